What follows belongs to an exercise in optimizing a design on an open flow for small area; a production flow would make more cautious choices.
In this exercise RTL edits were held to simulation tests only and were not proved equivalent to the original.
Order is by start time. A run may have started before the one above it ended, and the first run may already hold edits.
Not every run is shown, and edits may drop behaviour that the tests do not exercise.
Power is estimated from default activity; no workload was simulated.

**design/flow/config.mk**
```make
export PLATFORM = sky130hd
export DESIGN_NAME = rvvi_trace_top
export DESIGN_NICKNAME = rvvi_trace_top
export VERILOG_FILES = /design/flow/design.v
export SDC_FILE = /design/flow/constraint.sdc
export NUM_CORES = 4
export LEC_CHECK = 0
export CAP_MARGIN = 20
export CORE_MARGIN = 2
export CORE_UTILIZATION = 35
export SLEW_MARGIN = 20
```
**design/flow/constraint.sdc**
```tcl
create_clock -name core_clock -period 6.0 [get_ports {rvvi}]
set_input_delay 1.2000 -clock core_clock [delete_from_list [all_inputs] [get_ports {rvvi}]]
set_output_delay 1.2000 -clock core_clock [all_outputs]
set_load 0.01 [all_outputs]
```
**design/flow/design.v**
```verilog
package rvvi_trace_pkg;
   localparam int XLEN    = 32;
   localparam int ORDER_W = 64;
   localparam int GPR_NUM = 32;
   localparam int GPR_AW  = 5;
   localparam int NUM_CSR = 5;
   typedef enum logic [2:0] {
      CSR_MSTATUS,
      CSR_MIE,
      CSR_MTVEC,
      CSR_MEPC,
      CSR_MCAUSE
   } csr_idx_e;
   localparam int EXC_CAUSE_W  = 6;
   localparam int DBG_CAUSE_W  = 3;
   localparam int INTR_CAUSE_W = 11;
   localparam logic [EXC_CAUSE_W-1:0] EXC_INSTR_BUS_FAULT = 6'd24;
   localparam logic [DBG_CAUSE_W-1:0] DBG_CAUSE_EBREAK  = 3'd1;
   localparam logic [DBG_CAUSE_W-1:0] DBG_CAUSE_TRIGGER = 3'd2;
   localparam logic [INTR_CAUSE_W-1:0] NMI_LOAD_CAUSE  = 11'd1024;
   localparam logic [INTR_CAUSE_W-1:0] NMI_STORE_CAUSE = 11'd1025;
   typedef enum logic {
      FAULT_IDLE,
      FAULT_ACTIVE
   } fault_state_e;
endpackage
`timescale 1ns/10ps
module retire_counter (
   input  logic                                rvvi,
   input  logic                                rst_n_i,
   input  logic                                rvfi_valid_i,
   input  logic [rvvi_trace_pkg::ORDER_W-1:0]  rvfi_order_i,
   input  logic [rvvi_trace_pkg::XLEN-1:0]     rvfi_insn_i,
   input  logic [rvvi_trace_pkg::XLEN-1:0]     rvfi_pc_rdata_i,
   output logic                                retire_new_o,
   output logic                                retire_valid_o,
   output logic [rvvi_trace_pkg::XLEN-1:0]     retire_count_o,
   output logic [rvvi_trace_pkg::XLEN-1:0]     insn_o,
   output logic [rvvi_trace_pkg::XLEN-1:0]     pc_o
);
   logic [rvvi_trace_pkg::ORDER_W-1:0] last_order_q;
   logic               order_seen_q;
   assign retire_new_o = rvfi_valid_i && (!order_seen_q || (rvfi_order_i != last_order_q));
   always_ff @(posedge rvvi) begin
      if (!rst_n_i) begin
         last_order_q   <= '0;
         order_seen_q   <= 1'b0;
         retire_valid_o <= 1'b0;
         retire_count_o <= '0;
      end else begin
         retire_valid_o <= retire_new_o;
         if (retire_new_o) begin
            last_order_q   <= rvfi_order_i;
            order_seen_q   <= 1'b1;
            retire_count_o <= retire_count_o + 1'b1;
         end
      end
   end
   always_ff @(posedge rvvi) begin
      if (retire_new_o) begin
         insn_o <= rvfi_insn_i;
         pc_o   <= rvfi_pc_rdata_i;
      end
   end
endmodule
`timescale 1ns/10ps
module net_event_fsm (
   input  logic                                     rvvi,
   input  logic                                     rst_n_i,
   input  logic                                     retire_new_i,
   input  logic                                     rvfi_trap_i,
   input  logic                                     rvfi_trap_exception_i,
   input  logic                                     rvfi_trap_debug_i,
   input  logic [rvvi_trace_pkg::EXC_CAUSE_W-1:0]   rvfi_exc_cause_i,
   input  logic [rvvi_trace_pkg::DBG_CAUSE_W-1:0]   rvfi_dbg_cause_i,
   input  logic                                     rvfi_intr_i,
   input  logic                                     rvfi_intr_interrupt_i,
   input  logic [rvvi_trace_pkg::INTR_CAUSE_W-1:0]  rvfi_intr_cause_i,
   input  logic                                     rvfi_nmip_i,
   output logic                                     trap_o,
   output logic                                     nmi_o,
   output logic [rvvi_trace_pkg::INTR_CAUSE_W-1:0]  nmi_cause_o,
   output logic                                     ibus_fault_o
);
   rvvi_trace_pkg::fault_state_e nmi_state_q;
   rvvi_trace_pkg::fault_state_e ibus_state_q;
   logic         trap_hit;
   logic         nmi_hit;
   logic         ibus_hit;
   function automatic rvvi_trace_pkg::fault_state_e fault_next(input rvvi_trace_pkg::fault_state_e cur,
                                                               input logic upd,
                                                               input logic hit);
      if (!upd) begin
         fault_next = cur;
      end else begin
         fault_next = hit ? rvvi_trace_pkg::FAULT_ACTIVE : rvvi_trace_pkg::FAULT_IDLE;
      end
   endfunction
   assign trap_hit = rvfi_trap_i &&
                     (rvfi_trap_exception_i ||
                      (rvfi_trap_debug_i && ((rvfi_dbg_cause_i == rvvi_trace_pkg::DBG_CAUSE_EBREAK) ||
                                             (rvfi_dbg_cause_i == rvvi_trace_pkg::DBG_CAUSE_TRIGGER))));
   assign nmi_hit = (rvfi_intr_i && rvfi_intr_interrupt_i &&
                     ((rvfi_intr_cause_i == rvvi_trace_pkg::NMI_LOAD_CAUSE) ||
                      (rvfi_intr_cause_i == rvvi_trace_pkg::NMI_STORE_CAUSE))) ||
                    rvfi_nmip_i;
   assign ibus_hit = rvfi_trap_i && rvfi_trap_exception_i &&
                     (rvfi_exc_cause_i == rvvi_trace_pkg::EXC_INSTR_BUS_FAULT);
   always_ff @(posedge rvvi) begin
      if (!rst_n_i) begin
         trap_o       <= 1'b0;
         nmi_state_q  <= rvvi_trace_pkg::FAULT_IDLE;
         ibus_state_q <= rvvi_trace_pkg::FAULT_IDLE;
         nmi_cause_o  <= '0;
      end else begin
         nmi_state_q  <= fault_next(nmi_state_q, retire_new_i, nmi_hit);
         ibus_state_q <= fault_next(ibus_state_q, retire_new_i, ibus_hit);
         if (retire_new_i) begin
            trap_o <= trap_hit;
         end
         if (retire_new_i && nmi_hit) begin
            nmi_cause_o <= rvfi_intr_cause_i;
         end
      end
   end
   assign nmi_o        = (nmi_state_q == rvvi_trace_pkg::FAULT_ACTIVE);
   assign ibus_fault_o = (ibus_state_q == rvvi_trace_pkg::FAULT_ACTIVE);
endmodule
`timescale 1ns/10ps
module csr_merge (
   input  logic                                                        rvvi,
   input  logic                                                        rst_n_i,
   input  logic                                                        retire_new_i,
   input  logic [rvvi_trace_pkg::NUM_CSR-1:0][rvvi_trace_pkg::XLEN-1:0] csr_rdata_i,
   input  logic [rvvi_trace_pkg::NUM_CSR-1:0][rvvi_trace_pkg::XLEN-1:0] csr_wdata_i,
   input  logic [rvvi_trace_pkg::NUM_CSR-1:0][rvvi_trace_pkg::XLEN-1:0] csr_rmask_i,
   input  logic [rvvi_trace_pkg::NUM_CSR-1:0][rvvi_trace_pkg::XLEN-1:0] csr_wmask_i,
   output logic [rvvi_trace_pkg::NUM_CSR-1:0][rvvi_trace_pkg::XLEN-1:0] csr_value_o,
   output logic [rvvi_trace_pkg::NUM_CSR-1:0]                          csr_wb_o
);
   for (genvar i = 0; i < rvvi_trace_pkg::NUM_CSR; i++) begin : g_csr
      localparam int IDX = i;
      logic [rvvi_trace_pkg::XLEN-1:0] merged;
      logic            touched;
      assign merged  = (csr_wdata_i[IDX] & csr_wmask_i[IDX]) |
                       (csr_rdata_i[IDX] & ~csr_wmask_i[IDX]);
      assign touched = (|csr_rmask_i[IDX]) || (|csr_wmask_i[IDX]);
      always_ff @(posedge rvvi) begin
         if (!rst_n_i) begin
            csr_value_o[IDX] <= '0;
            csr_wb_o[IDX]    <= 1'b0;
         end else begin
            csr_wb_o[IDX] <= retire_new_i && touched;
            if (retire_new_i) begin
               csr_value_o[IDX] <= merged;
            end
         end
      end
   end
endmodule
`timescale 1ns/10ps
module gpr_shadow (
   input  logic                                rvvi,
   input  logic                                rst_n_i,
   input  logic                                retire_new_i,
   input  logic [rvvi_trace_pkg::GPR_AW-1:0]   rvfi_rd_addr_i,
   input  logic [rvvi_trace_pkg::XLEN-1:0]     rvfi_rd_wdata_i,
   input  logic [rvvi_trace_pkg::GPR_AW-1:0]   gpr_raddr_i,
   output logic [rvvi_trace_pkg::XLEN-1:0]     gpr_rdata_o,
   output logic [rvvi_trace_pkg::GPR_NUM-1:0]  gpr_wb_o
);
   logic [rvvi_trace_pkg::XLEN-1:0] regs_q [rvvi_trace_pkg::GPR_NUM];
   logic            rd_write;
   assign rd_write = retire_new_i && (rvfi_rd_addr_i != '0);
   always_ff @(posedge rvvi) begin
      if (!rst_n_i) begin
         for (int r = 0; r < rvvi_trace_pkg::GPR_NUM; r++) begin
            regs_q[r] <= '0;
         end
         gpr_wb_o <= '0;
      end else begin
         gpr_wb_o <= '0;
         if (rd_write) begin
            regs_q[rvfi_rd_addr_i]   <= rvfi_rd_wdata_i;
            gpr_wb_o[rvfi_rd_addr_i] <= 1'b1;
         end
      end
   end
   assign gpr_rdata_o = regs_q[gpr_raddr_i];
endmodule
`timescale 1ns/10ps
module rvvi_trace_top (
   input  logic                                                        rvvi,
   input  logic                                                        rst_n_i,
   input  logic                                                        rvfi_valid_i,
   input  logic [rvvi_trace_pkg::ORDER_W-1:0]                          rvfi_order_i,
   input  logic [rvvi_trace_pkg::XLEN-1:0]                             rvfi_insn_i,
   input  logic [rvvi_trace_pkg::XLEN-1:0]                             rvfi_pc_rdata_i,
   input  logic                                                        rvfi_trap_i,
   input  logic                                                        rvfi_trap_exception_i,
   input  logic                                                        rvfi_trap_debug_i,
   input  logic [rvvi_trace_pkg::EXC_CAUSE_W-1:0]                      rvfi_exc_cause_i,
   input  logic [rvvi_trace_pkg::DBG_CAUSE_W-1:0]                      rvfi_dbg_cause_i,
   input  logic                                                        rvfi_intr_i,
   input  logic                                                        rvfi_intr_interrupt_i,
   input  logic [rvvi_trace_pkg::INTR_CAUSE_W-1:0]                     rvfi_intr_cause_i,
   input  logic                                                        rvfi_nmip_i,
   input  logic [rvvi_trace_pkg::GPR_AW-1:0]                           rvfi_rd_addr_i,
   input  logic [rvvi_trace_pkg::XLEN-1:0]                             rvfi_rd_wdata_i,
   input  logic [rvvi_trace_pkg::NUM_CSR-1:0][rvvi_trace_pkg::XLEN-1:0] csr_rdata_i,
   input  logic [rvvi_trace_pkg::NUM_CSR-1:0][rvvi_trace_pkg::XLEN-1:0] csr_wdata_i,
   input  logic [rvvi_trace_pkg::NUM_CSR-1:0][rvvi_trace_pkg::XLEN-1:0] csr_rmask_i,
   input  logic [rvvi_trace_pkg::NUM_CSR-1:0][rvvi_trace_pkg::XLEN-1:0] csr_wmask_i,
   input  logic [rvvi_trace_pkg::GPR_AW-1:0]                           gpr_raddr_i,
   output logic                                                        retire_valid_o,
   output logic [rvvi_trace_pkg::XLEN-1:0]                             retire_count_o,
   output logic [rvvi_trace_pkg::XLEN-1:0]                             insn_o,
   output logic [rvvi_trace_pkg::XLEN-1:0]                             pc_o,
   output logic                                                        trap_o,
   output logic [rvvi_trace_pkg::NUM_CSR-1:0][rvvi_trace_pkg::XLEN-1:0] csr_value_o,
   output logic [rvvi_trace_pkg::NUM_CSR-1:0]                          csr_wb_o,
   output logic [rvvi_trace_pkg::XLEN-1:0]                             gpr_rdata_o,
   output logic [rvvi_trace_pkg::GPR_NUM-1:0]                          gpr_wb_o,
   output logic                                                        nmi_o,
   output logic [rvvi_trace_pkg::INTR_CAUSE_W-1:0]                     nmi_cause_o,
   output logic                                                        ibus_fault_o
);
   logic retire_new;
   retire_counter u_retire_counter (
      .rvvi            (rvvi),
      .rst_n_i         (rst_n_i),
      .rvfi_valid_i    (rvfi_valid_i),
      .rvfi_order_i    (rvfi_order_i),
      .rvfi_insn_i     (rvfi_insn_i),
      .rvfi_pc_rdata_i (rvfi_pc_rdata_i),
      .retire_new_o    (retire_new),
      .retire_valid_o  (retire_valid_o),
      .retire_count_o  (retire_count_o),
      .insn_o          (insn_o),
      .pc_o            (pc_o)
   );
   net_event_fsm u_net_event_fsm (
      .rvvi                  (rvvi),
      .rst_n_i               (rst_n_i),
      .retire_new_i          (retire_new),
      .rvfi_trap_i           (rvfi_trap_i),
      .rvfi_trap_exception_i (rvfi_trap_exception_i),
      .rvfi_trap_debug_i     (rvfi_trap_debug_i),
      .rvfi_exc_cause_i      (rvfi_exc_cause_i),
      .rvfi_dbg_cause_i      (rvfi_dbg_cause_i),
      .rvfi_intr_i           (rvfi_intr_i),
      .rvfi_intr_interrupt_i (rvfi_intr_interrupt_i),
      .rvfi_intr_cause_i     (rvfi_intr_cause_i),
      .rvfi_nmip_i           (rvfi_nmip_i),
      .trap_o                (trap_o),
      .nmi_o                 (nmi_o),
      .nmi_cause_o           (nmi_cause_o),
      .ibus_fault_o          (ibus_fault_o)
   );
   csr_merge u_csr_merge (
      .rvvi         (rvvi),
      .rst_n_i      (rst_n_i),
      .retire_new_i (retire_new),
      .csr_rdata_i  (csr_rdata_i),
      .csr_wdata_i  (csr_wdata_i),
      .csr_rmask_i  (csr_rmask_i),
      .csr_wmask_i  (csr_wmask_i),
      .csr_value_o  (csr_value_o),
      .csr_wb_o     (csr_wb_o)
   );
   gpr_shadow u_gpr_shadow (
      .rvvi            (rvvi),
      .rst_n_i         (rst_n_i),
      .retire_new_i    (retire_new),
      .rvfi_rd_addr_i  (rvfi_rd_addr_i),
      .rvfi_rd_wdata_i (rvfi_rd_wdata_i),
      .gpr_raddr_i     (gpr_raddr_i),
      .gpr_rdata_o     (gpr_rdata_o),
      .gpr_wb_o        (gpr_wb_o)
   );
endmodule
```
**design/flow/run.sh**
```bash
#!/bin/bash
# synth_recipe.tcl (not shown) runs the flow's synth.tcl, then flattens the netlist and writes it again
# the make line also repeats each setting of config.mk as NAME=value (left out here)
make -C /OpenROAD-flow-scripts/flow DESIGN_CONFIG=/design/flow/config.mk WORK_HOME=/design/flow/orfs CLKGATE_MAP_FILE= SYNTH_SCRIPT=/design/flow/synth_recipe.tcl finish
```
==> impl_metrics.csv, run 1 <==
group,metric,value,unit
status,status,"complete, no violations",
grt,grt_pass1_vias,45600,
detailed_routing,dr.pass1.iters,25,
timing,timing.final.crit_period,5.24,ns
synthesis,synth-seq-cells,1397,
synthesis,syn-num-nets,5541,
synthesis,ys_top_cells_by_area,"edfxtp_1, mux4_2, dfxtp_1",
grt,gr-total-overflow,0,
run,maxCapViolCount,0,
detailed_routing,drt-initial-drc-count,5497,
timing,period_share,0.873,
die,fp.dieH,426,um
layout,area_growth,32.7,%
critical_path,crit_required,4.80,ns
synthesis,synth-edff-count,1088,
synthesis,yosys_warnings,4,
synthesis,yosysTopAreaCellShare,0.525,
detailed_routing,ant_nets,0,
layout,final_area,0.0825,mm^2
power,p_leak,0.0276,uW
synthesis,synth_cell_type_count,57,
critical_path,crit_chain,"buf_8 -> buf_12 -> mux4_2 -> mux4_2 -> mux2_2 -> clkdlybuf4s50_1",
clocking,clk_latency,0.81,ns
clocking,post_cts_buffers,0,
clocking,h-tree-depth,4,
placement,port-buffer-count,1178,
critical_path,cp_common_cell,"mux4_2",
clocking,cts_tree,"done",
clocking,cts_buffer_depth,3,
detailed_routing,wl_per_cell,34.8,um
timing,rsz0062_at_grt,"false",
layout,fill_cells,15800,
critical_path,cp-start-kind,"input pin",
placement,hpwlAfterDp,211,mm
die,core,0.176,mm^2
worst_hold_path,hold_class,"reg2reg",
placement,dpl-instance-area,0.0775,mm^2
synthesis,yosysTopAreaCell,"edfxtp_1",
layout,drive_above_1_share,0.148,
clocking,root_buffer,"clkbuf_16",
grt,antenna_found_initial,114,
clocking,clk_pin_slew,0.06,ns
synthesis,postSynthCellCount,4696,
timing,slew_headroom,0.272,
detailed_routing,vias,46900,
critical_path,cp_data_arrival_time,4.04,ns
synthesis,seq_area_frac_synth,0.625,
layout,area.sequential,0.0389,mm^2
clocking,numCtsBuffers,156,
timing,finalSetupTns,0,ns
critical_path,worstSetupEndpointType,"output port",
timing,max_freq,191,MHz
grt,grt_max_degree,93,
layout,fin_nets,6666,
critical_path,crit_path_top_delay_cell,"clkdlybuf4s50_1",
synthesis,async_flop_share,0,
timing,skew,0.0335,ns
die,die_w,426,um
timing,hold_viol,0,
power,power_density,287,mW/mm^2
critical_path,path_class,"in2out",
clocking,postCtsHoldBufs,0,
timing,slew_viol_final,0,
die,die_area,0.181,mm^2
critical_path,cpPeakStageDelay,0.71,ns
die,io_pins,1179,
die,start_util,0.353,
detailed_routing,viasPerCell,5.63,
layout,multiInputGateArea,0.0221,mm^2
timing,tightest_slew,1.09,ns
synthesis,ys.flop_type,"edfxtp_1",
clocking,clock_sink_count,1397,
clocking,cts_resized,0,
grt,grt_usage,0.312,
synthesis,avgSynthCellArea,13.2,um^2
detailed_routing,drc,0,
placement,globalplace.congestion,1.02,
synthesis,syn_area,0.0622,mm^2
power,peakVddDrop,0.216,mV
die,rows,154,
detailed_routing,drt-total-wl,290,mm
critical_path,path_max_fanout,35,
grt,grt_pass1_wl,386,mm
timing,setup_viol_count_final,0,
cells in the final DEF, fill, tap and decap left out, types with 92 or more instances in the layout:
cell type	instances
clkdlybuf4s50_1	1171
edfxtp_1	1088
nor2_1	995
nand2_1	628
mux4_2	320
dfxtp_1	309
mux2i_1	266
clkbuf_16	159
buf_4	114
nor4_1	92
cell usage after synthesis, drive strengths merged (3+ instances only):
cell type	instances
edfxtp	1088
nor2	997
nand2	628
mux4	320
dfxtp	309
mux2i	266
clkbuf	198
buf	171
o221a	160
nor4	96
and2	68
nand4	57
nand2b	47
xnor2	37
mux2	32
nor3	31
a21oi	30
o21ai	27
nand3	20
xor2	19
inv	14
and3	9
o2111ai	9
o31ai	8
and4	6
ha	6
o211ai	6
nor2b	5
nor4b	4
a211oi	3
a22oi	3
a31oi	3
nor3b	3
state kept, by name, summed over array words and instances, names as in the netlist, 11 cells and up:
signal / flops
u_csr_merge.csr_value_o: 160
u_gpr_shadow.gpr_wb_o: 32
u_gpr_shadow.regs_q: 1024
u_net_event_fsm.nmi_cause_o: 11
u_retire_counter.insn_o: 32
u_retire_counter.last_order_q: 64
u_retire_counter.pc_o: 32
u_retire_counter.retire_count_o: 32
critical path: cells and delay by family:
kind | cells | cell delay [ns]
multiplexers | 3 | 1.37
buffers and inverters | 3 | 1.38
power by group:
group | internal [uW] | leakage (uW) | switching, uW
combinational | 1490 | 0.0123 | 1670
clock | 5280 | 0.00239 | 4060
sequential | 11000 | 0.0129 | 198
total | 17700 | 0.0276 | 5930
worst paths after layout:
kind	start	to	slack, ns	depth (start not counted)
min reg2reg	u_net_event_fsm.nmi_cause_o[2]$_SDFFE_PN0P_	u_net_event_fsm.nmi_cause_o[2]$_SDFFE_PN0P_	0.46	2
max reg2reg	u_retire_counter.last_order_q[31]$_SDFFE_PN0P_	u_csr_merge.csr_value_o[0]$_SDFFE_PN0P_	2.04	8
max	gpr_raddr_i[0]	gpr_rdata_o[4]	0.76	6
min	u_net_event_fsm.nmi_cause_o[2]$_SDFFE_PN0P_	u_net_event_fsm.nmi_cause_o[2]$_SDFFE_PN0P_	0.46	2
routing by layer:
metal | up-vias | global-route usage | share of wire
met1 | 23900 | 0.399 | 0.38
met4 | 64 | 0.142 | 0.047
li1 | 19700 | - | -
met3 | 509 | 0.0803 | 0.093
met2 | 2755 | 0.497 | 0.48
met5 | - | 0 | 0.0014
area by class of cell:
| class | count | share of cell area |
|---|---|---|
| Clock buffer | 205 | 0.0513 |
| Antenna cell | 50 | 0.00152 |
| Tap cell | 2340 | 0.0355 |
| Sequential cell | 1397 | 0.471 |
| Clock inverter | 75 | 0.00795 |
| Inverter | 16 | 0.000819 |
| Timing Repair Buffer | 1336 | 0.164 |
| Multi-Input combinational cell | 2914 | 0.268 |
cell families (layout without fill, tap and decap cells):
group | after synthesis | after routing | share of synthesized area
compound gates | 259 | 259 | 0.0395
xor+xnor | 56 | 56 | 0.00788
fa+ha+maj | 6 | 6 | 0.00121
buf+inv | 385 | 1632 | 0.0291
flops | 1397 | 1397 | 0.625
mux | 618 | 618 | 0.164
other cells | 0 | 50 | 0
simple gates | 1975 | 1975 | 0.133
stage by stage:
step                      utilization  hold WS, ns  total power, uW  setup slack, ns  std cells
final                           0.468        0.460            23700            0.765       8333
after global routing            0.468        0.470            24300            0.682       8310
after CTS                       0.467        0.459            23700            0.757       8283
after detailed placement        0.440        0.450            14500            0.758       8003
after global placement          0.440        0.443            14500            0.752       8003
after floorplan                     -        0.443            12600            0.701       4696
==> run 2: changes to the inputs <==
==> design/flow/design.v (replaced) <==
package rvvi_trace_pkg;
   localparam int XLEN    = 32;
   localparam int ORDER_W = 64;
   localparam int GPR_NUM = 32;
   localparam int GPR_AW  = 5;
   localparam int NUM_CSR = 5;
   typedef enum logic [2:0] {
      CSR_MSTATUS,
      CSR_MIE,
      CSR_MTVEC,
      CSR_MEPC,
      CSR_MCAUSE
   } csr_idx_e;
   localparam int EXC_CAUSE_W  = 6;
   localparam int DBG_CAUSE_W  = 3;
   localparam int INTR_CAUSE_W = 11;
   localparam logic [EXC_CAUSE_W-1:0] EXC_INSTR_BUS_FAULT = 6'd24;
   localparam logic [DBG_CAUSE_W-1:0] DBG_CAUSE_EBREAK  = 3'd1;
   localparam logic [DBG_CAUSE_W-1:0] DBG_CAUSE_TRIGGER = 3'd2;
   localparam logic [INTR_CAUSE_W-1:0] NMI_LOAD_CAUSE  = 11'd1024;
   localparam logic [INTR_CAUSE_W-1:0] NMI_STORE_CAUSE = 11'd1025;
   typedef enum logic {
      FAULT_IDLE,
      FAULT_ACTIVE
   } fault_state_e;
endpackage
`timescale 1ns/10ps
module rvvi_trace_top (
   input  logic                                                        rvvi,
   input  logic                                                        rst_n_i,
   input  logic                                                        rvfi_valid_i,
   input  logic [rvvi_trace_pkg::ORDER_W-1:0]                          rvfi_order_i,
   input  logic [rvvi_trace_pkg::XLEN-1:0]                             rvfi_insn_i,
   input  logic [rvvi_trace_pkg::XLEN-1:0]                             rvfi_pc_rdata_i,
   input  logic                                                        rvfi_trap_i,
   input  logic                                                        rvfi_trap_exception_i,
   input  logic                                                        rvfi_trap_debug_i,
   input  logic [rvvi_trace_pkg::EXC_CAUSE_W-1:0]                      rvfi_exc_cause_i,
   input  logic [rvvi_trace_pkg::DBG_CAUSE_W-1:0]                      rvfi_dbg_cause_i,
   input  logic                                                        rvfi_intr_i,
   input  logic                                                        rvfi_intr_interrupt_i,
   input  logic [rvvi_trace_pkg::INTR_CAUSE_W-1:0]                     rvfi_intr_cause_i,
   input  logic                                                        rvfi_nmip_i,
   input  logic [rvvi_trace_pkg::GPR_AW-1:0]                           rvfi_rd_addr_i,
   input  logic [rvvi_trace_pkg::XLEN-1:0]                             rvfi_rd_wdata_i,
   input  logic [rvvi_trace_pkg::NUM_CSR-1:0][rvvi_trace_pkg::XLEN-1:0] csr_rdata_i,
   input  logic [rvvi_trace_pkg::NUM_CSR-1:0][rvvi_trace_pkg::XLEN-1:0] csr_wdata_i,
   input  logic [rvvi_trace_pkg::NUM_CSR-1:0][rvvi_trace_pkg::XLEN-1:0] csr_rmask_i,
   input  logic [rvvi_trace_pkg::NUM_CSR-1:0][rvvi_trace_pkg::XLEN-1:0] csr_wmask_i,
   input  logic [rvvi_trace_pkg::GPR_AW-1:0]                           gpr_raddr_i,
   output logic                                                        retire_valid_o,
   output logic [rvvi_trace_pkg::XLEN-1:0]                             retire_count_o,
   output logic [rvvi_trace_pkg::XLEN-1:0]                             insn_o,
   output logic [rvvi_trace_pkg::XLEN-1:0]                             pc_o,
   output logic                                                        trap_o,
   output logic [rvvi_trace_pkg::NUM_CSR-1:0][rvvi_trace_pkg::XLEN-1:0] csr_value_o,
   output logic [rvvi_trace_pkg::NUM_CSR-1:0]                          csr_wb_o,
   output logic [rvvi_trace_pkg::XLEN-1:0]                             gpr_rdata_o,
   output logic [rvvi_trace_pkg::GPR_NUM-1:0]                          gpr_wb_o,
   output logic                                                        nmi_o,
   output logic [rvvi_trace_pkg::INTR_CAUSE_W-1:0]                     nmi_cause_o,
   output logic                                                        ibus_fault_o
);
   localparam int XLEN = rvvi_trace_pkg::XLEN;
   localparam int NREG = rvvi_trace_pkg::GPR_NUM;
   localparam int NCSR = rvvi_trace_pkg::NUM_CSR;
   logic [rvvi_trace_pkg::ORDER_W-1:0] last_order_q;
   logic                               order_seen_q;
   logic                               retire_new;
   assign retire_new = rvfi_valid_i && (!order_seen_q || (rvfi_order_i != last_order_q));
   always_ff @(posedge rvvi) begin
      if (rvfi_valid_i) begin
         last_order_q <= rvfi_order_i;
      end
   end
   always_ff @(posedge rvvi) begin
      if (!rst_n_i) begin
         order_seen_q   <= 1'b0;
         retire_valid_o <= 1'b0;
         retire_count_o <= '0;
      end else begin
         retire_valid_o <= retire_new;
         if (rvfi_valid_i) begin
            order_seen_q <= 1'b1;
         end
         if (retire_new) begin
            retire_count_o <= retire_count_o + 1'b1;
         end
      end
   end
   always_ff @(posedge rvvi) begin
      insn_o <= rvfi_insn_i;
      pc_o   <= rvfi_pc_rdata_i;
   end
   logic trap_hit;
   logic nmi_hit;
   logic ibus_hit;
   assign trap_hit = rvfi_trap_i &&
                     (rvfi_trap_exception_i ||
                      (rvfi_trap_debug_i && ((rvfi_dbg_cause_i == rvvi_trace_pkg::DBG_CAUSE_EBREAK) ||
                                             (rvfi_dbg_cause_i == rvvi_trace_pkg::DBG_CAUSE_TRIGGER))));
   assign nmi_hit = (rvfi_intr_i && rvfi_intr_interrupt_i &&
                     ((rvfi_intr_cause_i == rvvi_trace_pkg::NMI_LOAD_CAUSE) ||
                      (rvfi_intr_cause_i == rvvi_trace_pkg::NMI_STORE_CAUSE))) ||
                    rvfi_nmip_i;
   assign ibus_hit = rvfi_trap_i && rvfi_trap_exception_i &&
                     (rvfi_exc_cause_i == rvvi_trace_pkg::EXC_INSTR_BUS_FAULT);
   always_ff @(posedge rvvi) begin
      if (!rst_n_i) begin
         trap_o       <= 1'b0;
         nmi_o        <= 1'b0;
         ibus_fault_o <= 1'b0;
         nmi_cause_o  <= '0;
      end else if (retire_new) begin
         trap_o       <= trap_hit;
         nmi_o        <= nmi_hit;
         ibus_fault_o <= ibus_hit;
         if (nmi_hit) begin
            nmi_cause_o <= rvfi_intr_cause_i;
         end
      end
   end
   for (genvar i = 0; i < NCSR; i++) begin : g_csr
      always_ff @(posedge rvvi) begin
         if (!rst_n_i) begin
            csr_value_o[i] <= '0;
            csr_wb_o[i]    <= 1'b0;
         end else begin
            csr_wb_o[i] <= retire_new && ((|csr_rmask_i[i]) || (|csr_wmask_i[i]));
            if (retire_new) begin
               csr_value_o[i] <= (csr_wdata_i[i] & csr_wmask_i[i]) |
                                 (csr_rdata_i[i] & ~csr_wmask_i[i]);
            end
         end
      end
   end
   logic [XLEN-1:0] wdata;
   logic [NREG-1:0] wsel;
   logic [XLEN-1:0] regs_q [1:NREG-1];
   assign wdata = rst_n_i ? rvfi_rd_wdata_i : '0;
   always_comb begin
      wsel = '0;
      wsel[rvfi_rd_addr_i] = retire_new;
      wsel[0] = 1'b0;
   end
   for (genvar r = 1; r < NREG; r++) begin : g_gpr
      always_ff @(posedge rvvi) begin
         if (!rst_n_i || wsel[r]) begin
            regs_q[r] <= wdata;
         end
      end
   end
   logic [rvvi_trace_pkg::GPR_AW-1:0] wb_addr_q;
   logic                              wb_valid_q;
   always_ff @(posedge rvvi) begin
      wb_addr_q  <= rvfi_rd_addr_i;
      wb_valid_q <= rst_n_i && retire_new && (rvfi_rd_addr_i != '0);
   end
   always_comb begin
      gpr_wb_o = '0;
      gpr_wb_o[wb_addr_q] = wb_valid_q;
   end
   always_comb begin
      gpr_rdata_o = '0;
      for (int r = 1; r < NREG; r++) begin
         if (gpr_raddr_i == r) begin
            gpr_rdata_o = regs_q[r];
         end
      end
   end
endmodule
--- a/design/flow/config.mk
+++ b/design/flow/config.mk
@@ -6,4 +6,5 @@
 export NUM_CORES = 4
 export LEC_CHECK = 0
+export ABC_AREA = 1
 export CAP_MARGIN = 20
 export CORE_MARGIN = 2
==> run 2 against run 1 <==
  * Largest power group unchanged
  * Largest cell class unchanged
  * Routed wire length decreased by 15%
  * Clock power about the same
  * First-iteration DRC count down 25%
  * Highest routed layer unchanged
==> impl_metrics.csv, run 2 <==
group,metric,value,unit
status,status,"complete, no violations",
die,io_pins,1179,
synthesis,seq_area_frac_synth,0.707,
timing,period_share,0.947,
synthesis,yosysMostFrequentCell,"edfxtp_1",
placement,dpl-instance-area,0.0678,mm^2
clocking,clock_sink_count,1339,
critical_path,path_class,"in2out",
placement,hpwlAfterDp,194,mm
die,die_area,0.154,mm^2
timing,setup_viol_count_final,0,
critical_path,crit_required,4.80,ns
timing,max_freq,176,MHz
layout,final_area,0.0733,mm^2
layout,area_growth,38.7,%
synthesis,yosysTopAreaCell,"edfxtp_1",
clocking,postCtsHoldBufs,0,
clocking,numCtsBuffers,149,
clocking,h-tree-depth,4,
layout,final_cell_mix,"clkdlybuf4s50_1, edfxtp_1, nand2_1, nor2_1, inv_1",
grt,gr-total-overflow,0,
placement,globalplace.congestion,0.920,
die,core,0.150,mm^2
clocking,cts_tree,"done",
critical_path,worstSetupEndpointType,"output port",
detailed_routing,drt-total-wl,246,mm
synthesis,synth_cell_type_count,46,
power,finalPower,22900,uW
grt,grt_pass1_vias,39400,
detailed_routing,ant_nets,0,
placement,dp.cells,7733,
layout,layout_commonest_cell,"clkdlybuf4s50_1",
layout,top_register,"regs_q",
placement,port-buffer-count,1178,
synthesis,ys_top_cells_by_area,"edfxtp_1, dfxtp_1, nand2_1",
timing,timing.final.crit_period,5.68,ns
power,power_density,312,mW/mm^2
synthesis,synth_common_cells,"edfxtp_1, nand2_1, nor2_1, inv_1, nand4_1",
grt,antenna_found_initial,140,
die,die_w,393,um
grt,grt_max_degree,215,
detailed_routing,drt-initial-drc-count,4128,
timing,hold_viol,0,
detailed_routing,viasPerCell,5.12,
die,rows,142,
timing,skew,0.0672,ns
synthesis,syn_area,0.0529,mm^2
critical_path,path_max_fanout,20,
clocking,root_buffer,"clkbuf_16",
synthesis,synth-seq-cells,1339,
grt,grt_pass1_wl,323,mm
synthesis,postSynthCellCount,4596,
synthesis,avgSynthCellArea,11.5,um^2
synthesis,ys.flop_type,"edfxtp_1",
synthesis,syn-num-nets,5439,
synthesis,yosysTopAreaCellShare,0.600,
synthesis,synth-edff-count,1056,
layout,reg.largest.list,"regs_q x992, csr_value_o x160, last_order_q x64",
layout,largest_reg_flops,992,
die,start_util,0.352,
synthesis,yosys_warnings,2,
detailed_routing,drc,0,
layout,stdcell_count,8071,
timing,slew_headroom,0.242,
synthesis,async_flop_share,0,
critical_path,cp-start-kind,"input pin",
run,maxCapViolCount,0,
clocking,clk_pin_slew,0.05,ns
detailed_routing,dr.pass1.iters,6,
layout,drive_above_1_share,0.0786,
worst_hold_path,hold_class,"reg2reg",
clocking,cts_buffer_depth,3,
power,p_leak,0.0272,uW
die,fp.dieH,393,um
detailed_routing,vias,41300,
layout,fin_nets,6723,
timing,finalSetupTns,0,ns
power,peakVddDrop,0.282,mV
clocking,clk_latency,0.81,ns
detailed_routing,wl_per_cell,30.5,um
timing,slew_viol_final,0,
grt,grt_usage,0.311,
critical_path,cp_data_arrival_time,4.48,ns
timing,tightest_slew,1.13,ns
## run 2: cell families (layout without fill, tap and decap cells)
| kind of cell | Yosys count | count (layout) | share of synthesized area |
|---|---|---|---|
| xor gates and xnor gates | 47 | 47 | 0.00779 |
| muxes | 143 | 143 | 0.0271 |
| other | 0 | 48 | 0 |
| and+or+nand+nor | 2028 | 2030 | 0.170 |
| buffers and inverters | 571 | 1980 | 0.0416 |
| AOI/OAI and AO/OA | 464 | 464 | 0.0459 |
| adders and majority gates | 4 | 4 | 0.000947 |
| DFF | 1339 | 1339 | 0.707 |
## run 2: path summary, 6_finish.rpt
path	startpoint	endpoint	slack, ns	cells past startpoint
min	nmi_cause_o[0]$_SDFFE_PN0P_	nmi_cause_o[0]$_SDFFE_PN0P_	0.46	2
min reg2reg	nmi_cause_o[0]$_SDFFE_PN0P_	nmi_cause_o[0]$_SDFFE_PN0P_	0.46	2
max	gpr_raddr_i[2]	gpr_rdata_o[24]	0.32	24
max reg2reg	last_order_q[10]$_DFFE_PP_	csr_value_o[97]$_SDFFE_PN0P_	1.74	12
## run 2: repair_timing
item                                   CTS  global route
setup endpoints to repair               32            30
setup buffers                            0             4
gates resized for setup                 14            44
endpoints found under the hold margin    0             0
pin swaps                                1             8
cloned                                   1             3
## run 2: metrics by stage
stage	util	hold slack, ns	setup slack, ns
final	0.489	0.460	0.318
after floorplan	-	0.438	0.639
after global routing	0.488	0.481	-0.00658
after CTS	0.486	0.462	0.0158
after global placement	0.452	0.451	-0.358
after detailed placement	0.452	0.455	-0.348
## run 2: critical path, cell delays in order
cell	delay, ns
buf_2	0.23
buf_4	0.19
inv_1	0.06
nor2_2	0.05
buf_4	0.15
nand2_1	0.11
nor2_2	0.06
buf_12	0.16
buf_4	0.17
nand2_1	0.06
nand4_1	0.10
nor2_1	0.12
nand4_1	0.11
nor2_1	0.12
nand4_1	0.11
nor2_1	0.16
nand4_1	0.09
nor2_1	0.15
nand4_1	0.10
nor2_1	0.11
nand4_1	0.13
nor2_1	0.13
nand4_1	0.09
clkdlybuf4s50_1	0.51
## run 2: power breakdown
part	internal, uW	switching [uW]	total, uW
registers	10800	217	11000
clock network	5410	3950	9350
logic	1060	1430	2480
## run 2: metal layers
metal | vias to the layer above | wire [um] | track usage
met2 | 1954 | 112000 | 0.478
met1 | 20100 | 91700 | 0.375
li1 | 18800 | - | -
met3 | 435 | 29300 | 0.129
met4 | 92 | 12700 | 0.155
met5 | - | 567 | 0
## run 2: layout make-up
type,instances,area (um^2)
Sequential cell,1339,37400
Fill cell,13600,76700
Inverter,387,1460
Timing Repair Buffer,1315,13200
Multi-Input combinational cell,2688,13500
Clock inverter,75,953
Antenna cell,48,120
Clock buffer,203,4110
Tap cell,2016,2520
==> run 3: changes to the inputs <==
==> design/flow/flow/run.sh (new file) <==
#!/bin/bash
# Own layout flow: the standard ORFS flow, step by step, with
#  - port buffers made of the smallest buffer (buf_1) instead of clkdlybuf4s50_1
#  - clock tree synthesis without dummy loads
# Each step's full output goes to its own log file in the work folder.
set -euo pipefail
KNOBS=(
  "BUFFER_PORTS_ARGS=-buffer_cell sky130_fd_sc_hd__buf_1"
  "CTS_ARGS=-sink_clustering_enable -repair_clock_nets -dont_use_dummy_load"
)
for step in synth floorplan place cts route finish; do
  bash standard.sh "${KNOBS[@]}" "$step" > "flow_${step}.log" 2>&1
done
test -f out/final.def
==> design/flow/standard.sh (new file) <==
#!/bin/bash
# synth_recipe.tcl (not shown) runs the flow's synth.tcl, then flattens the netlist and writes it again
# the make line also repeats each setting of config.mk as NAME=value (left out here)
make -C /OpenROAD-flow-scripts/flow DESIGN_CONFIG=/design/flow/config.mk WORK_HOME=/design/flow/orfs CLKGATE_MAP_FILE= SYNTH_SCRIPT=/design/flow/synth_recipe.tcl "${@:-finish}"
--- a/design/flow/config.mk
+++ b/design/flow/config.mk
@@ -9,4 +9,5 @@
 export CAP_MARGIN = 20
 export CORE_MARGIN = 2
-export CORE_UTILIZATION = 35
+export CORE_UTILIZATION = 60
+export PLACE_DENSITY = 0.75
 export SLEW_MARGIN = 20
removed: design/flow/run.sh
==> run 3 against run 2 <==
  * The run now fails in I/O pin placement (3_2_place_iop)
  * Synthesized cell count stayed put
  * Area after synthesis stayed put
==> impl_metrics.csv, run 3 <==
group,metric,value,unit
status,status,"stopped before the end",
status,lastStage,"I/O pin placement (3_2_place_iop)",
status,stop_error,"[ERROR PPL-0024] Number of IO pins (1179) exceeds maximum number of available positions (1084). Increase the die perimeter from 1203.18um to 1603.44um.",
die,rows,108,
synthesis,avgSynthCellArea,11.5,um^2
synthesis,synth_common_cells,"edfxtp_1, nand2_1, nor2_1, inv_1, nand4_1",
synthesis,seq_area_frac_synth,0.707,
synthesis,synth_comb_area_leader,"simple AND/OR/NAND/NOR gates",
synthesis,yosys_warnings,2,
synthesis,synth_adder_area_share,0.000947,
synthesis,yosysTopAreaCell,"edfxtp_1",
synthesis,syn_area,0.0529,mm^2
synthesis,syn-num-nets,5439,
synthesis,async_flop_share,0,
synthesis,synth_xor_area_frac,0.00779,
synthesis,yosysTopAreaCellShare,0.600,
synthesis,synth_simple_gate_area_frac,0.170,
synthesis,synth-seq-cells,1339,
synthesis,ys_top_cells_by_area,"edfxtp_1, dfxtp_1, nand2_1",
synthesis,synth-compound-area-share,0.0459,
die,fp.dieH,301,um
synthesis,ys.flop_type,"edfxtp_1",
synthesis,yosysMostFrequentCell,"edfxtp_1",
die,die_w,301,um
synthesis,synth_cell_type_count,46,
synthesis,postSynthCellCount,4596,
synthesis,synthMuxAreaShare,0.0271,
die,start_util,0.607,
synthesis,synth-edff-count,1056,
run 3: cell counts after synthesis:
Identical to the previous run, type by type.
run 3: kinds of logic after synthesis:
| family | count (synthesis) |
|---|---|
| muxes | 143 |
| xor gates and xnor gates | 47 |
| AOI/OAI and AO/OA | 464 |
| and+or+nand+nor | 2028 |
| DFF | 1339 |
| buffers and inverters | 571 |
| adders and majority gates | 4 |
==> run 4: changes to the inputs <==
--- a/design/flow/config.mk
+++ b/design/flow/config.mk
@@ -9,5 +9,4 @@
 export CAP_MARGIN = 20
 export CORE_MARGIN = 2
-export CORE_UTILIZATION = 60
-export PLACE_DENSITY = 0.75
+export CORE_UTILIZATION = 35
 export SLEW_MARGIN = 20
==> run 4 against run 3 <==
  * Now clean on timing, DRC and antenna
  * Synthesized cell count stayed put
  * Area after synthesis is the same
==> impl_metrics.csv, run 4 <==
group,metric,value,unit
run,maxCapViolCount,0,
synthesis,async_flop_share,0,
detailed_routing,drc,0,
critical_path,r2r_cells,12,
die,start_util,0.352,
critical_path,cp-start-kind,"input pin",
detailed_routing,vias,41400,
placement,dpl-instance-area,0.0602,mm^2
layout,final_cell_mix,"buf_1, edfxtp_1, nand2_1, nor2_1, inv_1",
synthesis,synth_common_cells,"edfxtp_1, nand2_1, nor2_1, inv_1, nand4_1",
timing,period_share,0.928,
placement,port-buffer-count,1178,
die,fp.dieH,393,um
clocking,cts_buffer_depth,3,
placement,hpwlAfterDp,191,mm
layout,drive_above_1_share,0.0587,
timing,rsz0062_at_grt,"false",
detailed_routing,drt-initial-drc-count,4235,
clocking,cts_tree,"done",
die,die_w,393,um
grt,grt_pass1_wl,317,mm
power,power_density,322,mW/mm^2
detailed_routing,drt-total-wl,241,mm
timing,max_freq,180,MHz
layout,largest_reg_flops,992,
layout,final_area,0.0641,mm^2
detailed_routing,viasPerCell,5.23,
grt,grt_max_degree,216,
status,status,"complete, no violations",
die,io_pins,1179,
grt,antenna_found_initial,123,
synthesis,synth-seq-cells,1339,
layout,fill_cells,14400,
power,p_leak,0.0230,uW
synthesis,ys_top_cells_by_area,"edfxtp_1, dfxtp_1, nand2_1",
synthesis,yosysTopAreaCell,"edfxtp_1",
die,rows,142,
clocking,postCtsHoldBufs,0,
critical_path,crit_required,4.80,ns
layout,area.sequential,0.0374,mm^2
synthesis,syn_area,0.0529,mm^2
layout,layout_commonest_cell,"buf_1",
synthesis,synth_cell_type_count,46,
placement,globalplace.congestion,1.01,
clocking,cts_resized,0,
timing,setup_viol_count_final,0,
synthesis,syn-num-nets,5439,
synthesis,postSynthCellCount,4596,
worst_hold_path,min_delay_path_depth,2,
detailed_routing,wl_per_cell,30.4,um
synthesis,yosysTopAreaCellShare,0.600,
die,die_area,0.154,mm^2
grt,grt_usage,0.304,
timing,tightest_slew,1.19,ns
critical_path,worstSetupEndpointType,"output port",
clocking,clk_pin_slew,0.05,ns
clocking,clk_latency,0.78,ns
worst_hold_path,hold_class,"reg2reg",
clocking,post_cts_buffers,0,
timing,timing.final.crit_period,5.57,ns
detailed_routing,ant_nets,0,
clocking,h-tree-depth,4,
power,peakVddDrop,0.274,mV
detailed_routing,dr.pass1.iters,6,
layout,top_register,"regs_q",
synthesis,yosys_warnings,2,
layout,multiInputGateArea,0.0135,mm^2
timing,skew,0.0911,ns
timing,slew_viol_final,0,
synthesis,avgSynthCellArea,11.5,um^2
synthesis,seq_area_frac_synth,0.707,
critical_path,path_max_fanout,17,
clocking,clock_sink_count,1339,
layout,area_growth,21.3,%
layout,fin_nets,6685,
grt,grt_pass1_vias,38700,
grt,gr-total-overflow,0,
die,core,0.150,mm^2
synthesis,yosysMostFrequentCell,"edfxtp_1",
layout,reg.largest.list,"regs_q x992, csr_value_o x160, last_order_q x64",
critical_path,cp_data_arrival_time,4.37,ns
timing,finalSetupTns,0,ns
timing,hold_viol,0,
synthesis,ys.flop_type,"edfxtp_1",
critical_path,path_class,"in2out",
clocking,numCtsBuffers,147,
synthesis,synth-edff-count,1056,
timing,slew_headroom,0.203,
clocking,root_buffer,"clkbuf_16",
run 4: cells by family (layout without fill, tap and decap cells):
family,after synthesis,in the layout,share of synthesized area
AO/OA/AOI/OAI,464,464,0.0459
adder cells (fa/ha/maj),4,4,0.000947
flip-flops,1339,1339,0.707
buffers and inverters,571,1815,0.0416
other,0,65,0
XOR/XNOR,47,47,0.00779
multiplexers,143,143,0.0271
AND/OR/NAND/NOR,2028,2028,0.170
run 4: per-layer routing:
metal	global-route usage	part of all wire
met1	0.380	0.38
met5	0	0.0021
met2	0.484	0.46
met4	0.131	0.049
met3	0.0978	0.11
run 4: worst paths after layout:
kind,start,end,slack [ns]
setup / recovery,gpr_raddr_i[1],gpr_rdata_o[11],0.43
setup reg to reg,last_order_q[11]$_DFFE_PP_,nmi_cause_o[6]$_SDFFE_PN0P_,1.71
hold reg to reg,nmi_cause_o[5]$_SDFFE_PN0P_,nmi_cause_o[5]$_SDFFE_PN0P_,0.47
hold / removal,nmi_cause_o[5]$_SDFFE_PN0P_,nmi_cause_o[5]$_SDFFE_PN0P_,0.47
run 4: layout make-up:
type | count | share of cell area
antenna | 65 | 0.00254
multi-input combinational | 2686 | 0.211
sequential | 1339 | 0.583
clock buffer | 147 | 0.0574
inverter | 387 | 0.0228
timing repair buffer | 1281 | 0.0836
tap | 2016 | 0.0394
run 4: critical path, stage by stage:
cell and delay (ns):
buf_1 0.18, nand2_2 0.24, inv_1 0.42, nand4_1 0.21
nand3_1 0.09, nor2_1 0.12, nand4_1 0.09, nor2_1 0.15
nand4_1 0.10, nor2_1 0.13, nand4_1 0.10, nor2_1 0.15
nand4_1 0.10, nor2_1 0.16, nand4_1 0.12, nor2_1 0.18
nand4_1 0.13, nor2_1 0.18, nand4_1 0.12, buf_1 0.16
run 4: stage by stage:
| step | cells | hold slack [ns] | worst slack, ns | util | power, uW |
|---|---|---|---|---|---|
| 3_3_place_gp | 7703 | 0.452 | 0.451 | 0.401 | 13100 |
| 4_1_cts | 7852 | 0.465 | 0.411 | 0.426 | 20700 |
| 6_report | 7921 | 0.466 | 0.432 | 0.427 | 20600 |
| 5_1_grt | 7883 | 0.482 | 0.0302 | 0.427 | 21300 |
| 3_5_place_dp | 7705 | 0.457 | 0.418 | 0.401 | 13200 |
| 2_1_floorplan | 4596 | 0.438 | 0.639 | - | 12000 |
run 4: power by group:
group	internal, uW	switching, uW	leakage (uW)	total (uW)
Sequential	10800	214	0.0126	11000
Clock	4280	3350	0.00181	7630
Combinational	503	1440	0.00867	1950
==> run 5: changes to the inputs <==
--- a/design/flow/flow/run.sh
+++ b/design/flow/flow/run.sh
@@ -1,9 +1,19 @@
 #!/bin/bash
 # Own layout flow: the standard ORFS flow, step by step, with
+#  - synthesis as standard, except that ABC maps the logic with the area
+#    oriented script in flow/abc_area.script (registers are mapped before
+#    ABC runs, so they come out as in the standard synthesis)
 #  - port buffers made of the smallest buffer (buf_1) instead of clkdlybuf4s50_1
 #  - clock tree synthesis without dummy loads
 # Each step's full output goes to its own log file in the work folder.
 set -euo pipefail
+W=$(pwd)
+sed "s#log_cmd abc {\*}\$abc_args#log_cmd abc {*}[lreplace \$abc_args 0 1 -script $W/flow/abc_area.script]#" \
+  "$FLOW_HOME/scripts/synth.tcl" > "$W/own_synth.tcl"
+grep -q "abc_area.script\]" "$W/own_synth.tcl"
+sed "s#\$::env(SCRIPTS_DIR)/synth.tcl#$W/own_synth.tcl#" "$W/synth_recipe.tcl" > "$W/own_synth_recipe.tcl"
+grep -q "own_synth.tcl" "$W/own_synth_recipe.tcl"
 KNOBS=(
+  "SYNTH_SCRIPT=$W/own_synth_recipe.tcl"
   "BUFFER_PORTS_ARGS=-buffer_cell sky130_fd_sc_hd__buf_1"
   "CTS_ARGS=-sink_clustering_enable -repair_clock_nets -dont_use_dummy_load"
==> design/flow/flow/abc_area.script (new file) <==
strash
&get -n
&fraig -x
&put
scorr
dc2
dretime
strash
&get -n
&dch -f
&nf
&put
==> run 5 against run 4 <==
  * First-iteration DRC count up 74%
  * Final area down 4.8%
  * Via count down 5.7%
  * Utilization up 1.5 points
  * Power down 0.33%
  * Still clean on timing, DRC and antenna
  * Routed wire length up 13%
  * Setup slack better by 0.15 ns
  * Critical endpoint is now gpr_rdata_o[15]
  * Critical path depth down 10
  * Count of clock-buffer cells in the layout down 2
  * Area after synthesis down 7.9%
  * Critical path type unchanged
  * Die area down 7.8%
  * Sequential share of layout area up 2.9 points
==> impl_metrics.csv, run 5 <==
group,metric,value,unit
worst_hold_path,worstHoldStart,"nmi_o$_SDFFE_PN0P_",
timing,hold_viol,0,
detailed_routing,drt-total-wl,273,mm
layout,utilization,0.443,
timing,tightest_slew,1.23,ns
clocking,numCtsBuffers,145,
detailed_routing,viasPerCell,6.14,
detailed_routing,wl_per_cell,42.9,um
critical_path,r2r_end,"retire_count_o[30]$_SDFFE_PN0P_",
status,status,"complete, no violations",
timing,setup_viol_count_final,0,
placement,dp.cells,6124,
layout,stdcell_count,6352,
critical_path,r2r_cells,14,
critical_path,cp_data_arrival_time,4.22,ns
grt,antenna_found_initial,181,
die,die_area,0.142,mm^2
synthesis,yosysMostFrequentCell,"edfxtp_1",
detailed_routing,vias,39000,
timing,rsz0062_at_grt,"false",
synthesis,synth-seq-cells,1339,
critical_path,r2r_setup_slack,1.19,ns
power,power_density,337,mW/mm^2
synthesis,yosys_warnings,2,
detailed_routing,drt-initial-drc-count,7357,
layout,final_cell_mix,"buf_1, edfxtp_1, dfxtp_1, nor2_1, a222oi_1",
power,p_leak,0.0204,uW
die,io_pins,1179,
die,rows,136,
grt,gr-total-overflow,0,
clocking,clk_pin_slew,0.05,ns
critical_path,path_class,"in2out",
timing,setup_slack,0.577,ns
layout,fill_cells,12700,
clocking,postCtsHoldBufs,0,
clocking,post_cts_buffers,0,
placement,hpwlAfterDp,204,mm
grt,grt_usage,0.372,
layout,fin_nets,5320,
die,fp.dieH,377,um
synthesis,synth-edff-count,1056,
clocking,cts_buffer_depth,3,
synthesis,yosysTopAreaCellShare,0.651,
grt,grt_pass1_wl,344,mm
layout,largest_reg_flops,992,
worst_hold_path,hold_class,"reg2reg",
layout,drive_above_1_share,0.0807,
grt,grt_pass1_vias,35300,
worst_hold_path,min_delay_path_depth,2,
synthesis,ys.flop_type,"edfxtp_1",
detailed_routing,dr.pass1.iters,13,
clocking,clk_latency,0.78,ns
detailed_routing,ant_nets,0,
synthesis,postSynthCellCount,3000,
detailed_routing,drc,0,
synthesis,async_flop_share,0,
layout,layout_commonest_cell,"buf_1",
clocking,root_buffer,"clkbuf_16",
synthesis,syn_area,0.0487,mm^2
synthesis,synth_cell_type_count,51,
timing,slew_headroom,0.159,
synthesis,avgSynthCellArea,16.2,um^2
layout,top_register,"regs_q",
synthesis,ys_top_cells_by_area,"edfxtp_1, dfxtp_1, a222oi_1",
timing,timing.final.crit_period,5.42,ns
critical_path,crit_required,4.80,ns
timing,period_share,0.904,
synthesis,seq_area_frac_synth,0.767,
synthesis,yosysTopAreaCell,"edfxtp_1",
layout,area_growth,25.3,%
grt,grt_max_degree,182,
placement,port-buffer-count,1178,
synthesis,syn-num-nets,3843,
die,core,0.138,mm^2
critical_path,cp-start-kind,"input pin",
critical_path,rr_startpoint,"last_order_q[29]$_DFFE_PP_",
power,peakVddDrop,0.248,mV
synthesis,synth_common_cells,"edfxtp_1, dfxtp_1, nor2_1, a222oi_1, a211oi_1",
layout,reg.largest.list,"regs_q x992, csr_value_o x160, last_order_q x64",
clocking,cts_tree,"done",
worst_hold_path,holdPathEnd,"nmi_o$_SDFFE_PN0P_",
die,die_w,377,um
die,start_util,0.353,
placement,globalplace.congestion,1.02,
clocking,clock_sink_count,1339,
placement,place_ws,0.518,ns
timing,finalSetupTns,0,ns
timing,skew,0.0821,ns
critical_path,path_max_fanout,23,
clocking,cts_resized,0,
critical_path,worstSetupEndpointType,"output port",
timing,max_freq,184,MHz
clocking,h-tree-depth,4,
timing,slew_viol_final,0,
run,maxCapViolCount,0,
-- run 5: cell count changes in the layout (fill, tap and decap cells not counted), sizes merged, moves of 39 or more --
cell	before	now
buf	1279	1329
a21oi	202	29
a222oi	0	206
o21ai	221	38
inv	383	1
a211oi	0	164
nand4	323	74
a22oi	0	140
nor2	509	273
nand2	953	83
and2	0	39
-- run 5: cells by family after synthesis --
logic type	synth area share
AND/OR/NAND/NOR	0.0762
adder cells (fa/ha/maj)	0.00103
AO/OA/AOI/OAI	0.111
XOR/XNOR	0.00809
multiplexers	0.0329
buffers and inverters	0.00316
flip-flops	0.767
-- run 5: per-stage QoR --
step | power, uW | hold WS [ns] | instance area, um^2
floorplan | 11900 | 0.438 | 48700
detailed placement | 13100 | 0.449 | 57200
CTS | 20600 | 0.455 | 60800
global route | 21000 | 0.480 | 60900
global placement | 13100 | 0.449 | 57200
finish | 20600 | 0.455 | 61000
-- run 5: worst max-delay path by stage --
stage                startpoint                               to  slack [ns]  cells past startpoint
6_report         gpr_raddr_i[1]                  gpr_rdata_o[15]        0.58                     10
5_1_grt          gpr_raddr_i[1]                   gpr_rdata_o[1]        0.45                     10
4_1_cts          gpr_raddr_i[1]                   gpr_rdata_o[1]        0.69                     10
3_5_place_dp   rvfi_order_i[29]  retire_count_o[30]$_SDFFE_PN0P_        0.52                     14
3_3_place_gp   rvfi_order_i[33]  retire_count_o[30]$_SDFFE_PN0P_        0.55                     15
2_1_floorplan   rvfi_order_i[1]           regs_q[1][0]$_DFFE_PP_       -0.84                      7
-- run 5: where the power goes --
group          internal, uW  switching [uW]
clock network          4220            3380
registers             10800             245
logic                   494            1380
-- run 5: routing by layer --
layer,global-route usage,routed length [um]
met5,0.0110,719
met4,0.175,14400
met3,0.161,38400
met2,0.594,127000
met1,0.428,91800
-- run 5: critical path, cell delays in order --
cell,delay (ns)
buf_1,0.56
or3b_1,0.37
nor2_2,0.21
buf_12,0.24
a222oi_1,0.38
nand2_1,0.09
a221oi_1,0.24
nand4_1,0.11
or3_1,0.57
buf_1,0.21
-- run 5: layout make-up --
class / count / area (um^2) / share of cell area
repair buffers: 1330 / 5780 / 0.0947
well taps: 1794 / 2240 / 0.0368
flip-flops and latches: 1339 / 37400 / 0.612
inverters: 41 / 161 / 0.00264
multi-input cells: 1620 / 11600 / 0.191
diodes: 83 / 208 / 0.00340
clock buffers: 145 / 3630 / 0.0595
==> run 6: changes to the inputs <==
--- a/design/flow/flow/run.sh
+++ b/design/flow/flow/run.sh
@@ -5,5 +5,5 @@
 #    ABC runs, so they come out as in the standard synthesis)
 #  - port buffers made of the smallest buffer (buf_1) instead of clkdlybuf4s50_1
-#  - clock tree synthesis without dummy loads
+#  - clock tree synthesis without dummy loads, with clkbuf_4 and clkbuf_8 only
 # Each step's full output goes to its own log file in the work folder.
 set -euo pipefail
@@ -17,5 +17,5 @@
   "SYNTH_SCRIPT=$W/own_synth_recipe.tcl"
   "BUFFER_PORTS_ARGS=-buffer_cell sky130_fd_sc_hd__buf_1"
-  "CTS_ARGS=-sink_clustering_enable -repair_clock_nets -dont_use_dummy_load"
+  "CTS_ARGS=-sink_clustering_enable -repair_clock_nets -dont_use_dummy_load -buf_list {sky130_fd_sc_hd__clkbuf_4 sky130_fd_sc_hd__clkbuf_8}"
 )
 for step in synth floorplan place cts route finish; do
--- a/design/flow/config.mk
+++ b/design/flow/config.mk
@@ -7,6 +7,6 @@
 export LEC_CHECK = 0
 export ABC_AREA = 1
-export CAP_MARGIN = 20
+export CAP_MARGIN = 10
 export CORE_MARGIN = 2
 export CORE_UTILIZATION = 35
-export SLEW_MARGIN = 20
+export SLEW_MARGIN = 10
==> run 6 against run 5 <==
  * Global-route usage is 0.096 points higher
  * Sequential share of layout area increased by 0.70 points
  * Routed wire length rose by 0.66%
  * Critical path depth did not move
  * Sequential power barely moved
  * Final cell count increased by 0.80%
  * Power shrank 5.5%
  * Clock skew increased by 0.070 ns
  * Highest routed layer unchanged
==> impl_metrics.csv, run 6 <==
group,metric,value,unit
status,status,"complete, no violations",
placement,hpwlAfterDp,204,mm
detailed_routing,drt-total-wl,274,mm
critical_path,crit_chain,"buf_1 -> or3b_1 -> nor2_2 -> buf_12 -> a222oi_1 -> nand2_1 -> a221oi_1 -> nand4_1 -> or3_1 -> buf_1",
layout,fin_nets,5393,
critical_path,crit_family,"simple AND/OR/NAND/NOR gates",
layout,drive_above_1_share,0.0952,
clocking,root_buffer,"clkbuf_8",
die,die_area,0.142,mm^2
timing,rsz0062_at_grt,"false",
placement,globalplace.congestion,1.02,
critical_path,crit_buf_inv,3,
timing,whs,0.352,ns
die,start_util,0.353,
timing,max_freq,186,MHz
critical_path,path_class,"in2out",
clocking,numCtsBuffers,216,
critical_path,crit_path_top_delay_cell,"or3_1",
timing,setup_slack,0.613,ns
critical_path,r2r_setup_slack,1.10,ns
grt,grt_max_degree,182,
timing,skew,0.152,ns
grt,grt_usage,0.373,
grt,gr-total-overflow,0,
clocking,clock_sink_count,1339,
timing,hold_viol,0,
layout,area.sequential,0.0374,mm^2
clocking,h-tree-depth,4,
layout,layout_commonest_cell,"buf_1",
critical_path,path_max_fanout,23,
detailed_routing,drc,0,
synthesis,yosysMostFrequentCell,"edfxtp_1",
synthesis,ys.flop_type,"edfxtp_1",
power,power_density,322,mW/mm^2
synthesis,synth_common_cells,"edfxtp_1, dfxtp_1, nor2_1, a222oi_1, a211oi_1",
worst_hold_path,hold_class,"in2reg",
timing,tightest_slew,1.27,ns
synthesis,seq_area_frac_synth,0.767,
die,rows,136,
layout,fill_cells,12800,
power,finalPower,19400,uW
clocking,post_cts_buffers,0,
die,die_w,377,um
placement,dpl-instance-area,0.0572,mm^2
detailed_routing,vias,39200,
clocking,clk_pin_slew,0.06,ns
detailed_routing,drt-initial-drc-count,7252,
timing,slew_headroom,0.132,
synthesis,yosys_warnings,2,
clocking,cts_tree,"done",
detailed_routing,dr.pass1.iters,12,
layout,largest_reg_flops,992,
detailed_routing,viasPerCell,6.12,
grt,grt_pass1_wl,345,mm
synthesis,syn-num-nets,3843,
clocking,clk_latency,0.93,ns
timing,timing.final.crit_period,5.39,ns
synthesis,ys_top_cells_by_area,"edfxtp_1, dfxtp_1, a222oi_1",
synthesis,syn_area,0.0487,mm^2
timing,setup_viol_count_final,0,
layout,multiInputGateArea,0.0116,mm^2
critical_path,crit_required,4.80,ns
critical_path,worstSetupEndpointType,"output port",
critical_path,cp_common_cell,"buf_1",
synthesis,async_flop_share,0,
power,p_leak,0.0201,uW
synthesis,yosysTopAreaCellShare,0.651,
critical_path,cpPeakStageDelay,0.57,ns
critical_path,cp-start-kind,"input pin",
detailed_routing,wl_per_cell,42.8,um
synthesis,postSynthCellCount,3000,
die,io_pins,1179,
die,fp.dieH,377,um
timing,slew_viol_final,0,
layout,final_cell_mix,"buf_1, edfxtp_1, dfxtp_1, nor2_1, clkbuf_8",
layout,reg.largest.list,"regs_q x992, csr_value_o x160, last_order_q x64",
power,peakVddDrop,0.184,mV
synthesis,synth-seq-cells,1339,
placement,port-buffer-count,1178,
run,maxCapViolCount,0,
clocking,cts_buffer_depth,3,
die,core,0.138,mm^2
timing,period_share,0.898,
synthesis,synth_cell_type_count,51,
synthesis,avgSynthCellArea,16.2,um^2
synthesis,synth-edff-count,1056,
layout,area_growth,23.9,%
placement,place_ws,0.533,ns
synthesis,yosysTopAreaCell,"edfxtp_1",
clocking,cts_resized,0,
grt,grt_pass1_vias,35600,
clocking,postCtsHoldBufs,0,
timing,finalSetupTns,0,ns
critical_path,cp_data_arrival_time,4.19,ns
grt,antenna_found_initial,187,
detailed_routing,ant_nets,0,
layout,top_register,"regs_q",
layout,final_area,0.0603,mm^2
[run 6: logic make-up after synthesis]
group | synth area share
adder cells (fa/ha/maj) | 0.00103
buffers and inverters | 0.00316
AND/OR/NAND/NOR | 0.0762
AO/OA/AOI/OAI | 0.111
flip-flops | 0.767
XOR/XNOR | 0.00809
multiplexers | 0.0329
[run 6: area by class of cell]
cell class | count | share of cell area
diodes | 61 | 0.00253
clock buffers | 216 | 0.0493
inverters | 41 | 0.00267
multi-input cells | 1620 | 0.193
flip-flops and latches | 1339 | 0.619
well taps | 1794 | 0.0372
repair buffers | 1332 | 0.0962
[run 6: metrics by stage]
stage          cells  utilization
2_1_floorplan   3000            -
3_3_place_gp    6124        0.415
3_5_place_dp    6125        0.415
4_1_cts         6341        0.437
5_1_grt         6380        0.437
6_report        6403        0.438
[run 6: routing by layer]
| metal | up-vias | part of all wire | GRT usage |
|---|---|---|---|
| met2 | 3274 | 0.47 | 0.599 |
| met5 | - | 0.0023 | 0 |
| met3 | 622 | 0.14 | 0.152 |
| met1 | 19500 | 0.34 | 0.435 |
| li1 | 15700 | - | - |
| met4 | 104 | 0.049 | 0.171 |
[run 6: final timing paths]
check                                                startpoint  cells after the start                               to
worst min register to register  retire_count_o[31]$_SDFFE_PN0P_                      1  retire_count_o[31]$_SDFFE_PN0P_
worst min-delay path                         rvfi_pc_rdata_i[1]                      1                  pc_o[1]$_DFF_P_
worst max register to register       last_order_q[29]$_DFFE_PP_                     14  retire_count_o[30]$_SDFFE_PN0P_
worst max-delay path                             gpr_raddr_i[1]                     10                  gpr_rdata_o[15]
[run 6: power by group]
part | internal, uW | leakage, uW | total, uW | switching, uW
combinational | 495 | 0.00602 | 1880 | 1380
clock | 3140 | 0.00155 | 6460 | 3320
sequential | 10800 | 0.0126 | 11100 | 244
total | 14500 | 0.0201 | 19400 | 4940
==> run 7: changes to the inputs <==
--- a/design/flow/flow/run.sh
+++ b/design/flow/flow/run.sh
@@ -5,5 +5,8 @@
 #    ABC runs, so they come out as in the standard synthesis)
 #  - port buffers made of the smallest buffer (buf_1) instead of clkdlybuf4s50_1
-#  - clock tree synthesis without dummy loads, with clkbuf_4 and clkbuf_8 only
+#  - clock tree synthesis without dummy loads, with clkbuf_4 and clkbuf_8 only,
+#    in clusters of up to 20 sinks within 60 um
+#  - pins one routing track apart instead of two, so that the die can be
+#    smaller than the pin count would otherwise allow
 # Each step's full output goes to its own log file in the work folder.
 set -euo pipefail
@@ -16,6 +19,7 @@
 KNOBS=(
   "SYNTH_SCRIPT=$W/own_synth_recipe.tcl"
+  "PLACE_PINS_ARGS=-min_distance 1 -min_distance_in_tracks"
   "BUFFER_PORTS_ARGS=-buffer_cell sky130_fd_sc_hd__buf_1"
-  "CTS_ARGS=-sink_clustering_enable -repair_clock_nets -dont_use_dummy_load -buf_list {sky130_fd_sc_hd__clkbuf_4 sky130_fd_sc_hd__clkbuf_8}"
+  "CTS_ARGS=-sink_clustering_enable -repair_clock_nets -dont_use_dummy_load -sink_clustering_size 20 -sink_clustering_max_diameter 60 -buf_list {sky130_fd_sc_hd__clkbuf_4 sky130_fd_sc_hd__clkbuf_8}"
 )
 for step in synth floorplan place cts route finish; do
--- a/design/flow/config.mk
+++ b/design/flow/config.mk
@@ -6,7 +6,6 @@
 export NUM_CORES = 4
 export LEC_CHECK = 0
-export ABC_AREA = 1
 export CAP_MARGIN = 10
 export CORE_MARGIN = 2
-export CORE_UTILIZATION = 35
+export CORE_UTILIZATION = 55
 export SLEW_MARGIN = 10
==> run 7 against run 6 <==
  * The run now fails in global routing (5_1_grt)
  * Area after synthesis is the same
  * Synthesized cell count unchanged
==> impl_metrics.csv, run 7 <==
group,metric,value,unit
clocking,clock_sink_count,1339,
synthesis,syn-num-nets,3843,
clocking,numCtsBuffers,97,
synthesis,syn_area,0.0487,mm^2
clocking,cts_resized,0,
status,status,"stopped before the end",
synthesis,postSynthCellCount,3000,
grt,grt_usage,0.434,
synthesis,yosys_warnings,2,
clocking,post_cts_buffers,0,
status,lastStage,"global routing (5_1_grt)",
die,io_pins,1179,
synthesis,yosysMostFrequentCell,"edfxtp_1",
clocking,root_buffer,"clkbuf_8",
synthesis,ys_top_cells_by_area,"edfxtp_1, dfxtp_1, a222oi_1",
synthesis,avgSynthCellArea,16.2,um^2
grt,grt_pass1_vias,36700,
clocking,cts_buffer_depth,3,
placement,place_ws,0.483,ns
synthesis,synth_cell_type_count,51,
die,die_w,302,um
synthesis,synth_common_cells,"edfxtp_1, dfxtp_1, nor2_1, a222oi_1, a211oi_1",
die,rows,109,
placement,port-buffer-count,1178,
synthesis,ys.flop_type,"edfxtp_1",
synthesis,yosysTopAreaCellShare,0.651,
die,start_util,0.553,
synthesis,seq_area_frac_synth,0.767,
synthesis,async_flop_share,0,
grt,grt_max_degree,114,
grt,gr-total-overflow,1,
placement,hpwlAfterDp,138,mm
clocking,postCtsHoldBufs,0,
grt,grt_pass1_wl,272,mm
synthesis,yosysTopAreaCell,"edfxtp_1",
status,stop_error,"[ERROR GRT-0116] Global routing finished with congestion. Check the congestion regions in the DRC Viewer.",
synthesis,synth-edff-count,1056,
clocking,h-tree-depth,3,
placement,globalplace.congestion,1.07,
die,fp.dieH,302,um
synthesis,synth-seq-cells,1339,
run 7: per-layer routing:
layer,overflow,global-route usage
met5,0,0.0190
met2,1,0.649
met1,0,0.516
met4,0,0.292
met3,0,0.178
run 7: through the flow:
stage               std cells  cell area, um^2
CTS                      5575            57600
detailed placement       5478            56300
floorplan                3000            48700
global placement         5478            56300
run 7: kinds of logic after synthesis:
logic type,count (synthesis),synth area share
DFF,1339,0.767
muxes,160,0.0329
AOI/OAI and AO/OA,666,0.111
buffers and inverters,41,0.00316
xor gates and xnor gates,45,0.00809
and+or+nand+nor,745,0.0762
adders and majority gates,4,0.00103
run 7: how the worst max path moves through the flow:
stage                                  end       startpoint  depth (start not counted)
global placement            gpr_rdata_o[1]   gpr_raddr_i[2]                         11
detailed placement          gpr_rdata_o[1]   gpr_raddr_i[2]                         11
floorplan           regs_q[1][0]$_DFFE_PP_  rvfi_order_i[1]                          7
CTS                         gpr_rdata_o[1]   gpr_raddr_i[3]                         11
run 7: power by group through the flow:
stage          Clock, uW  Sequential (uW)  Combinational, uW
3_5_place_dp           0            11300               1610
3_3_place_gp           0            11300               1590
4_1_cts             4170            11100               1610
2_1_floorplan          0            11300                625
==> run 8: changes to the inputs <==
--- a/design/flow/flow/run.sh
+++ b/design/flow/flow/run.sh
@@ -5,8 +5,6 @@
 #    ABC runs, so they come out as in the standard synthesis)
 #  - port buffers made of the smallest buffer (buf_1) instead of clkdlybuf4s50_1
-#  - clock tree synthesis without dummy loads, with clkbuf_4 and clkbuf_8 only,
-#    in clusters of up to 20 sinks within 60 um
-#  - pins one routing track apart instead of two, so that the die can be
-#    smaller than the pin count would otherwise allow
+#  - clock tree synthesis without dummy loads, with clkbuf_8 only,
+#    in clusters of up to 16 sinks within 60 um
 # Each step's full output goes to its own log file in the work folder.
 set -euo pipefail
@@ -19,7 +17,6 @@
 KNOBS=(
   "SYNTH_SCRIPT=$W/own_synth_recipe.tcl"
-  "PLACE_PINS_ARGS=-min_distance 1 -min_distance_in_tracks"
   "BUFFER_PORTS_ARGS=-buffer_cell sky130_fd_sc_hd__buf_1"
-  "CTS_ARGS=-sink_clustering_enable -repair_clock_nets -dont_use_dummy_load -sink_clustering_size 20 -sink_clustering_max_diameter 60 -buf_list {sky130_fd_sc_hd__clkbuf_4 sky130_fd_sc_hd__clkbuf_8}"
+  "CTS_ARGS=-sink_clustering_enable -repair_clock_nets -dont_use_dummy_load -sink_clustering_size 16 -sink_clustering_max_diameter 60 -buf_list {sky130_fd_sc_hd__clkbuf_8}"
 )
 for step in synth floorplan place cts route finish; do
--- a/design/flow/config.mk
+++ b/design/flow/config.mk
@@ -6,6 +6,7 @@
 export NUM_CORES = 4
 export LEC_CHECK = 0
+export ABC_AREA = 1
 export CAP_MARGIN = 10
 export CORE_MARGIN = 2
-export CORE_UTILIZATION = 55
+export CORE_UTILIZATION = 35
 export SLEW_MARGIN = 10
==> run 8 against run 7 <==
  * The run now finishes clean
  * Area after synthesis unchanged
  * Synthesized cell count unchanged
==> impl_metrics.csv, run 8 <==
group,metric,value,unit
synthesis,ys_top_cells_by_area,"edfxtp_1, dfxtp_1, a222oi_1",
grt,grt_usage,0.370,
die,io_pins,1179,
placement,place_ws,0.533,ns
placement,port-buffer-count,1178,
layout,fin_nets,5292,
detailed_routing,ant_nets,0,
detailed_routing,viasPerCell,6.09,
timing,timing.final.crit_period,5.42,ns
timing,setup_viol_count_final,0,
layout,drive_above_1_share,0.0747,
timing,hold_viol,0,
grt,gr-total-overflow,0,
synthesis,yosysMostFrequentCell,"edfxtp_1",
critical_path,crit_start,"gpr_raddr_i[1]",
timing,rsz0062_at_grt,"false",
placement,dpl-instance-area,0.0572,mm^2
synthesis,yosysTopAreaCell,"edfxtp_1",
layout,final_area,0.0590,mm^2
worst_hold_path,hold_class,"in2reg",
status,status,"complete, no violations",
detailed_routing,wl_per_cell,43.0,um
detailed_routing,dr.pass1.iters,10,
critical_path,crit_path_end,"gpr_rdata_o[1]",
run,maxCapViolCount,0,
synthesis,seq_area_frac_synth,0.767,
layout,final_cell_mix,"buf_1, edfxtp_1, dfxtp_1, nor2_1, a222oi_1",
synthesis,postSynthCellCount,3000,
synthesis,synth-edff-count,1056,
layout,largest_reg_flops,992,
synthesis,ys.flop_type,"edfxtp_1",
timing,slew_viol_final,0,
grt,antenna_found_initial,188,
die,rows,136,
critical_path,r2r_end,"retire_count_o[30]$_SDFFE_PN0P_",
grt,grt_max_degree,182,
die,die_area,0.142,mm^2
clocking,cts_buffer_depth,3,
die,fp.dieH,377,um
critical_path,r2r_cells,14,
layout,area_growth,21.1,%
die,start_util,0.353,
critical_path,crit_required,4.80,ns
synthesis,syn-num-nets,3843,
grt,grt_pass1_vias,34900,
clocking,root_buffer,"clkbuf_8",
clocking,cts_tree,"done",
synthesis,yosys_warnings,2,
detailed_routing,drc,0,
placement,hpwlAfterDp,204,mm
clocking,numCtsBuffers,115,
timing,skew,0.148,ns
layout,layout_commonest_cell,"buf_1",
detailed_routing,vias,38500,
die,die_w,377,um
timing,max_freq,184,MHz
layout,reg.largest.list,"regs_q x992, csr_value_o x160, last_order_q x64",
clocking,clk_latency,0.88,ns
synthesis,synth_cell_type_count,51,
detailed_routing,drt-initial-drc-count,7077,
power,p_leak,0.0194,uW
timing,setup_slack,0.580,ns
power,power_density,298,mW/mm^2
worst_hold_path,min_delay_path_depth,1,
critical_path,path_class,"in2out",
placement,globalplace.congestion,1.02,
clocking,h-tree-depth,3,
layout,fill_cells,13000,
grt,grt_pass1_wl,342,mm
synthesis,synth-seq-cells,1339,
timing,tightest_slew,1.18,ns
die,core,0.138,mm^2
synthesis,synth_common_cells,"edfxtp_1, dfxtp_1, nor2_1, a222oi_1, a211oi_1",
synthesis,async_flop_share,0,
clocking,clock_sink_count,1339,
clocking,post_cts_buffers,0,
critical_path,rr_startpoint,"last_order_q[29]$_DFFE_PP_",
clocking,cts_resized,0,
power,peakVddDrop,0.190,mV
synthesis,yosysTopAreaCellShare,0.651,
clocking,postCtsHoldBufs,0,
synthesis,syn_area,0.0487,mm^2
clocking,clk_pin_slew,0.09,ns
timing,period_share,0.903,
layout,top_register,"regs_q",
critical_path,r2r_setup_slack,1.22,ns
critical_path,worstSetupEndpointType,"output port",
critical_path,path_max_fanout,14,
critical_path,cp_data_arrival_time,4.22,ns
synthesis,avgSynthCellArea,16.2,um^2
critical_path,cp-start-kind,"input pin",
timing,slew_headroom,0.206,
detailed_routing,drt-total-wl,272,mm
[run 8: where the power goes]
group	total (uW)	switching, uW	internal [uW]	leakage [uW]
Combinational	1870	1370	495	0.00602
Sequential	11100	243	10800	0.0126
Clock	4670	2970	1690	0.000827
Total	17600	4590	13000	0.0194
[run 8: cell type report]
type	count	area, um^2	area share
antenna	79	198	0.00335
clock buffer	115	1580	0.0268
inverter	41	161	0.00274
multi-input combinational	1620	11600	0.197
sequential	1339	37400	0.634
tap	1794	2240	0.0380
timing repair buffer	1332	5810	0.0984
[run 8: layer usage]
| metal | vias up | track usage | share of wire |
|---|---|---|---|
| li1 | 15500 | - | - |
| met1 | 19100 | 0.432 | 0.33 |
| met2 | 3185 | 0.586 | 0.47 |
| met3 | 573 | 0.148 | 0.14 |
| met4 | 94 | 0.187 | 0.056 |
| met5 | - | 0.0151 | 0.0021 |
[run 8: worst min-delay path by stage]
| stage | startpoint | endpoint | slack, ns |
|---|---|---|---|
| 2_1_floorplan | order_seen_q$_SDFFE_PN0P_ | order_seen_q$_SDFFE_PN0P_ | 0.44 |
| 3_3_place_gp | retire_count_o[31]$_SDFFE_PN0P_ | retire_count_o[31]$_SDFFE_PN0P_ | 0.45 |
| 3_5_place_dp | retire_count_o[31]$_SDFFE_PN0P_ | retire_count_o[31]$_SDFFE_PN0P_ | 0.45 |
| 4_1_cts | rvfi_pc_rdata_i[11] | pc_o[11]$_DFF_P_ | 0.36 |
| 5_1_grt | rvfi_pc_rdata_i[18] | pc_o[18]$_DFF_P_ | 0.41 |
| 6_report | rvfi_insn_i[12] | insn_o[12]$_DFF_P_ | 0.41 |
[run 8: cell families (layout without fill, tap and decap cells)]
family                   after synthesis  in the layout  share of synthesized area
XOR/XNOR                              45             45                    0.00809
buffers and inverters                 41           1488                    0.00316
multiplexers                         160            160                     0.0329
AND/OR/NAND/NOR                      745            745                     0.0762
flip-flops                          1339           1339                      0.767
adder cells (fa/ha/maj)                4              4                    0.00103
other                                  0             79                          0
AO/OA/AOI/OAI                        666            666                      0.111
[run 8: per-stage QoR]
| step | setup TNS (ns) | util | total power [uW] | std cells | hold WS (ns) |
|---|---|---|---|---|---|
| CTS | 0 | 0.426 | 17600 | 6240 | 0.361 |
| detailed placement | 0 | 0.415 | 13100 | 6125 | 0.451 |
| global route | 0 | 0.428 | 18000 | 6291 | 0.406 |
| finish | 0 | 0.428 | 17600 | 6320 | 0.411 |
| global placement | 0 | 0.415 | 13100 | 6124 | 0.449 |
| floorplan | -209.49 | - | 11900 | 3000 | 0.438 |
[run 8: worst max-delay path, cell delays in order]
cell and delay [ns]:
buf_1 0.54, or3b_1 0.37, nor2_2 0.06, buf_4 0.26, a222oi_1 0.38, nand3_1 0.11
a2111oi_0 0.71, buf_4 0.26, nand3_1 0.14, buf_1 0.17

-- separate check: timing with driven ports --
The results above use ideal ports. As a check the final layouts listed here were re-extracted and re-timed, cells and wires unchanged.
Step 1 assumes that a clkbuf_16 drives the clock port and a buf_2 every other input.
Step 2, shift: input delay + t, output delay - t, t = (earliest + latest rising clock arrival at the registers) / 2. This alone moves slack from input paths to output paths.
a / b / c = ideal ports / drivers / drivers and shift; a / b = the first two.
run | t (ns) | slack for setup (ns) | clock arrival spread, ns
run 1 | 0.863 | 0.765 / 0.715 / 0.626 | 0.048 / 0.048
run 2 | 0.865 | 0.318 / 0.296 / 0.296 | 0.068 / 0.067
run 4 | 0.807 | 0.432 / 0.408 / 0.408 | 0.093 / 0.093
run 5 | 0.807 | 0.577 / 0.532 / 0.297 | 0.086 / 0.086
run 6 | 0.935 | 0.613 / 0.559 / 0.214 | 0.154 / 0.154
run 8 | 0.881 | 0.580 / 0.526 / 0.385 | 0.157 / 0.156
After both steps every run listed still meets setup and hold. The setup slack of run 6, which loses most, moves by -0.054 ns with the drivers and by -0.399 ns with both steps.
